This is an optimization exercise on Yosys and OpenROAD, whose aim is small area, not a production implementation.
Only simulation tests tie the RTL to the original design; equivalence was not proved.
The runs stand in the order in which they began. Some may have run side by side, so a run need not build on the results above it, and the first need not be the original design.
Some runs may be left out. An edit can pass the tests and still lose a function that they never use.
Power figures rest on the tool's default switching activity, not on a simulated workload.

## flow/config.mk

```make
export PLATFORM = sky130hd
export DESIGN_NAME = victim_write_buffer
export DESIGN_NICKNAME = victim_write_buffer
export VERILOG_FILES = /design/flow/design.v
export SDC_FILE = /design/flow/constraint.sdc
export NUM_CORES = 4
export LEC_CHECK = 0
export CAP_MARGIN = 20
export CORE_MARGIN = 2
export CORE_UTILIZATION = 40
export SLEW_MARGIN = 20
```

## flow/constraint.sdc

```tcl
create_clock -name core_clock -period 10.0 [get_ports {clk}]
set_input_delay 2.0000 -clock core_clock [delete_from_list [all_inputs] [get_ports {clk}]]
set_output_delay 2.0000 -clock core_clock [all_outputs]
set_load 0.01 [all_outputs]
```

## flow/design.v

```verilog
package lc3b_types;
    typedef logic [15:0]  lc3b_word;
    typedef logic [127:0] l1_cache_line;
    localparam logic [1:0] ST_IDLE      = 2'd0;
    localparam logic [1:0] ST_READ_MISS = 2'd1;
    localparam logic [1:0] ST_DRAIN     = 2'd2;
endpackage
module victim_buffer_cam #(
    parameter int DEPTH  = 4,
    parameter int ADDR_W = 16
) (
    input  logic [DEPTH-1:0]             valid,
    input  logic [DEPTH-1:0][ADDR_W-1:0] entry_addr,
    input  logic [ADDR_W-1:0]            lookup_addr,
    output logic [DEPTH-1:0]             hit_vec,
    output logic                         hit
);
    always_comb begin
        hit_vec = '0;
        for (int i = 0; i < DEPTH; i++) begin
            hit_vec[i] = valid[i] && (entry_addr[i] == lookup_addr);
        end
    end
    assign hit = |hit_vec;
endmodule
module victim_write_buffer #(
    parameter int DEPTH  = 4,
    parameter int ADDR_W = 16,   
    parameter int LINE_W = 128,  
    localparam int CW    = $clog2(DEPTH + 1),
    localparam int PW    = $clog2(DEPTH)
) (
    input  logic              clk,
    input  logic              reset,
    input  logic              source_read,
    input  logic              source_write,
    input  logic [ADDR_W-1:0] source_addr,
    input  logic [LINE_W-1:0] source_data,
    output logic              out_resp,
    output logic [LINE_W-1:0] out_rdata,
    output logic              pmem_read,
    output logic              pmem_write,
    output logic [ADDR_W-1:0] pmem_addr,
    output logic [LINE_W-1:0] pmem_wdata,
    input  logic              pmem_resp,
    input  logic [LINE_W-1:0] pmem_rdata,
    output logic [CW-1:0]     count,
    output logic              full
);
    logic [DEPTH-1:0]             valid_q;
    logic [DEPTH-1:0][ADDR_W-1:0] addr_q;
    logic [DEPTH-1:0][LINE_W-1:0] data_q;
    logic [PW-1:0]                head_q, tail_q;
    logic [CW-1:0]                count_q;
    logic [1:0]                   state_q, state_d;
    logic [DEPTH-1:0]  hit_vec;
    logic              hit;
    logic [LINE_W-1:0] hit_data;
    logic              push, pop, coalesce;
    victim_buffer_cam #(
        .DEPTH  (DEPTH),
        .ADDR_W (ADDR_W)
    ) u_cam (
        .valid       (valid_q),
        .entry_addr  (addr_q),
        .lookup_addr (source_addr),
        .hit_vec     (hit_vec),
        .hit         (hit)
    );
    always_comb begin
        hit_data = '0;
        for (int i = 0; i < DEPTH; i++) begin
            if (hit_vec[i]) hit_data = hit_data | data_q[i];
        end
    end
    assign count = count_q;
    assign full  = (count_q == CW'(DEPTH));
    always_comb begin
        state_d    = state_q;
        push       = 1'b0;
        pop        = 1'b0;
        coalesce   = 1'b0;
        out_resp   = 1'b0;
        out_rdata  = '0;
        pmem_read  = 1'b0;
        pmem_write = 1'b0;
        pmem_addr  = '0;
        pmem_wdata = '0;
        if (!reset) begin
            case (state_q)
                lc3b_types::ST_IDLE: begin
                    if (source_read) begin
                        if (hit) begin
                            out_resp  = 1'b1;
                            out_rdata = hit_data;
                        end else begin
                            pmem_read = 1'b1;
                            pmem_addr = source_addr;
                            out_resp  = pmem_resp;
                            out_rdata = pmem_rdata;
                            if (!pmem_resp) state_d = lc3b_types::ST_READ_MISS;
                        end
                    end else if (source_write) begin
                        if (hit) begin
                            coalesce = 1'b1;
                            out_resp = 1'b1;
                        end else if (!full) begin
                            push     = 1'b1;
                            out_resp = 1'b1;
                        end else begin
                            state_d = lc3b_types::ST_DRAIN;
                        end
                    end else if (count_q != '0) begin
                        state_d = lc3b_types::ST_DRAIN;
                    end
                end
                lc3b_types::ST_READ_MISS: begin
                    pmem_read = 1'b1;
                    pmem_addr = source_addr;
                    if (pmem_resp) begin
                        out_resp  = 1'b1;
                        out_rdata = pmem_rdata;
                        state_d   = lc3b_types::ST_IDLE;
                    end
                end
                lc3b_types::ST_DRAIN: begin
                    pmem_write = 1'b1;
                    pmem_addr  = addr_q[head_q];
                    pmem_wdata = data_q[head_q];
                    if (pmem_resp) begin
                        pop     = 1'b1;
                        state_d = lc3b_types::ST_IDLE;
                    end
                end
                default: state_d = lc3b_types::ST_IDLE;
            endcase
        end
    end
    always_ff @(posedge clk or posedge reset) begin
        if (reset) begin
            valid_q <= '0;
            addr_q  <= '0;
            data_q  <= '0;
            head_q  <= '0;
            tail_q  <= '0;
            count_q <= '0;
            state_q <= lc3b_types::ST_IDLE;
        end else begin
            state_q <= state_d;
            if (push) begin
                valid_q[tail_q] <= 1'b1;
                addr_q[tail_q]  <= source_addr;
                data_q[tail_q]  <= source_data;
                tail_q          <= tail_q + 1'b1;
                count_q         <= count_q + 1'b1;
            end
            if (coalesce) begin
                for (int i = 0; i < DEPTH; i++) begin
                    if (hit_vec[i]) data_q[i] <= source_data;
                end
            end
            if (pop) begin
                valid_q[head_q] <= 1'b0;
                head_q          <= head_q + 1'b1;
                count_q         <= count_q - 1'b1;
            end
        end
    end
endmodule
```

## flow/run.sh

```bash
#!/bin/bash
# synth_recipe.tcl (not shown) runs the flow's synth.tcl, then flattens the netlist and writes it again
# the make line also repeats each setting of config.mk as NAME=value (left out here)
make -C /OpenROAD-flow-scripts/flow DESIGN_CONFIG=/design/flow/config.mk WORK_HOME=/design/flow/orfs CLKGATE_MAP_FILE= SYNTH_SCRIPT=/design/flow/synth_recipe.tcl finish
```

==> results of run 1 <==
## logic make-up (layout without fill, tap and decap cells)
kind of cell | count (synthesis) | after routing | synth area share, %
compound gates | 1122 | 1122 | 29.01
flops | 589 | 589 | 48.57
buf+inv | 307 | 758 | 4.560
simple gates | 214 | 214 | 4.115
mux | 160 | 160 | 11.22
xor+xnor | 68 | 68 | 1.963
fa+ha+maj | 13 | 13 | 0.5607
other cells | 0 | 17 | 0
## routing by layer
| metal | track usage, % | up-vias | wire length [um] |
|---|---|---|---|
| li1 | - | 10560 | - |
| met3 | 5.480 | 206 | 9563 |
| met1 | 38.33 | 13290 | 45290 |
| met4 | 12.48 | 16 | 3855 |
| met5 | 0 | - | 108 |
| met2 | 45.18 | 1383 | 54850 |
## power by group through the flow
stage               combinational [mW]  sequential (mW)  clock [mW]
finish                            3.60             4.33        2.64
global route                      3.85             4.46        2.78
CTS                               3.63             4.30        2.67
detailed placement                3.61             4.32           0
global placement                  3.55             4.25           0
floorplan                         2.60             4.02           0
## sequential cells by signal, summed over array words and instances (netlist names)
| name | count |
|---|---|
| count_q | 3 |
| tail_q | 2 |
| valid_q | 4 |
| data_q | 512 |
| head_q | 2 |
| addr_q | 64 |
| state_q | 2 |
## worst paths after layout
check / start / to / slack (ns) / cells past startpoint
min in group asynchronous: reset / addr_q[15] / 2.37 / 3
max in group asynchronous: reset / data_q[182] / 5.64 / 5
min: count_q[2] / count_q[2] / 0.52 / 1
max: source_addr[3] / out_rdata[32] / 1.87 / 11
max reg2reg: addr_q[51] / data_q[224] / 5.41 / 10
min reg2reg: count_q[2] / count_q[2] / 0.52 / 1
## metrics by stage
step | power (mW) | setup TNS [ns] | util (%) | setup WS, ns | instance area (um^2)
2_1_floorplan | 6.622 | -2079.05 | - | -4.133 | 30350
3_3_place_gp | 7.793 | 0 | 48.72 | 1.898 | 36450
3_5_place_dp | 7.932 | 0 | 48.72 | 1.793 | 36450
4_1_cts | 10.60 | 0 | 51.88 | 1.808 | 38820
5_1_grt | 11.09 | 0 | 52.00 | 1.661 | 38910
6_report | 10.57 | 0 | 52.00 | 1.867 | 38910
## Yosys cell counts, drive strengths merged, types with 2 or more instances
| library cell | n |
|---|---|
| mux4 | 144 |
| xnor2 | 21 |
| and2 | 130 |
| a22oi | 258 |
| clkbuf | 103 |
| nor2 | 13 |
| nand2 | 38 |
| xor2 | 47 |
| inv | 32 |
| buf | 172 |
| ha | 12 |
| or3 | 2 |
| o21ai | 10 |
| a21o | 129 |
| dfrtp | 589 |
| and3 | 2 |
| mux2i | 16 |
| nand4 | 6 |
| nor3 | 4 |
| nor4 | 14 |
| a32o | 16 |
| or4 | 2 |
| a21oi | 138 |
| a21boi | 5 |
| a22o | 560 |
## cell type report
type                       instances  area, um^2
multi-input combinational       1577       14380
inverter                          32       123.9
timing repair buffer             601        6032
clock buffer                     102        2063
clock inverter                    23       306.5
tap                              969        1212
sequential                       589       14750
fill                            6437       35910
antenna                           17       42.54
## critical path, stage by stage
cell and delay, ns:
clkdlybuf4s50_1 0.62, xor2_1 0.27, nor4_1 0.47, nand4_1 0.22, nor4_4 0.28, buf_12 0.63
or4_1 0.26, a21oi_4 0.06, buf_4 0.33, a21o_1 0.31, clkdlybuf4s50_1 0.48
==> summary.txt, run 1 <==
status complete, no violations; die width 279.4 um; Post-DRT Antenna Nets 0; clock sinks 589; Vias per Instance 6.510; first-pass GRT wire length 171.2 mm; row count 100; Die H 279.4 um; predominant post-synthesis flop cell dfrtp_1; startpoint types input pin; Longest Clk Path Bufs 3; setup repair after global routing missed its margin no; HPWL after detailed placement 64.83 mm; hold slack 0.5209 ns; Synth top area share 48.57%; CP Data Required Time 8.00 ns; Final Skew 0.02638 ns; Crit. End Element primary output; post-CTS sizing 0; Sw Pwr 3.431 mW; NumNets Final 3159; # setup viols final 0; sequential fraction of the synthesis area 48.57%; period utilisation layout 81.33%; port buffer count 555; largest net degree at the start of global routing 192; DR vias 25.45k; Sw Ratio 32.47%; leakage 16.82 nW; Synth Cell Area 30350 um^2; worst-path fanout max 135; gr ovfl total 0; Synth Register Bits 589; CTS Root Cell clkbuf_16; Tmin final 8.133 ns; number of synthesized flops with an enable pin 0; Hold Buf Count CTS 0; Detailed Routing Iterations Pass 1 5; share of cells above drive strength 1 11.18%; Int Pwr 7.135 mW; Async SR Flop Fraction 100.0%; most common cell after layout, fill and taps aside dfrtp_1; post-synth cell types 42; die area 78080 um^2; Post-CTS Setup Repair Bufs 0; clock latency on the worst-skew pair 0.60 ns; Logic pwr share 34.1%; Max Fclk 123.0 MHz; worst IR drop on VDD 0.0002253 V; Synth area leader dfrtp_1; syn avg cell area 12.27 um^2; initial drt markers 2494; Routed WL per cell 29.07 um; Tot GR Track Use 28.52%; Max transition margin 24.47%; Arr. time, crit path 6.13 ns; Syn-to-layout area delta 28.22%; Clk pin slew, worst setup/hold paths 0.06 ns; Post-Syn Instances 2473; Reg power frac 41.0%; Initial Util 40.56%; DRC 0; Max Slew Vio Count 0; Final Wtd Congestion 0.8210; core area 74820 um^2; non-filler cells, final 3910; number of global-route vias before repair 26.32k; commonest cells after routing, fill and taps aside dfrtp_1, a22o_1, clkdlybuf4s50_1; YS warnings 2; WS Path Type input pin to primary output; I/O pin cnt 556; CTS tree done; # Max-Cap Violations 0; worst slew pin tran 1.133 ns; Hold Fails Final Rpt 0; HP Class register to register; htree depth 3; Net Count, Synth 2763; Area contributors post-synth dfrtp_1, a22o_1, mux4_2, a22oi_1, a21o_1; initial antenna violation count 25; Clk pwr share 24.9%; final wirelength 113.7 mm; CTS Buf Count 68; power per cell area 271.6 nW/um^2; Placed Cells incl. Taps 3767
==> run 2, diff against run 1 <==
==> flow/design.v (replaced) <==
package lc3b_types;
    typedef logic [15:0]  lc3b_word;
    typedef logic [127:0] l1_cache_line;
    localparam logic [1:0] ST_IDLE      = 2'd0;
    localparam logic [1:0] ST_READ_MISS = 2'd1;
    localparam logic [1:0] ST_DRAIN     = 2'd2;
endpackage
module victim_buffer_cam #(
    parameter int DEPTH  = 4,
    parameter int ADDR_W = 16
) (
    input  logic [DEPTH-1:0]             valid,
    input  logic [DEPTH-1:0][ADDR_W-1:0] entry_addr,
    input  logic [ADDR_W-1:0]            lookup_addr,
    output logic [DEPTH-1:0]             hit_vec,
    output logic                         hit
);
    always_comb begin
        hit_vec = '0;
        for (int i = 0; i < DEPTH; i++) begin
            hit_vec[i] = valid[i] && (entry_addr[i] == lookup_addr);
        end
    end
    assign hit = |hit_vec;
endmodule
module victim_write_buffer #(
    parameter int DEPTH  = 4,
    parameter int ADDR_W = 16,   
    parameter int LINE_W = 128,  
    localparam int CW    = $clog2(DEPTH + 1),
    localparam int PW    = $clog2(DEPTH)
) (
    input  logic              clk,
    input  logic              reset,
    input  logic              source_read,
    input  logic              source_write,
    input  logic [ADDR_W-1:0] source_addr,
    input  logic [LINE_W-1:0] source_data,
    output logic              out_resp,
    output logic [LINE_W-1:0] out_rdata,
    output logic              pmem_read,
    output logic              pmem_write,
    output logic [ADDR_W-1:0] pmem_addr,
    output logic [LINE_W-1:0] pmem_wdata,
    input  logic              pmem_resp,
    input  logic [LINE_W-1:0] pmem_rdata,
    output logic [CW-1:0]     count,
    output logic              full
);
    logic [DEPTH-1:0][ADDR_W-1:0] addr_q;
    logic [DEPTH-1:0][LINE_W-1:0] data_q;
    logic [PW-1:0]                head_q;
    logic [CW-1:0]                count_q;
    logic                         rmiss_q, drain_q;
    logic              idle;
    logic [PW-1:0]     rel [DEPTH];
    logic [DEPTH-1:0]  valid, head_dec;
    logic [DEPTH-1:0]  hit_vec, sel;
    logic              hit, sel_mem;
    logic              wr_only, push, pop;
    logic [LINE_W-1:0] line_mux;
    logic [ADDR_W-1:0] addr_mux;
    assign idle    = !rmiss_q && !drain_q;
    assign count   = count_q;
    assign full    = count_q[CW-1];
    assign wr_only = source_write && !source_read;
    always_comb begin
        for (int i = 0; i < DEPTH; i++) begin
            rel[i]      = PW'(i) - head_q;
            valid[i]    = CW'(rel[i]) < count_q;
            head_dec[i] = (head_q == PW'(i));
        end
    end
    victim_buffer_cam #(
        .DEPTH  (DEPTH),
        .ADDR_W (ADDR_W)
    ) u_cam (
        .valid       (valid),
        .entry_addr  (addr_q),
        .lookup_addr (source_addr),
        .hit_vec     (hit_vec),
        .hit         (hit)
    );
    always_comb begin
        for (int i = 0; i < DEPTH; i++)
            sel[i] = (idle && hit_vec[i]) || (drain_q && head_dec[i]);
        sel_mem = !(|sel);
        line_mux = {LINE_W{sel_mem}} & pmem_rdata;
        addr_mux = {ADDR_W{!drain_q}} & source_addr;
        for (int i = 0; i < DEPTH; i++) begin
            line_mux = line_mux | ({LINE_W{sel[i]}} & data_q[i]);
            addr_mux = addr_mux | ({ADDR_W{drain_q && head_dec[i]}} & addr_q[i]);
        end
    end
    assign out_rdata  = line_mux;
    assign pmem_wdata = line_mux;
    assign pmem_addr  = addr_mux;
    assign out_resp   = !reset && ((idle && (source_read ? (hit || pmem_resp)
                                                         : (source_write && (hit || !full))))
                                   || (rmiss_q && pmem_resp));
    assign pmem_read  = !reset && ((idle && source_read && !hit) || rmiss_q);
    assign pmem_write = !reset && drain_q;
    assign push = idle && wr_only && !hit && !full;
    assign pop  = drain_q && pmem_resp;
    always_ff @(posedge clk or posedge reset) begin
        if (reset) begin
            head_q  <= '0;
            count_q <= '0;
            rmiss_q <= 1'b0;
            drain_q <= 1'b0;
        end else begin
            if (idle) begin
                rmiss_q <= source_read && !hit && !pmem_resp;
                drain_q <= source_read ? 1'b0
                         : source_write ? (!hit && full)
                         : (count_q != '0);
            end else begin
                if (pmem_resp) begin
                    rmiss_q <= 1'b0;
                    drain_q <= 1'b0;
                end
            end
            if (push) count_q <= count_q + 1'b1;
            if (pop) begin
                count_q <= count_q - 1'b1;
                head_q  <= head_q + 1'b1;
            end
        end
    end
    always_ff @(posedge clk) begin
        for (int i = 0; i < DEPTH; i++) begin
            if (!valid[i]) addr_q[i] <= source_addr;
            if (!valid[i] || (idle && wr_only && hit_vec[i])) data_q[i] <= source_data;
        end
    end
endmodule
==> summary.txt, run 2 <==
Tot GR Track Use 20.72% (-7.8 points); # setup viols final 0 (unchanged); Reg power frac 39.7% (-1.3 points); initial drt markers 1002 (-60%); Tmin final 7.902 ns (-0.2314 ns); count leader, synth edfxtp_1; HPWL after detailed placement 41.72 mm (-36%); leakage 10.51 nW (-37%); most common cell after layout, fill and taps aside edfxtp_1; met3 GRT Util 5.111% (-0.37 points); Area contributors post-synth edfxtp_1, a22oi_1, buf_4, o211ai_1, inv_1; largest net degree at the start of global routing 129 (-33%); biggest regs data_q (512), addr_q (64), count_q (3); WS Path Type input pin to primary output; filler cell count 4933 (-23%); Fin Setup TNS 0 ns (unchanged); Detailed Routing Iterations Pass 1 5 (unchanged); worst slew pin tran 1.028 ns (-0.1045 ns); Die H 249.4 um (-11%); Synth top area share 71.79% (+23 points); worst IR drop on VDD 0.0002215 V (-1.7%); Async SR Flop Fraction 1.201% (-99 points); first-pass GRT wire length 97.78 mm (-43%); gr ovfl total 0 (unchanged); Hold Buf Count CTS 0 (unchanged); setup repair after global routing missed its margin no; final wirelength 66.44 mm (-42%); Logic pwr share 42.9% (+8.8 points); CP Data Required Time 8.00 ns (about the same); Post-DRT Antenna Nets 0 (unchanged); YS warnings 3 (+1); Post-CTS Setup Repair Bufs 0 (unchanged); DR vias 14.97k (-41%); CTS Root Cell clkbuf_16; htree depth 2 (-1); Synth area leader edfxtp_1; NumNets Final 2261 (-28%); Hold Fails Final Rpt 0 (unchanged); clock latency on the worst-skew pair 0.61 ns (about the same); post-synth cell types 48 (+14%); Post-Syn Instances 1566 (-37%); Final Wtd Congestion 0.8338 (+1.6%); row count 89 (-11%); Syn-to-layout area delta 30.00%; Synth Register Bits 583 (-1.0%); grt met2 use 35.19% (-10 points); Initial Util 40.67% (+0.11 points); CTS Buf Count 60 (-12%); power per cell area 376.8 nW/um^2 (+39%); Synth Cell Area 24090 um^2 (-21%); most flop-heavy register data_q; core area 59240 um^2 (-21%); Arr. time, crit path 5.90 ns (-0.23 ns); max FFs per register 512 (unchanged); DRC 0 (unchanged); GR peak layer met2; number of synthesized flops with an enable pin 576 (+576); startpoint types input pin; Vias per Instance 5.338 (-18%); Design Power 11.80 mW (+12%); die width 249.4 um (-11%); share of cells above drive strength 1 7.065% (-4.1 points); initial antenna violation count 14 (-44%); Sw Pwr 4.214 mW (+23%); Max Slew Vio Count 0 (unchanged); Post-synth top cells edfxtp_1, a22oi_1, inv_1; status complete, no violations; CTS tree done; hold slack 0.6052 ns (+0.08432 ns); Longest Clk Path Bufs 3 (unchanged); met1 GRT Util 26.37% (-12 points); period utilisation layout 79.02% (-2.3 points); Sw Ratio 35.71% (+3.2 points); I/O pin cnt 556 (unchanged); clock sinks 583 (-1.0%); post-CTS sizing 0 (unchanged); worst-path fanout max 128 (-5.2%); Routed WL per cell 23.69 um (-19%); commonest cells after routing, fill and taps aside edfxtp_1, clkdlybuf4s50_1, a22oi_1; predominant post-synthesis flop cell edfxtp_1; setup slack, reg-to-reg 5.48 ns (+0.07 ns); Design Area, Final 31320 um^2 (-20%); Int Pwr 7.587 mW (+6.3%); syn avg cell area 15.39 um^2 (+25%); Max transition margin 31.44% (+7.0 points); Clk pwr share 17.4% (-7.5 points); Clk pin slew, worst setup/hold paths 0.06 ns (about the same); final core utilization 52.87% (+0.87 points); Final Skew 0.01440 ns (-0.01198 ns); Cell Area, Placed 29490 um^2 (-19%); number of global-route vias before repair 15.47k (-41%); Crit. End Element primary output; Net Count, Synth 1852 (-33%); port buffer count 555 (unchanged); sequential fraction of the synthesis area 72.52% (+24 points); die area 62210 um^2 (-20%); Max Fclk 126.6 MHz (+2.9%); # Max-Cap Violations 0 (unchanged); HP Class register to register
[run 2: critical path, stage by stage]
cell             delay, ns
clkdlybuf4s50_1       0.61
xor2_1                0.28
nor4_1                0.39
nand2_1               0.18
o41ai_4               0.45
buf_12                0.49
a22oi_1               0.24
o211ai_1              0.35
clkdlybuf4s50_1       0.66
[run 2: kinds of logic (layout without fill, tap and decap cells)]
| logic type | count (synthesis) | after routing | synth area share (%) |
|---|---|---|---|
| buffers and inverters | 367 | 825 | 8.132 |
| other | 0 | 8 | 0 |
| AO/OA/AOI/OAI | 441 | 441 | 14.36 |
| multiplexers | 1 | 1 | 0.04155 |
| AND/OR/NAND/NOR | 98 | 98 | 2.010 |
| flip-flops | 583 | 583 | 72.52 |
| adder cells (fa/ha/maj) | 9 | 9 | 0.4986 |
| XOR/XNOR | 67 | 67 | 2.436 |
[run 2: worst paths after layout]
path | from | end | depth (start not counted)
setup / recovery | source_addr[1] | out_rdata[65] | 9
hold / removal | rmiss_q | rmiss_q | 2
setup reg to reg | head_q[0] | data_q[288] | 10
hold reg to reg | rmiss_q | rmiss_q | 2
max in group asynchronous | reset | head_q[1] | 2
min in group asynchronous | reset | count_q[0] | 2
[run 2: final cells by class]
cell class	count	area (um^2)	area share, %
clock inverters	36	205.2	0.6551
repair buffers	575	5776	18.44
well taps	773	967.2	3.088
clock buffers	75	1609	5.137
diodes	8	20.02	0.06392
multi-input cells	616	4751	15.17
inverters	139	521.8	1.666
flip-flops and latches	583	17470	55.78
[run 2: metal layers]
layer	up-vias	share of wire (%)
met4	18	2.2
met1	7495	40
met3	111	7.4
li1	6782	-
met2	567	51
met5	-	0.18
[run 2: stage by stage]
| step | cells | setup WS, ns |
|---|---|---|
| 6_report | 2805 | 2.098 |
| 5_1_grt | 2801 | 1.857 |
| 4_1_cts | 2797 | 2.084 |
| 3_5_place_dp | 2686 | 2.099 |
| 3_3_place_gp | 2685 | 2.132 |
| 2_1_floorplan | 1566 | 0.5537 |
[run 2: power groups by stage]
stage                     sequential [mW]  clock, mW  combinational (mW)
after floorplan                      4.92          0                2.79
after global placement               4.68          0                5.13
after detailed placement             4.73          0                5.14
after CTS                            4.69       2.11                5.17
after global routing                 4.80       2.20                5.39
final                                4.68       2.06                5.06
==> run 3, diff against run 2 <==
==> flow/flow/run.sh (new file) <==
#!/bin/bash
set -e
cp standard.sh standard.sh.orig.log 2>/dev/null || true
cat >> config.mk <<'EOC'
export BUFFER_PORTS_ARGS = -buffer_cell sky130_fd_sc_hd__buf_1
EOC
bash standard.sh > standard_flow.log 2>&1
==> flow/standard.sh (new file) <==
#!/bin/bash
# synth_recipe.tcl (not shown) runs the flow's synth.tcl, then flattens the netlist and writes it again
# the make line also repeats each setting of config.mk as NAME=value (left out here)
make -C /OpenROAD-flow-scripts/flow DESIGN_CONFIG=/design/flow/config.mk WORK_HOME=/design/flow/orfs CLKGATE_MAP_FILE= SYNTH_SCRIPT=/design/flow/synth_recipe.tcl "${@:-finish}"
--- a/flow/config.mk
+++ b/flow/config.mk
@@ -10,2 +10,3 @@
 export CORE_UTILIZATION = 40
 export SLEW_MARGIN = 20
+export BUFFER_PORTS_ARGS = -buffer_cell sky130_fd_sc_hd__buf_1
removed: flow/run.sh
==> summary.txt, run 3 <==
status complete, no violations; Tmin final 7.313 ns (-0.5888 ns); most flop-heavy register data_q; Final Skew 0.02041 ns (+0.006010 ns); CTS tree done; die area 62210 um^2 (unchanged); startpoint types input pin; Adder-Cell Fraction of Synth Area 0.4985% (unchanged); HP Class register to register; CP most frequent cell buf_1; clock sinks 583 (unchanged); Post-DRT Antenna Nets 0 (unchanged); filler cell count 5256 (+6.5%); syn avg cell area 15.39 um^2 (unchanged); Post-Syn Instances 1566 (unchanged); Hold Buf Count CTS 0 (unchanged); Logic pwr share 35.8% (-7.1 points); commonest cells after routing, fill and taps aside edfxtp_1, buf_1, a22oi_1; setup repair after global routing missed its margin no; Fin Setup TNS 0 ns (unchanged); gr ovfl total 0 (unchanged); CP endpoint pmem_wdata[25]; Routed WL per cell 22.34 um (-5.7%); Reg power frac 43.8% (+4.1 points); I/O pin cnt 556 (unchanged); Synth Register Bits 583 (unchanged); non-filler cells, final 2796 (-0.32%); core area 59240 um^2 (unchanged); Hold Fails Final Rpt 0 (unchanged); die width 249.4 um (unchanged); WS Path Type input pin to primary output; htree depth 2 (unchanged); XOR/XNOR Fraction of Synth Area 2.436% (unchanged); Vias per Instance 5.293 (-0.84%); Async SR Flop Fraction 1.201% (unchanged); Longest Clk Path Bufs 3 (unchanged); predominant post-synthesis flop cell edfxtp_1; sequential fraction of the synthesis area 72.52% (unchanged); period utilisation layout 73.13% (-5.9 points); DRC 0 (unchanged); DR vias 14.80k (-1.2%); Initial Util 40.67% (unchanged); power per cell area 383.3 nW/um^2 (+1.7%); Critical path origin source_addr[1]; Tot GR Track Use 19.44% (-1.3 points); Max transition margin 32.60% (+1.2 points); Crit Reg-Reg Startpoint count_q[1]; Post-CTS Setup Repair Bufs 0 (unchanged); biggest regs data_q (512), addr_q (64), count_q (3); number of global-route vias before repair 14.92k (-3.5%); number of synthesized flops with an enable pin 576 (unchanged); simple-gate share of the synthesized area 2.010% (unchanged); total area of sequential cells 17470 um^2 (unchanged); Post-synth top cells edfxtp_1, a22oi_1, inv_1; initial drt markers 923 (-7.9%); row count 89 (unchanged); clock latency on the worst-skew pair 0.63 ns (+0.02 ns); count leader, synth edfxtp_1; post-synth cell types 48 (unchanged); # setup viols final 0 (unchanged); Final Wtd Congestion 0.8262 (-0.91%); area of the multi-input gates 4751 um^2 (unchanged); Detailed Routing Iterations Pass 1 8 (+3); crit-path max cell delay 0.79 ns (+0.13 ns); # Max-Cap Violations 0 (unchanged); YS warnings 3 (unchanged); Crit. End Element primary output; Die H 249.4 um (unchanged); setup slack, reg-to-reg 5.41 ns (-0.07 ns); worst reg2reg endpoint data_q[200]; worst-path fanout max 60 (-53%); Area contributors post-synth edfxtp_1, a22oi_1, buf_4, o211ai_1, inv_1; post-synthesis mux area share 0.04155% (unchanged); Arr. time, crit path 5.31 ns (-0.59 ns); share of cells above drive strength 1 6.980% (-0.085 points); slowest CP cell or4_4; most common cell after layout, fill and taps aside edfxtp_1; Max Fclk 136.7 MHz (+8.1%); Max Slew Vio Count 0 (unchanged); worst slew pin tran 1.011 ns (-0.01738 ns); Synth Cell Area 24090 um^2 (unchanged); HPWL after detailed placement 39.23 mm (-6.0%); main combinational cell family by area after synthesis compound AO/OA/AOI/OAI gates; Clk pin slew, worst setup/hold paths 0.06 ns (about the same); Design Power 10.68 mW (-9.5%); Sw Pwr 4.139 mW (-1.8%); Clk pwr share 20.4% (+3.0 points); max FFs per register 512 (unchanged); Placed Cells incl. Taps 2685 (-0.037%); worst IR drop on VDD 0.0002940 V (+33%); port buffer count 555 (unchanged); worst path cell trace buf_1 -> xor2_1 -> nor4_1 -> nand2_1 -> o41ai_4 -> or4_4 -> buf_12 -> o211ai_1 -> buf_1; CTS Root Cell clkbuf_16; leakage 9.017 nW (-14%); final wirelength 62.46 mm (-6.0%); initial antenna violation count 10 (-4); compound-gate portion of the synthesized area 14.36% (unchanged); CTS Buf Count 58 (-3.3%); Net Count, Synth 1852 (unchanged); Synth area leader edfxtp_1; NumNets Final 2258 (-0.13%); R2R depth 8 (-2); Int Pwr 6.539 mW (-14%); CP Data Required Time 8.00 ns (about the same); final core utilization 47.02% (-5.9 points); Sw Ratio 38.76% (+3.1 points); largest net degree at the start of global routing 73 (-43%); post-CTS sizing 0 (unchanged); Syn-to-layout area delta 15.61%; first-pass GRT wire length 92.61 mm (-5.3%); Synth top area share 71.79% (unchanged)
[run 3: cell families after synthesis]
kind of cell	Yosys count
AOI/OAI and AO/OA	441
xor gates and xnor gates	67
adders and majority gates	9
buffers and inverters	367
DFF	583
muxes	1
and+or+nand+nor	98
[run 3: layout make-up]
| cell class | instances | share of cell area (%) |
|---|---|---|
| inverters | 139 | 1.873 |
| multi-input cells | 616 | 17.06 |
| repair buffers | 574 | 8.036 |
| diodes | 3 | 0.02695 |
| clock inverters | 30 | 1.325 |
| clock buffers | 78 | 5.480 |
| flip-flops and latches | 583 | 62.73 |
| well taps | 773 | 3.472 |
[run 3: power groups by stage]
stage	clock (mW)	sequential (mW)	combinational (mW)
final	2.18	4.68	3.82
after global routing	2.32	4.79	4.14
after CTS	2.22	4.69	3.92
after detailed placement	0	4.73	3.91
after global placement	0	4.68	3.91
after floorplan	0	4.92	2.79
[run 3: worst min path at each step]
stage,from,end,slack [ns],depth (start not counted)
after floorplan,rmiss_q,rmiss_q,0.52,2
after global placement,rmiss_q,rmiss_q,0.58,2
after detailed placement,rmiss_q,rmiss_q,0.58,2
after CTS,rmiss_q,rmiss_q,0.60,2
after global routing,rmiss_q,rmiss_q,0.63,2
final,rmiss_q,rmiss_q,0.60,2
[run 3: metal layers]
metal	GRT usage [%]	wire [um]	vias up
li1	-	-	6755
met1	24.91	25500	7371
met2	32.72	30740	556
met3	4.579	4456	103
met4	6.145	1678	14
met5	0	84	-
[run 3: critical path: cells and delay by family]
family                    cells  cell delay (ns)
and+or+nand+nor               3             1.37
AOI/OAI and AO/OA             2             0.64
buffers and inverters         3             0.92
xor gates and xnor gates      1             0.23
[run 3: through the flow]
stage / hold WS [ns] / setup WS [ns] / cell area [um^2]
floorplan: 0.5166 / 0.5537 / 24100
detailed placement: 0.5810 / 2.719 / 25950
global placement: 0.5812 / 2.755 / 25950
global route: 0.6326 / 2.414 / 27850
CTS: 0.5982 / 2.707 / 27850
finish: 0.6037 / 2.687 / 27850
==> run 4, diff against run 3 <==
==> flow/flow/run.sh (replaced) <==
#!/bin/bash
set -e
cat >> config.mk <<'EOC'
export BUFFER_PORTS_ARGS = -buffer_cell sky130_fd_sc_hd__buf_1
export CTS_ARGS = -sink_clustering_enable -repair_clock_nets -dont_use_dummy_load -buf_list {sky130_fd_sc_hd__clkbuf_4 sky130_fd_sc_hd__clkbuf_8}
EOC
bash standard.sh > standard_flow.log 2>&1
--- a/flow/config.mk
+++ b/flow/config.mk
@@ -11,2 +11,3 @@
 export SLEW_MARGIN = 20
 export BUFFER_PORTS_ARGS = -buffer_cell sky130_fd_sc_hd__buf_1
+export CTS_ARGS = -sink_clustering_enable -repair_clock_nets -dont_use_dummy_load -buf_list {sky130_fd_sc_hd__clkbuf_4 sky130_fd_sc_hd__clkbuf_8}
==> summary.txt, run 4 <==
core area 59240 um^2 (unchanged); Hold Path Origin rmiss_q; worst path cell trace buf_1 -> xor2_1 -> nor4_1 -> nand2_1 -> o41ai_4 -> or4_4 -> buf_12 -> o211ai_1 -> buf_1; CTS Buf Count 95 (+64%); CTS tree done; DRC 0 (unchanged); Placed Cells incl. Taps 2685 (unchanged); startpoint types input pin; Hold Fails Final Rpt 0 (unchanged); I/O pin cnt 556 (unchanged); Max transition margin 32.20% (-0.40 points); worst IR drop on VDD 0.0002171 V (-26%); setup slack after layout 2.650 ns (-0.03731 ns); Post-synth top cells edfxtp_1, a22oi_1, inv_1; CP most frequent cell buf_1; Post-CTS Setup Repair Bufs 0 (unchanged); CP Data Required Time 8.00 ns (about the same); Arr. time, crit path 5.35 ns (+0.04 ns); Net Count, Synth 1852 (unchanged); R2R depth 8 (unchanged); Detailed Routing Iterations Pass 1 5 (-3); Final Skew 0.07128 ns (+0.05087 ns); non-filler cells, final 2784 (-0.43%); CTS Root Cell clkbuf_8; Crit Reg-Reg Startpoint count_q[1]; WL met2 30.93 mm (+0.63%); die width 249.4 um (unchanged); filler cell count 5321 (+1.2%); dpl ws 2.719 ns (unchanged); Cell Area, Placed 25950 um^2 (unchanged); max FFs per register 512 (unchanged); row count 89 (unchanged); final wirelength 62.42 mm (about the same); DR vias 14.89k (+0.63%); Top Metal Used met5; Vias per Instance 5.349 (+1.1%); worst slew pin tran 1.017 ns (+0.005992 ns); clock sinks 583 (unchanged); clock latency on the worst-skew pair 0.69 ns (+0.06 ns); first-pass GRT wire length 92.59 mm (about the same); Longest Clk Path Bufs 3 (unchanged); number of synthesized flops with an enable pin 576 (unchanged); htree depth 3 (+1); Post-Syn Instances 1566 (unchanged); commonest cells after routing, fill and taps aside edfxtp_1, buf_1, a22oi_1; Die H 249.4 um (unchanged); syn avg cell area 15.39 um^2 (unchanged); setup repair after global routing missed its margin no; largest net degree at the start of global routing 73 (unchanged); crit-path max cell delay 0.77 ns (-0.02 ns); Clk pin slew, worst setup/hold paths 0.06 ns (about the same); NumNets Final 2295 (+1.6%); Post-DRT Antenna Nets 0 (unchanged); power per cell area 371.7 nW/um^2 (-3.0%); initial antenna violation count 11 (+1); HP Class register to register; setup slack, reg-to-reg 5.39 ns (-0.02 ns); period utilisation layout 73.50% (+0.37 points); Max Slew Vio Count 0 (unchanged); initial drt markers 868 (-6.0%); routed wl met3 4.860 mm (+9.1%); WL met1 25.00 mm (-1.9%); post-synth cell types 48 (unchanged); # Max-Cap Violations 0 (unchanged); WS Path Type input pin to primary output; Final Wtd Congestion 0.8262 (unchanged); Design Area, Final 27270 um^2 (-2.1%); die area 62210 um^2 (unchanged); Async SR Flop Fraction 1.201% (unchanged); Syn-to-layout area delta 13.18%; gr ovfl total 0 (unchanged); Synth Cell Area 24090 um^2 (unchanged); Synth area leader edfxtp_1; worst reg2reg endpoint data_q[210]; Hold Buf Count CTS 0 (unchanged); port buffer count 555 (unchanged); worst-path fanout max 60 (unchanged); Area contributors post-synth edfxtp_1, a22oi_1, buf_4, o211ai_1, inv_1; most common cell after layout, fill and taps aside edfxtp_1; Hold Crit Depth 2 (unchanged); Tot GR Track Use 19.54% (+0.097 points); share of cells above drive strength 1 7.823% (+0.84 points); Synth top area share 71.79% (unchanged); Max Fclk 136.0 MHz (-0.51%); Synth Register Bits 583 (unchanged); Routed WL per cell 22.42 um (+0.37%); Initial Util 40.67% (unchanged); most flop-heavy register data_q; predominant post-synthesis flop cell edfxtp_1; HPWL after detailed placement 39.23 mm (unchanged); slowest CP cell or4_4; Min-Delay Endpoint rmiss_q; biggest regs data_q (512), addr_q (64), count_q (3); post-CTS sizing 0 (unchanged); number of global-route vias before repair 15.18k (+1.7%); Design Power 10.14 mW (-5.1%); Tmin final 7.350 ns (+0.03731 ns); Fin Setup TNS 0 ns (unchanged); cell family with the largest share of critical-path delay simple AND/OR/NAND/NOR gates; Crit. End Element primary output; Buf/Inv on CP 3 (unchanged); count leader, synth edfxtp_1; sequential fraction of the synthesis area 72.52% (unchanged); YS warnings 3 (unchanged); status complete, no violations; # setup viols final 0 (unchanged); leakage 8.779 nW (-2.6%)
-- run 4: layout make-up --
class | instances | area (um^2) | area share (%)
flip-flops and latches | 583 | 17470 | 64.08
multi-input cells | 616 | 4751 | 17.42
repair buffers | 574 | 2238 | 8.209
clock buffers | 95 | 1308 | 4.795
well taps | 773 | 967.2 | 3.547
inverters | 139 | 521.8 | 1.913
diodes | 4 | 10.01 | 0.03671
-- run 4: cells by family after synthesis --
group	Yosys count	synth area share (%)
compound gates	441	14.36
mux	1	0.04155
simple gates	98	2.010
fa+ha+maj	9	0.4986
flops	583	72.52
xor+xnor	67	2.436
buf+inv	367	8.132
-- run 4: routing by layer --
layer	track usage (%)	vias to the layer above
met5	0	-
met4	7.866	14
met3	4.892	105
met2	32.18	621
met1	24.77	7386
li1	-	6766
-- run 4: how the worst max path moves through the flow --
| stage | startpoint | to | slack [ns] | depth (start not counted) |
|---|---|---|---|---|
| 6_report | source_addr[1] | pmem_wdata[25] | 2.65 | 9 |
| 5_1_grt | source_addr[1] | out_rdata[25] | 2.41 | 9 |
| 4_1_cts | source_addr[1] | pmem_wdata[49] | 2.71 | 9 |
| 3_5_place_dp | source_addr[1] | pmem_wdata[49] | 2.72 | 9 |
| 3_3_place_gp | source_addr[1] | out_rdata[49] | 2.76 | 9 |
| 2_1_floorplan | source_addr[1] | data_q[128] | 0.55 | 7 |
-- run 4: tightest hold or removal path: cells and delay by family (launching register included) --
family           cells  cell delay (ns)
flip-flops           1             0.39
AO/OA/AOI/OAI        1             0.08
AND/OR/NAND/NOR      1             0.09
-- run 4: per-stage QoR --
step,utilization [%],hold WS [ns]
2_1_floorplan,-,0.5166
3_3_place_gp,43.80,0.5812
3_5_place_dp,43.80,0.5810
4_1_cts,46.01,0.5964
5_1_grt,46.03,0.6319
6_report,46.03,0.5979
-- run 4: where the power goes --
group          switching [mW]  total, mW  internal, mW  leakage [nW]
logic                    2.85       3.82         0.963          2.62
clock network           0.807       1.64         0.832         0.683
registers               0.357       4.68          4.32          5.48
==> run 5, diff against run 4 <==
--- a/flow/design.v
+++ b/flow/design.v
@@ -23,4 +23,19 @@
     end
     assign hit = |hit_vec;
+endmodule
+module victim_buffer_mux #(
+    parameter int DEPTH = 4,
+    parameter int W     = 128
+) (
+    input  logic [DEPTH-1:0]        sel,
+    input  logic                    sel_alt,
+    input  logic [DEPTH-1:0][W-1:0] entry,
+    input  logic [W-1:0]            alt,
+    output logic [W-1:0]            out
+);
+    always_comb begin
+        out = {W{sel_alt}} & alt;
+        for (int i = 0; i < DEPTH; i++) out = out | ({W{sel[i]}} & entry[i]);
+    end
 endmodule
 module victim_write_buffer #(
@@ -86,11 +101,25 @@
             sel[i] = (idle && hit_vec[i]) || (drain_q && head_dec[i]);
         sel_mem = !(|sel);
-        line_mux = {LINE_W{sel_mem}} & pmem_rdata;
-        addr_mux = {ADDR_W{!drain_q}} & source_addr;
-        for (int i = 0; i < DEPTH; i++) begin
-            line_mux = line_mux | ({LINE_W{sel[i]}} & data_q[i]);
-            addr_mux = addr_mux | ({ADDR_W{drain_q && head_dec[i]}} & addr_q[i]);
-        end
     end
+    victim_buffer_mux #(
+        .DEPTH (DEPTH),
+        .W     (LINE_W)
+    ) u_line_mux (
+        .sel     (sel),
+        .sel_alt (sel_mem),
+        .entry   (data_q),
+        .alt     (pmem_rdata),
+        .out     (line_mux)
+    );
+    victim_buffer_mux #(
+        .DEPTH (DEPTH),
+        .W     (ADDR_W)
+    ) u_addr_mux (
+        .sel     ({DEPTH{drain_q}} & head_dec),
+        .sel_alt (!drain_q),
+        .entry   (addr_q),
+        .alt     (source_addr),
+        .out     (addr_mux)
+    );
     assign out_rdata  = line_mux;
     assign pmem_wdata = line_mux;
==> flow/flow/run.sh (replaced) <==
#!/bin/bash
# The standard layout (standard.sh, unchanged synthesis) with area-lean
# settings: port buffers use the smallest buffer cell, and CTS clusters the
# flip-flops under clkbuf_8 leaves without dummy loads.
set -e
cat >> config.mk <<'EOC'
export BUFFER_PORTS_ARGS = -buffer_cell sky130_fd_sc_hd__buf_1
export CTS_ARGS = -sink_clustering_enable -repair_clock_nets -dont_use_dummy_load -buf_list {sky130_fd_sc_hd__clkbuf_8} -sink_clustering_size 15 -sink_clustering_max_diameter 60
EOC
bash standard.sh > standard_flow.log 2>&1
--- a/flow/config.mk
+++ b/flow/config.mk
@@ -10,4 +10,5 @@
 export CORE_UTILIZATION = 40
 export SLEW_MARGIN = 20
+export SYNTH_HIERARCHICAL = 1
 export BUFFER_PORTS_ARGS = -buffer_cell sky130_fd_sc_hd__buf_1
-export CTS_ARGS = -sink_clustering_enable -repair_clock_nets -dont_use_dummy_load -buf_list {sky130_fd_sc_hd__clkbuf_4 sky130_fd_sc_hd__clkbuf_8}
+export CTS_ARGS = -sink_clustering_enable -repair_clock_nets -dont_use_dummy_load -buf_list {sky130_fd_sc_hd__clkbuf_8} -sink_clustering_size 15 -sink_clustering_max_diameter 60
==> summary.txt, run 5 <==
filler cell count 5188 (-2.5%); clock latency on the worst-skew pair 0.64 ns (-0.05 ns); compound-gate portion of the synthesized area 11.39% (-3.0 points); DR vias 14.28k (-4.1%); # Max-Cap Violations 0 (unchanged); worst-path fanout max 73 (+22%); HP Class register to register; Tot GR Track Use 19.65% (+0.11 points); Net Count, Synth 1677 (-9.4%); main combinational cell family by area after synthesis compound AO/OA/AOI/OAI gates; Max Slew Vio Count 0 (unchanged); predominant post-synthesis flop cell edfxtp_1; largest net degree at the start of global routing 74 (+1.4%); commonest cells after routing, fill and taps aside edfxtp_1, buf_1, nand2_1; CTS Buf Count 49 (-48%); status complete, no violations; post-CTS sizing 0 (unchanged); syn avg cell area 16.80 um^2 (+9.2%); leakage 8.079 nW (-8.0%); Hold Fails Final Rpt 0 (unchanged); initial drt markers 1479 (+70%); clock sinks 583 (unchanged); Synth Register Bits 583 (unchanged); Post-CTS Setup Repair Bufs 0 (unchanged); Routed WL per cell 24.34 um (+8.5%); Crit Reg-Reg Startpoint head_q[0]; number of synthesized flops with an enable pin 576 (unchanged); WS Path Type input pin to primary output; Vias per Instance 5.549 (+3.7%); HPWL after detailed placement 40.12 mm (+2.3%); Synth Cell Area 23370 um^2 (-3.0%); Max Fclk 132.7 MHz (-2.5%); Final Skew 0.06914 ns (-0.002141 ns); # setup viols final 0 (unchanged); Post-Syn Instances 1391 (-11%); worst IR drop on VDD 0.0002123 V (-2.2%); Longest Clk Path Bufs 3 (unchanged); Hold Buf Count CTS 0 (unchanged); Final Wtd Congestion 0.8029 (-2.8%); row count 88 (-1.1%); YS warnings 11 (+8); Min-Delay Endpoint head_q[1]; CP Data Required Time 8.00 ns (about the same); DRC 0 (unchanged); period utilisation layout 75.37% (+1.9 points); Adder-Cell Fraction of Synth Area 0.5139% (+0.015 points); Area contributors post-synth edfxtp_1, a222oi_1, a22oi_1, buf_4, nand2_1; Arr. time, crit path 5.54 ns (+0.19 ns); worst slew pin tran 1.043 ns (+0.02650 ns); I/O pin cnt 556 (unchanged); Post-synth top cells edfxtp_1, nand2_1, a222oi_1, a22oi_1, buf_4; NumNets Final 2088 (-9.0%); R2R depth 12 (+4); Design Power 9.459 mW (-6.7%); share of cells above drive strength 1 5.167% (-2.7 points); core area 57700 um^2 (-2.6%); startpoint types input pin; biggest regs data_q (512), addr_q (64), count_q (3); most flop-heavy register data_q; Initial Util 40.51% (-0.16 points); port buffer count 555 (unchanged); count leader, synth edfxtp_1; initial antenna violation count 15 (+4); setup slack, reg-to-reg 5.83 ns (+0.44 ns); final wirelength 62.62 mm (+0.32%); Clk pin slew, worst setup/hold paths 0.07 ns (about the same); die area 60380 um^2 (-2.9%); Hold Path Origin head_q[1]; Tmin final 7.537 ns (+0.1865 ns); die width 245.7 um (-1.5%); Crit. End Element primary output; Max transition margin 30.43% (-1.8 points); power per cell area 367.4 nW/um^2 (-1.2%); Async SR Flop Fraction 1.201% (unchanged); htree depth 2 (-1); Synth area leader edfxtp_1; number of global-route vias before repair 13.90k (-8.4%); Detailed Routing Iterations Pass 1 7 (+2); gr ovfl total 0 (unchanged); Hold Crit Depth 2 (unchanged); sequential fraction of the synthesis area 74.76% (+2.2 points); Synth top area share 74.01% (+2.2 points); setup repair after global routing missed its margin no; post-synthesis mux area share 0.04283% (+0.0013 points); Die H 245.7 um (-1.5%); worst reg2reg endpoint data_q[323]; most common cell after layout, fill and taps aside edfxtp_1; CTS Root Cell clkbuf_8; Fin Setup TNS 0 ns (unchanged); simple-gate share of the synthesized area 3.855% (+1.8 points); Critical path origin source_addr[1]; post-synth cell types 40 (-17%); first-pass GRT wire length 88.64 mm (-4.3%); Syn-to-layout area delta 10.16%; Post-DRT Antenna Nets 0 (unchanged); XOR/XNOR Fraction of Synth Area 2.511% (+0.075 points); CTS tree done; max FFs per register 512 (unchanged)
[run 5: cell families (layout without fill, tap and decap cells)]
logic type,Yosys count,in the layout
DFF,583,583
AOI/OAI and AO/OA,308,308
buffers and inverters,224,633
and+or+nand+nor,199,199
xor gates and xnor gates,67,67
adders and majority gates,9,9
muxes,1,1
other,0,8
[run 5: routing by layer]
metal / global-route usage, % / part of all wire [%]
met1: 25.83 / 40
met2: 31.47 / 48
met3: 4.878 / 8.8
met4: 7.540 / 3.0
met5: 0 / 0.14
[run 5: worst max-delay path, cell delays in order]
cell	delay (ns)
buf_1	0.35
xor2_1	0.13
nor4_1	0.36
nand4_1	0.18
nor4_2	0.37
a21o_4	0.49
nor4_2	0.12
buf_4	0.43
a222oi_1	0.44
nand2_1	0.35
buf_1	0.23
[run 5: how the worst max path moves through the flow]
stage | to | cells past startpoint
6_report | pmem_wdata[11] | 11
5_1_grt | out_rdata[11] | 11
4_1_cts | pmem_wdata[11] | 11
3_5_place_dp | pmem_wdata[11] | 11
3_3_place_gp | pmem_wdata[11] | 11
2_1_floorplan | data_q[256] | 6
[run 5: cell type report]
type                       count  area, um^2  area share [%]
inverter                      10       37.54          0.1458
multi-input combinational    584        4358           16.93
antenna                        8       20.02         0.07776
timing repair buffer         574        2226           8.646
sequential                   583       17470           67.87
clock buffer                  49       674.4           2.620
tap                          765       957.2           3.718
[run 5: where the power goes]
part | leakage [nW] | internal (mW) | switching, mW | total, mW
Sequential | 5.48 | 4.21 | 0.350 | 4.56
Combinational | 2.25 | 0.962 | 2.78 | 3.74
Clock | 0.352 | 0.437 | 0.715 | 1.15
[run 5: through the flow]
stage	area (um^2)	setup WS, ns	util [%]	cells	hold slack, ns
5_1_grt	25740	2.206	44.61	2571	0.6468
3_3_place_gp	25050	2.392	43.42	2516	0.5603
4_1_cts	25720	2.398	44.59	2565	0.5923
6_report	25740	2.463	44.62	2573	0.5853
2_1_floorplan	23370	2.555	-	1391	0.5223
3_5_place_dp	25050	2.382	43.42	2516	0.5809
==> run 6, diff against run 5 <==
--- a/flow/config.mk
+++ b/flow/config.mk
@@ -8,5 +8,5 @@
 export CAP_MARGIN = 20
 export CORE_MARGIN = 2
-export CORE_UTILIZATION = 40
+export CORE_UTILIZATION = 60
 export SLEW_MARGIN = 20
 export SYNTH_HIERARCHICAL = 1
==> summary.txt, run 6 <==
status complete, no violations; Max Slew Vio Count 0 (unchanged); commonest cells after routing, fill and taps aside edfxtp_1, buf_1, nand2_1; Fin Setup TNS 0 ns (unchanged); clock latency on the worst-skew pair 0.63 ns (about the same); Post-CTS Setup Repair Bufs 0 (unchanged); Vias per Instance 6.169 (+11%); Final Wtd Congestion 0.8394 (+4.5%); max FFs per register 512 (unchanged); hold slack 0.5933 ns (+0.007963 ns); Synth Cell Area 23370 um^2 (unchanged); core area 38560 um^2 (-33%); Synth Register Bits 583 (unchanged); Post-synth top cells edfxtp_1, nand2_1, a222oi_1, a22oi_1, buf_4; number of synthesized flops with an enable pin 576 (unchanged); dpl ws 2.207 ns (-0.1747 ns); R2R depth 12 (unchanged); HPWL after detailed placement 38.22 mm (-4.7%); setup slack after layout 2.131 ns (-0.3324 ns); die area 40550 um^2 (-33%); largest net degree at the start of global routing 129 (+74%); Hold Fails Final Rpt 0 (unchanged); Hold Buf Count CTS 0 (unchanged); WS Path Type input pin to primary output; Clk pin slew, worst setup/hold paths 0.09 ns (+0.02 ns); DR vias 14.32k (+0.29%); CTS tree done; Net Count, Synth 1677 (unchanged); Hold Path Origin head_q[1]; Post-DRT Antenna Nets 0 (unchanged); Clk pwr share 12.0% (-0.2 points); NumNets Final 2080 (-0.38%); Tot GR Track Use 28.84% (+9.2 points); Final Skew 0.04350 ns (-0.02563 ns); leakage 8.034 nW (-0.55%); sequential fraction of the synthesis area 74.76% (unchanged); worst reg2reg endpoint data_q[269]; Hold Crit Depth 2 (unchanged); period utilisation layout 78.69% (+3.3 points); Syn-to-layout area delta 8.582%; worst slew pin tran 1.106 ns (+0.06232 ns); startpoint types input pin; Post-Syn Instances 1391 (unchanged); Die H 201.4 um (-18%); Initial Util 60.61% (+20 points); Tmin final 7.869 ns (+0.3324 ns); port buffer count 555 (unchanged); power per cell area 369.4 nW/um^2 (+0.54%); post-synth cell types 40 (unchanged); setup repair after global routing missed its margin no; die width 201.4 um (-18%); most flop-heavy register data_q; Crit Reg-Reg Startpoint head_q[0]; worst IR drop on VDD 0.0003522 V (+66%); Int Pwr 5.583 mW (-0.51%); setup slack, reg-to-reg 5.90 ns (+0.07 ns); Crit. End Element primary output; Placed Cells incl. Taps 2264 (-10%); Sw Pwr 3.790 mW (-1.5%); htree depth 2 (unchanged); gr ovfl total 0 (unchanged); Synth top area share 74.01% (unchanged); YS warnings 11 (unchanged); total area of sequential cells 17470 um^2 (unchanged); Logic pwr share 39.3% (-0.3 points); Detailed Routing Iterations Pass 1 8 (+1); initial drt markers 1750 (+18%); Area contributors post-synth edfxtp_1, a222oi_1, a22oi_1, buf_4, nand2_1; CP Data Required Time 8.00 ns (about the same); most common cell after layout, fill and taps aside edfxtp_1; Cell Area, Placed 24720 um^2 (-1.3%); CTS Buf Count 46 (-6.1%); Reg power frac 48.7% (+0.5 points); initial antenna violation count 14 (-1); Min-Delay Endpoint head_q[1]; HP Class register to register; Async SR Flop Fraction 1.201% (unchanged); area of the multi-input gates 4358 um^2 (unchanged); # setup viols final 0 (unchanged); I/O pin cnt 556 (unchanged); count leader, synth edfxtp_1; worst-path fanout max 77 (+5.5%); post-CTS sizing 0 (unchanged); row count 72 (-18%); Max transition margin 26.28% (-4.2 points); Synth area leader edfxtp_1; number of global-route vias before repair 13.81k (-0.70%); biggest regs data_q (512), addr_q (64), count_q (3); Max Fclk 127.1 MHz (-4.2%); syn avg cell area 16.80 um^2 (unchanged); # Max-Cap Violations 0 (unchanged); share of cells above drive strength 1 4.743% (-0.42 points); final wirelength 60.30 mm (-3.7%); Arr. time, crit path 5.87 ns (+0.33 ns); DRC 0 (unchanged); CTS Root Cell clkbuf_8; first-pass GRT wire length 86.77 mm (-2.1%); clock sinks 583 (unchanged); predominant post-synthesis flop cell edfxtp_1; Design Area, Final 25380 um^2 (-1.4%); Sw Ratio 40.44% (-0.24 points); Routed WL per cell 25.98 um (+6.7%); filler cell count 2844 (-45%); non-filler cells, final 2321 (-9.8%); Longest Clk Path Bufs 3 (unchanged)
run 6: cell count changes in the layout (fill, tap and decap cells not counted), sizes merged:
cell,change
diode,+3
clkbuf,-3
buf,-5
run 6: layout make-up:
class,count,area share (%)
diodes,11,0.1085
clock buffers,46,2.495
inverters,10,0.1479
multi-input cells,584,17.17
flip-flops and latches,583,68.85
well taps,518,2.554
repair buffers,569,8.673
run 6: how the worst max path moves through the flow:
stage	startpoint	to	slack, ns
2_1_floorplan	head_q[0]	data_q[256]	2.56
3_3_place_gp	source_addr[0]	pmem_wdata[48]	2.25
3_5_place_dp	source_addr[1]	pmem_wdata[55]	2.21
4_1_cts	source_addr[1]	pmem_wdata[55]	2.20
5_1_grt	source_addr[1]	pmem_wdata[74]	1.95
6_report	source_addr[0]	pmem_wdata[74]	2.13
run 6: power by group through the flow:
stage	sequential [mW]	combinational (mW)	clock, mW
after detailed placement	4.63	3.71	0
final	4.57	3.68	1.12
after global routing	4.66	3.95	1.23
after floorplan	4.76	2.81	0
after global placement	4.58	3.71	0
after CTS	4.57	3.72	1.15
run 6: cells by family (layout without fill, tap and decap cells):
logic type	count (synthesis)	in the layout	share of synthesized area [%]
xor gates and xnor gates	67	67	2.511
muxes	1	1	0.04283
buffers and inverters	224	625	6.933
AOI/OAI and AO/OA	308	308	11.39
adders and majority gates	9	9	0.5140
other	0	11	0
and+or+nand+nor	199	199	3.855
DFF	583	583	74.76
run 6: metrics by stage:
stage	util [%]	total power [mW]
6_report	65.82	9.374
3_5_place_dp	64.10	8.337
2_1_floorplan	-	7.568
5_1_grt	65.78	9.845
4_1_cts	65.75	9.443
3_3_place_gp	64.10	8.290
run 6: metal layers:
layer / wire (um) / global-route usage [%] / vias up
met5: 71 / 0 / -
met4: 1795 / 10.64 / 10
met3: 5194 / 6.365 / 106
met2: 30640 / 47.87 / 737
met1: 22590 / 37.77 / 7166
li1: - / - / 6300
run 6: worst max-delay path, stage by stage:
cell and delay, ns:
buf_1 0.37, xor2_1 0.14, nor4_1 0.41, nand4_1 0.19
nor4_2 0.45, a21o_4 0.66, buf_4 0.92, a222oi_1 0.22
nand2_1 0.20, buf_1 0.18
==> run 7, diff against run 6 <==
==> flow/flow/run.sh (replaced) <==
#!/bin/bash
# The standard layout (standard.sh, unchanged synthesis) with area-lean
# settings: port buffers use the smallest buffer cell, and CTS clusters the
# flip-flops under clkbuf_8 leaves without dummy loads.
set -e
cat >> config.mk <<'EOC'
export BUFFER_PORTS_ARGS = -buffer_cell sky130_fd_sc_hd__buf_1
export CTS_ARGS = -sink_clustering_enable -repair_clock_nets -dont_use_dummy_load -buf_list {sky130_fd_sc_hd__clkbuf_8} -sink_clustering_size 20 -sink_clustering_max_diameter 60
EOC
bash standard.sh > standard_flow.log 2>&1
==> flow/config.mk (replaced) <==
export PLATFORM = sky130hd
export DESIGN_NAME = victim_write_buffer
export DESIGN_NICKNAME = victim_write_buffer
export VERILOG_FILES = /design/flow/design.v
export SDC_FILE = /design/flow/constraint.sdc
export NUM_CORES = 4
export LEC_CHECK = 0
export CAP_MARGIN = 20
export CORE_MARGIN = 2
export CORE_UTILIZATION = 40
export SLEW_MARGIN = 20
export SYNTH_HIERARCHICAL = 1
export BUFFER_PORTS_ARGS = -buffer_cell sky130_fd_sc_hd__buf_1
export CTS_ARGS = -sink_clustering_enable -repair_clock_nets -dont_use_dummy_load -buf_list {sky130_fd_sc_hd__clkbuf_8} -sink_clustering_size 20 -sink_clustering_max_diameter 60
==> summary.txt, run 7 <==
startpoint types input pin; most common cell after layout, fill and taps aside edfxtp_1; final wirelength 62.15 mm (+3.1%); share of cells above drive strength 1 4.849% (+0.11 points); Critical path origin source_addr[0]; Net Count, Synth 1677 (unchanged); worst path cell trace buf_1 -> xor2_1 -> nor4_1 -> nand4_1 -> nor4_2 -> a21o_4 -> nor4_2 -> buf_4 -> a222oi_1 -> nand2_1 -> buf_1; Post-synth top cells edfxtp_1, nand2_1, a222oi_1, a22oi_1, buf_4; initial drt markers 1406 (-20%); Hold Fails Final Rpt 0 (unchanged); Post-Syn Instances 1391 (unchanged); first-pass GRT wire length 88.27 mm (+1.7%); period utilisation layout 75.31% (-3.4 points); YS warnings 11 (unchanged); Final Skew 0.07894 ns (+0.03544 ns); post-synth cell types 40 (unchanged); slowest CP cell a21o_4; Max Slew Vio Count 0 (unchanged); gr ovfl total 0 (unchanged); Tot GR Track Use 19.57% (-9.3 points); CP Data Required Time 8.00 ns (about the same); CP endpoint pmem_wdata[11]; Fin Setup TNS 0 ns (unchanged); Max transition margin 30.41% (+4.1 points); core area 57700 um^2 (+50%); Initial Util 40.51% (-20 points); Die H 245.7 um (+22%); Max Fclk 132.8 MHz (+4.5%); setup slack, reg-to-reg 5.85 ns (-0.05 ns); CTS tree done; biggest regs data_q (512), addr_q (64), count_q (3); Syn-to-layout area delta 9.802%; clock latency on the worst-skew pair 0.64 ns (about the same); # Max-Cap Violations 0 (unchanged); setup repair after global routing missed its margin no; Async SR Flop Fraction 1.201% (unchanged); sequential fraction of the synthesis area 74.76% (unchanged); number of synthesized flops with an enable pin 576 (unchanged); largest net degree at the start of global routing 74 (-43%); Hold Path Origin head_q[1]; WS Path Type input pin to primary output; predominant post-synthesis flop cell edfxtp_1; die area 60380 um^2 (+49%); Longest Clk Path Bufs 3 (unchanged); DRC 0 (unchanged); commonest cells after routing, fill and taps aside edfxtp_1, buf_1, nand2_1; worst reg2reg endpoint data_q[147]; Post-DRT Antenna Nets 0 (unchanged); worst slew pin tran 1.043 ns (-0.06313 ns); crit-path max cell delay 0.50 ns (-0.42 ns); CTS Buf Count 43 (-6.5%); Routed WL per cell 24.21 um (-6.8%); CTS Root Cell clkbuf_8; Arr. time, crit path 5.53 ns (-0.34 ns); Final Wtd Congestion 0.8029 (-4.3%); max FFs per register 512 (unchanged); Synth Cell Area 23370 um^2 (unchanged); Clk pin slew, worst setup/hold paths 0.07 ns (-0.02 ns); initial antenna violation count 15 (+1); syn avg cell area 16.80 um^2 (unchanged); power per cell area 365.4 nW/um^2 (-1.1%); Crit. End Element primary output; number of global-route vias before repair 13.85k (+0.33%); clock sinks 583 (unchanged); Synth area leader edfxtp_1; leakage 8.036 nW (about the same); # setup viols final 0 (unchanged); worst IR drop on VDD 0.0002227 V (-37%); die width 245.7 um (+22%); Design Power 9.378 mW (about the same); row count 88 (+22%); HP Class register to register; worst-path fanout max 73 (-5.2%); NumNets Final 2082 (+0.096%); htree depth 2 (unchanged); non-filler cells, final 2567 (+11%); Crit Reg-Reg Startpoint count_q[1]; Synth Register Bits 583 (unchanged); status complete, no violations; port buffer count 555 (unchanged); Tmin final 7.531 ns (-0.3387 ns); Synth top area share 74.01% (unchanged); HPWL after detailed placement 40.12 mm (+5.0%); I/O pin cnt 556 (unchanged); Post-CTS Setup Repair Bufs 0 (unchanged); Vias per Instance 5.499 (-11%); Hold Buf Count CTS 0 (unchanged); Placed Cells incl. Taps 2516 (+11%); DR vias 14.12k (-1.4%); R2R depth 9 (-3); count leader, synth edfxtp_1; most flop-heavy register data_q; Detailed Routing Iterations Pass 1 10 (+2); Area contributors post-synth edfxtp_1, a222oi_1, a22oi_1, buf_4, nand2_1; post-CTS sizing 0 (unchanged)
-- run 7: changes by cell type in the layout (fill, tap and decap cells not counted) --
cell / before / now
buf_12: 1 / 0
buf_4: 13 / 19
clkbuf_8: 46 / 43
diode_2: 11 / 8
-- run 7: per-stage QoR --
| stage | hold WS [ns] | utilization (%) | cell area (um^2) | worst slack [ns] |
|---|---|---|---|---|
| 2_1_floorplan | 0.5223 | - | 23370 | 2.555 |
| 3_3_place_gp | 0.5603 | 43.42 | 25050 | 2.392 |
| 3_5_place_dp | 0.5809 | 43.42 | 25050 | 2.382 |
| 4_1_cts | 0.5922 | 44.44 | 25640 | 2.397 |
| 5_1_grt | 0.6467 | 44.47 | 25660 | 2.176 |
| 6_report | 0.5851 | 44.48 | 25660 | 2.469 |
-- run 7: where the power goes --
part	internal (mW)	switching (mW)	total (mW)
sequential	4.21	0.349	4.56
clock	0.387	0.695	1.08
combinational	0.962	2.78	3.74
total	5.56	3.82	9.38
-- run 7: worst min-delay path by stage --
stage	endpoint	cells past startpoint	slack (ns)
finish	head_q[1]	2	0.59
global route	head_q[0]	1	0.65
CTS	head_q[1]	2	0.59
detailed placement	head_q[1]	2	0.58
global placement	head_q[1]	2	0.56
floorplan	head_q[1]	2	0.52
-- run 7: kinds of logic (layout without fill, tap and decap cells) --
family / after synthesis / after routing / share of synthesized area [%]
flip-flops: 583 / 583 / 74.76
AO/OA/AOI/OAI: 308 / 308 / 11.39
buffers and inverters: 224 / 627 / 6.933
AND/OR/NAND/NOR: 199 / 199 / 3.855
XOR/XNOR: 67 / 67 / 2.511
adder cells (fa/ha/maj): 9 / 9 / 0.5140
multiplexers: 1 / 1 / 0.04283
other: 0 / 8 / 0
-- run 7: layout make-up --
type                       count  area [um^2]
fill                        5188        32030
sequential                   583        17470
multi-input combinational    584         4358
timing repair buffer         574         2226
tap                          765        957.2
clock buffer                  43        591.8
inverter                      10        37.54
antenna                        8        20.02
-- run 7: worst max-delay path: cells and delay by family --
kind | cells | cell delay, ns
and+or+nand+nor | 5 | 1.35
buffers and inverters | 3 | 0.99
AOI/OAI and AO/OA | 2 | 0.95
xor gates and xnor gates | 1 | 0.13
-- run 7: routing by layer --
metal	share of wire (%)	global-route usage, %	vias up
met5	0.15	0	-
met4	3.3	7.825	14
met3	9.4	4.595	115
met2	48	31.41	731
met1	39	25.71	6953
li1	-	-	6304
==> run 8, diff against run 7 <==
--- a/flow/design.v
+++ b/flow/design.v
@@ -69,5 +69,4 @@
     logic                         rmiss_q, drain_q;
     logic              idle;
-    logic [PW-1:0]     rel [DEPTH];
     logic [DEPTH-1:0]  valid, head_dec;
     logic [DEPTH-1:0]  hit_vec, sel;
@@ -82,7 +81,11 @@
     always_comb begin
         for (int i = 0; i < DEPTH; i++) begin
-            rel[i]      = PW'(i) - head_q;
-            valid[i]    = CW'(rel[i]) < count_q;
             head_dec[i] = (head_q == PW'(i));
+        end
+        for (int i = 0; i < DEPTH; i++) begin
+            valid[i] = count_q[2]
+                    || (head_dec[i] && (count_q[1] || count_q[0]))
+                    || (head_dec[(i + 3) % 4] && count_q[1])
+                    || (head_dec[(i + 2) % 4] && count_q[1] && count_q[0]);
         end
     end
@@ -150,8 +153,8 @@
                 end
             end
-            if (push) count_q <= count_q + 1'b1;
+            if (push) count_q <= {count_q[1] & count_q[0], count_q[1] ^ count_q[0], !count_q[0]};
             if (pop) begin
-                count_q <= count_q - 1'b1;
-                head_q  <= head_q + 1'b1;
+                count_q <= {1'b0, !(count_q[1] ^ count_q[0]), !count_q[0]};
+                head_q  <= {head_q[1] ^ head_q[0], !head_q[0]};
             end
         end
--- a/flow/config.mk
+++ b/flow/config.mk
@@ -8,5 +8,5 @@
 export CAP_MARGIN = 20
 export CORE_MARGIN = 2
-export CORE_UTILIZATION = 40
+export CORE_UTILIZATION = 60
 export SLEW_MARGIN = 20
 export SYNTH_HIERARCHICAL = 1
==> summary.txt, run 8 <==
status complete, no violations; met1 GRT Util 38.89% (+13 points); Initial Util 60.63% (+20 points); crit-path max cell delay 0.66 ns (+0.16 ns); most common cell after layout, fill and taps aside edfxtp_1; DRC 0 (unchanged); sequential fraction of the synthesis area 74.91% (+0.16 points); worst slew pin tran 1.064 ns (+0.02084 ns); predominant post-synthesis flop cell edfxtp_1; Vias per Instance 6.205 (+13%); die area 40460 um^2 (-33%); Area contributors post-synth edfxtp_1, a222oi_1, a22oi_1, buf_4, nand2_1; worst-path fanout max 54 (-26%); commonest cells after routing, fill and taps aside edfxtp_1, buf_1, nand2_1; final wirelength 60.67 mm (-2.4%); WS Path Type input pin to primary output; power per cell area 372.2 nW/um^2 (+1.8%); Hold Crit Depth 1 (-1); met3 GRT Util 6.997% (+2.4 points); YS warnings 10 (-1); initial drt markers 1542 (+9.7%); worst reg2reg endpoint data_q[494]; worst IR drop on VDD 0.0002130 V (-4.3%); Hold Buf Count CTS 0 (unchanged); Hold Fails Final Rpt 0 (unchanged); CTS Buf Count 37 (-14%); Arr. time, crit path 5.23 ns (-0.30 ns); CP most frequent cell buf_1; count leader, synth edfxtp_1; leakage 8.294 nW (+3.2%); R2R depth 11 (+2); number of synthesized flops with an enable pin 576 (unchanged); Final Wtd Congestion 0.8314 (+3.5%); Post-Syn Instances 1386 (-0.36%); Tot GR Track Use 29.30% (+9.7 points); Fin Setup TNS 0 ns (unchanged); Longest Clk Path Bufs 3 (unchanged); Detailed Routing Iterations Pass 1 9 (-1); HPWL after detailed placement 38.99 mm (-2.8%); biggest regs data_q (512), addr_q (64), count_q (3); # setup viols final 0 (unchanged); NumNets Final 2071 (-0.53%); startpoint types input pin; first-pass GRT wire length 87.82 mm (-0.51%); Max Fclk 138.4 MHz (+4.2%); share of cells above drive strength 1 4.591% (-0.26 points); Synth Cell Area 23320 um^2 (-0.21%); Post-DRT Antenna Nets 0 (unchanged); clock sinks 583 (unchanged); row count 72 (-18%); CP Data Required Time 8.00 ns (about the same); core area 38470 um^2 (-33%); Syn-to-layout area delta 8.466%; largest net degree at the start of global routing 129 (+74%); slowest CP cell a21o_4; setup repair after global routing missed its margin no; syn avg cell area 16.83 um^2 (+0.15%); Die H 201.2 um (-18%); Max transition margin 29.10% (-1.3 points); CTS Root Cell clkbuf_8; number of global-route vias before repair 13.83k (-0.14%); Crit Reg-Reg Startpoint count_q[1]; DR vias 14.41k (+2.1%); post-CTS sizing 0 (unchanged); period utilisation layout 72.27% (-3.0 points); worst path cell trace buf_1 -> xor2_1 -> nor4_1 -> nand4_1 -> nor4_2 -> a21o_4 -> nor4_4 -> buf_4 -> a222oi_1 -> nand2_1 -> buf_1; setup slack after layout 2.773 ns (+0.3035 ns); GR peak layer met2; Async SR Flop Fraction 1.201% (unchanged); gr ovfl total 0 (unchanged); HP Class register to register; Min-Delay Endpoint head_q[0]; Net Count, Synth 1669 (-0.48%); Buf/Inv on CP 3 (unchanged); Clk pin slew, worst setup/hold paths 0.08 ns (about the same); max FFs per register 512 (unchanged); Synth Register Bits 583 (unchanged); initial antenna violation count 26 (+11); Hold Path Origin head_q[0]; grt met2 use 47.40% (+16 points); CTS tree done; Post-synth top cells edfxtp_1, nand2_1, a222oi_1, a22oi_1, buf_4; # Max-Cap Violations 0 (unchanged); most flop-heavy register data_q; hold slack 0.5682 ns (-0.01690 ns); Final Skew 0.04772 ns (-0.03122 ns); clock latency on the worst-skew pair 0.63 ns (about the same); post-synth cell types 34 (-15%); Design Power 9.415 mW (+0.40%); Crit. End Element primary output; Synth top area share 74.16% (+0.15 points); Post-CTS Setup Repair Bufs 0 (unchanged); I/O pin cnt 556 (unchanged); Routed WL per cell 26.13 um (+7.9%); htree depth 2 (unchanged); cell family with the largest share of critical-path delay compound AO/OA/AOI/OAI gates; dpl ws 2.841 ns (+0.4593 ns); Tmin final 7.227 ns (-0.3035 ns); die width 201.2 um (-18%); setup slack, reg-to-reg 5.64 ns (-0.21 ns); Synth area leader edfxtp_1; Max Slew Vio Count 0 (unchanged); port buffer count 555 (unchanged)
==> run 8: worst max path at each step <==
stage                    start        endpoint  slack, ns  depth (start not counted)
3_5_place_dp    source_addr[1]  pmem_wdata[64]       2.84                         11
6_report        source_addr[1]   out_rdata[76]       2.77                         11
5_1_grt        source_addr[13]  pmem_wdata[64]       2.49                         11
3_3_place_gp    source_addr[1]   out_rdata[64]       2.88                         11
2_1_floorplan   source_addr[5]     data_q[256]       3.92                          6
4_1_cts         source_addr[1]  pmem_wdata[64]       2.82                         11
==> run 8: cell type report <==
cell class	count	area (um^2)
clock buffer	37	509.2
fill	2821	13170
timing repair buffer	576	2253
antenna	18	45.04
multi-input combinational	577	4320
sequential	583	17470
tap	518	648.1
inverter	13	48.80
==> run 8: layer usage <==
layer	wire length, um	share of wire (%)
met4	1602	2.6
met5	115	0.19
met3	5292	8.7
met1	23340	38
met2	30320	50
==> run 8: report_power, final <==
group / total, mW / switching [mW] / leakage [nW] / internal (mW)
Combinational: 3.51 / 2.61 / 2.21 / 0.904
Clock: 1.02 / 0.685 / 0.266 / 0.336
Sequential: 4.88 / 0.423 / 5.82 / 4.46
==> run 8: cells by family after synthesis <==
group                      after synthesis  synth area share [%]
adders and majority gates                6                0.3219
DFF                                    583                 74.91
AOI/OAI and AO/OA                      310                 11.51
and+or+nand+nor                        194                 3.766
xor gates and xnor gates                66                 2.479
buffers and inverters                  226                 6.963
muxes                                    1               0.04828
==> run 8: through the flow <==
step / instances / utilization [%] / instance area, um^2
2_1_floorplan: 1386 / - / 23320
3_3_place_gp: 2267 / 64.32 / 24740
3_5_place_dp: 2267 / 64.32 / 24740
4_1_cts: 2304 / 65.65 / 25250
5_1_grt: 2319 / 65.74 / 25290
6_report: 2322 / 65.76 / 25300
==> run 9, diff against run 8 <==
--- a/flow/config.mk
+++ b/flow/config.mk
@@ -8,5 +8,5 @@
 export CAP_MARGIN = 20
 export CORE_MARGIN = 2
-export CORE_UTILIZATION = 60
+export CORE_UTILIZATION = 70
 export SLEW_MARGIN = 20
 export SYNTH_HIERARCHICAL = 1
==> summary.txt, run 9 <==
initial antenna violation count 16 (-38%); Final Wtd Congestion 0.8291 (-0.28%); max FFs per register 512 (unchanged); HP Class register to register; HPWL after detailed placement 37.45 mm (-4.0%); Crit Reg-Reg Startpoint count_q[1]; CP Data Required Time 8.00 ns (about the same); WS Path Type input pin to primary output; Die H 186.5 um (-7.3%); crit-path max cell delay 0.90 ns (+0.24 ns); CTS Root Cell clkbuf_8; Longest Clk Path Bufs 3 (unchanged); power per cell area 372.9 nW/um^2 (+0.20%); worst path cell trace buf_1 -> xor2_1 -> nor4_1 -> nand4_1 -> nor4_2 -> a21o_4 -> buf_4 -> a22oi_1 -> nand2_1 -> buf_1; Post-synth top cells edfxtp_1, nand2_1, a222oi_1, a22oi_1, buf_4; post-CTS sizing 0 (unchanged); DR vias 14.59k (+1.2%); Net Count, Synth 1669 (unchanged); # setup viols final 0 (unchanged); gr ovfl total 0 (unchanged); Logic pwr share 36.9% (-0.4 points); port buffer count 555 (unchanged); period utilisation layout 76.47% (+4.2 points); Fin Setup TNS 0 ns (unchanged); DRC 0 (unchanged); CTS Buf Count 37 (unchanged); most flop-heavy register data_q; Async SR Flop Fraction 1.201% (unchanged); worst slew pin tran 1.116 ns (+0.05244 ns); YS warnings 10 (unchanged); Clk pin slew, worst setup/hold paths 0.10 ns (+0.02 ns); Synth top area share 74.16% (unchanged); I/O pin cnt 556 (unchanged); post-synth cell types 34 (unchanged); die area 34790 um^2 (-14%); Int Pwr 5.696 mW (about the same); Tot GR Track Use 32.63% (+3.3 points); Synth area leader edfxtp_1; GR peak layer met2; number of synthesized flops with an enable pin 576 (unchanged); Max Slew Vio Count 0 (unchanged); worst reg2reg endpoint data_q[445]; Sw Pwr 3.675 mW (-1.0%); Reg power frac 52.3% (+0.4 points); Hold Fails Final Rpt 0 (unchanged); Post-Syn Instances 1386 (unchanged); setup slack, reg-to-reg 5.78 ns (+0.14 ns); Hold Buf Count CTS 0 (unchanged); final wirelength 58.47 mm (-3.6%); first-pass GRT wire length 85.39 mm (-2.8%); worst IR drop on VDD 0.0002447 V (+15%); R2R depth 11 (unchanged); leakage 8.257 nW (-0.44%); worst-path fanout max 85 (+57%); CTS tree done; hold slack 0.5581 ns (-0.01009 ns); htree depth 2 (unchanged); startpoint types input pin; Synth Register Bits 583 (unchanged); predominant post-synthesis flop cell edfxtp_1; core area 32700 um^2 (-15%); Crit. End Element primary output; Area contributors post-synth edfxtp_1, a222oi_1, a22oi_1, buf_4, nand2_1; met1 GRT Util 43.87% (+5.0 points); die width 186.5 um (-7.3%); CP most frequent cell buf_1; sequential fraction of the synthesis area 74.91% (unchanged); setup repair after global routing missed its margin no; Max Fclk 130.8 MHz (-5.5%); number of global-route vias before repair 13.94k (+0.77%); Clk pwr share 10.7% (-0.2 points); Post-DRT Antenna Nets 0 (unchanged); largest net degree at the start of global routing 86 (-33%); Synth Cell Area 23320 um^2 (unchanged); Post-CTS Setup Repair Bufs 0 (unchanged); Arr. time, crit path 5.65 ns (+0.42 ns); Hold Path Origin head_q[0]; clock latency on the worst-skew pair 0.59 ns (-0.04 ns); Vias per Instance 6.527 (+5.2%); syn avg cell area 16.83 um^2 (unchanged); NumNets Final 2064 (-0.34%); Max transition margin 25.60% (-3.5 points); commonest cells after routing, fill and taps aside edfxtp_1, buf_1, nand2_1; met3 GRT Util 5.793% (-1.2 points); slowest CP cell buf_4; most common cell after layout, fill and taps aside edfxtp_1; Sw Ratio 39.22% (-0.23 points); Detailed Routing Iterations Pass 1 9 (unchanged); biggest regs data_q (512), addr_q (64), count_q (3); initial drt markers 2076 (+35%); Syn-to-layout area delta 7.752%; status complete, no violations; Final Skew 0.07782 ns (+0.03009 ns); Initial Util 71.32% (+11 points); Min-Delay Endpoint head_q[0]; share of cells above drive strength 1 4.216% (-0.38 points); Hold Crit Depth 1 (unchanged); row count 66 (-8.3%); Routed WL per cell 26.16 um (+0.12%); clock sinks 583 (unchanged); grt met2 use 54.61% (+7.2 points); Tmin final 7.647 ns (+0.4204 ns); count leader, synth edfxtp_1; # Max-Cap Violations 0 (unchanged)
-- run 9: cell counts after synthesis --
Identical to the previous run, type by type.
-- run 9: critical path, delay by kind of cell --
| kind | cells | cell delay [ns] |
|---|---|---|
| compound gates | 2 | 0.89 |
| xor+xnor | 1 | 0.14 |
| simple gates | 4 | 1.05 |
| buf+inv | 3 | 1.48 |
-- run 9: kinds of logic (layout without fill, tap and decap cells) --
kind of cell	count (synthesis)	in the layout	share of synthesized area [%]
flip-flops	583	583	74.91
AO/OA/AOI/OAI	310	310	11.51
buffers and inverters	226	619	6.963
AND/OR/NAND/NOR	194	194	3.766
XOR/XNOR	66	66	2.479
adder cells (fa/ha/maj)	6	6	0.3219
multiplexers	1	1	0.04828
other	0	14	0
-- run 9: stage by stage --
| step | area [um^2] | instances | util [%] | worst slack (ns) | power [mW] |
|---|---|---|---|---|---|
| after detailed placement | 24580 | 2184 | 75.17 | 2.443 | 8.426 |
| final | 25130 | 2235 | 76.85 | 2.353 | 9.372 |
| after floorplan | 23320 | 1386 | - | 3.918 | 7.625 |
| after global routing | 25130 | 2233 | 76.83 | 2.120 | 9.810 |
| after CTS | 25090 | 2221 | 76.73 | 2.423 | 9.394 |
| after global placement | 24580 | 2184 | 75.17 | 2.465 | 8.323 |
-- run 9: cell type report --
type / count / area, um^2
sequential: 583 / 17470
fill: 2001 / 7571
multi-input combinational: 577 / 4320
timing repair buffer: 569 / 2192
tap: 442 / 553.0
clock buffer: 37 / 509.2
inverter: 13 / 48.80
antenna: 14 / 35.03
-- run 9: layer usage --
layer,vias to the layer above,part of all wire (%)
met5,-,0.097
met4,8,3.3
met3,117,10
met2,992,51
met1,7190,35
li1,6280,-
-- run 9: worst max-delay path by stage --
stage | from | end | slack (ns) | cells after the start
6_report | source_addr[10] | out_rdata[4] | 2.35 | 10
5_1_grt | source_addr[10] | out_rdata[4] | 2.12 | 10
4_1_cts | source_addr[12] | pmem_wdata[44] | 2.42 | 10
3_5_place_dp | source_addr[0] | pmem_wdata[44] | 2.44 | 10
3_3_place_gp | source_addr[1] | pmem_wdata[44] | 2.47 | 10
2_1_floorplan | source_addr[5] | data_q[256] | 3.92 | 6
-- run 9: power by group through the flow --
stage          sequential, mW  clock, mW  combinational, mW
6_report                 4.90       1.00               3.46
5_1_grt                  5.02       1.10               3.69
4_1_cts                  4.91       1.02               3.47
3_5_place_dp             4.97          0               3.46
3_3_place_gp             4.88          0               3.45
2_1_floorplan            5.01          0               2.61
==> run 10, diff against run 9 <==
--- a/flow/config.mk
+++ b/flow/config.mk
@@ -8,5 +8,5 @@
 export CAP_MARGIN = 20
 export CORE_MARGIN = 2
-export CORE_UTILIZATION = 70
+export CORE_UTILIZATION = 80
 export SLEW_MARGIN = 20
 export SYNTH_HIERARCHICAL = 1
==> summary.txt, run 10 <==
Hold Buf Count CTS 0 (unchanged); final core utilization 87.43% (+11 points); number of synthesized flops with an enable pin 576 (unchanged); Max Fclk 128.2 MHz (-2.0%); initial antenna violation count 18 (+2); sequential fraction of the synthesis area 74.91% (unchanged); Crit Reg-Reg Startpoint count_q[1]; status complete, no violations; Synth Cell Area 23320 um^2 (unchanged); final wirelength 60.23 mm (+3.0%); Hold Path Origin head_q[0]; Post-synth top cells edfxtp_1, nand2_1, a222oi_1, a22oi_1, buf_4; syn avg cell area 16.83 um^2 (unchanged); predominant post-synthesis flop cell edfxtp_1; leakage 8.269 nW (+0.14%); NumNets Final 2065 (+0.048%); grt met2 use 62.58% (+8.0 points); Final Skew 0.04343 ns (-0.03439 ns); Synth area leader edfxtp_1; die area 30530 um^2 (-12%); filler cell count 1258 (-37%); Max Slew Vio Count 0 (unchanged); met3 GRT Util 6.440% (+0.65 points); row count 62 (-6.1%); Tmin final 7.803 ns (+0.1556 ns); total area of sequential cells 17470 um^2 (unchanged); worst IR drop on VDD 0.0002734 V (+12%); die width 174.7 um (-6.3%); htree depth 2 (unchanged); first-pass GRT wire length 85.15 mm (-0.29%); WS Path Type input pin to primary output; post-synth cell types 34 (unchanged); Fin Setup TNS 0 ns (unchanged); CTS Buf Count 35 (-5.4%); Cell Area, Placed 24520 um^2 (-0.26%); startpoint types input pin; Synth Register Bits 583 (unchanged); Hold Crit Depth 1 (unchanged); clock sinks 583 (unchanged); share of cells above drive strength 1 4.270% (+0.054 points); # setup viols final 0 (unchanged); Post-Syn Instances 1386 (unchanged); Net Count, Synth 1669 (unchanged); Area contributors post-synth edfxtp_1, a222oi_1, a22oi_1, buf_4, nand2_1; Min-Delay Endpoint head_q[0]; Arr. time, crit path 5.80 ns (+0.15 ns); Critical path origin source_addr[12]; max FFs per register 512 (unchanged); Crit. End Element primary output; Vias per Instance 6.916 (+6.0%); GR peak layer met2; Final Wtd Congestion 0.8995 (+8.5%); Initial Util 81.26% (+9.9 points); commonest cells after routing, fill and taps aside edfxtp_1, buf_1, nand2_1; initial drt markers 2405 (+16%); I/O pin cnt 556 (unchanged); area of the multi-input gates 4320 um^2 (unchanged); post-CTS sizing 0 (unchanged); Routed WL per cell 27.59 um (+5.5%); worst reg2reg endpoint data_q[279]; setup repair after global routing missed its margin no; Post-DRT Antenna Nets 0 (unchanged); Clk pin slew, worst setup/hold paths 0.11 ns (about the same); count leader, synth edfxtp_1; biggest regs data_q (512), addr_q (64), count_q (3); most common cell after layout, fill and taps aside edfxtp_1; most flop-heavy register data_q; worst slew pin tran 1.103 ns (-0.01280 ns); number of global-route vias before repair 14.12k (+1.3%); gr ovfl total 0 (unchanged); DR vias 15.10k (+3.5%); Tot GR Track Use 37.84% (+5.2 points); HP Class register to register; CP Data Required Time 8.00 ns (about the same); clock latency on the worst-skew pair 0.58 ns (about the same); Async SR Flop Fraction 1.201% (unchanged); largest net degree at the start of global routing 84 (-2.3%); setup slack after layout 2.197 ns (-0.1556 ns); Max transition margin 26.46% (+0.85 points); setup slack, reg-to-reg 5.61 ns (-0.17 ns); power per cell area 376.3 nW/um^2 (+0.91%); Design Area, Final 25090 um^2 (-0.14%); YS warnings 10 (unchanged); met1 GRT Util 48.58% (+4.7 points); Hold Fails Final Rpt 0 (unchanged); DRC 0 (unchanged); core area 28700 um^2 (-12%); port buffer count 555 (unchanged); worst-path fanout max 72 (-15%); Synth top area share 74.16% (unchanged); period utilisation layout 78.03% (+1.6 points); Post-CTS Setup Repair Bufs 0 (unchanged); Die H 174.7 um (-6.3%); HPWL after detailed placement 39.52 mm (+5.5%); dpl ws 2.340 ns (-0.1028 ns); CTS tree done; Detailed Routing Iterations Pass 1 10 (+1); Syn-to-layout area delta 7.597%; # Max-Cap Violations 0 (unchanged); R2R depth 12 (+1); CTS Root Cell clkbuf_8; Longest Clk Path Bufs 3 (unchanged)
==> run 10: changes by cell type in the layout (fill, tap and decap cells not counted) <==
cell      change
diode_2       +5
buf_4         +2
clkbuf_8      -2
buf_12        +1
buf_16        +1
buf_6         -1
==> run 10: worst max path at each step <==
stage	end	slack, ns	depth (start not counted)
2_1_floorplan	data_q[256]	3.92	6
3_3_place_gp	pmem_wdata[127]	2.40	11
3_5_place_dp	pmem_wdata[127]	2.34	11
4_1_cts	pmem_wdata[80]	2.32	11
5_1_grt	pmem_wdata[103]	2.05	11
6_report	pmem_wdata[29]	2.20	11
==> run 10: kinds of logic after synthesis <==
group                      synth area share, %
DFF                                      74.91
adders and majority gates               0.3219
muxes                                  0.04828
xor gates and xnor gates                 2.479
AOI/OAI and AO/OA                        11.51
buffers and inverters                    6.963
and+or+nand+nor                          3.766
==> run 10: per-stage QoR <==
step / power [mW] / std cells / hold WS [ns]
3_3_place_gp: 8.275 / 2127 / 0.5159
2_1_floorplan: 7.625 / 1386 / 0.4980
3_5_place_dp: 8.431 / 2127 / 0.5464
4_1_cts: 9.354 / 2162 / 0.5663
6_report: 9.444 / 2183 / 0.5697
5_1_grt: 9.818 / 2181 / 0.6003
==> run 10: worst max-delay path, cell delays in order <==
cell,delay [ns]
buf_1,0.36
xor2_1,0.15
nor4_1,0.43
nand4_1,0.18
nor4_2,0.42
a21o_4,0.74
nor4_4,0.10
buf_4,0.43
a222oi_1,0.50
nand2_1,0.19
buf_1,0.18
==> run 10: final cells by class <==
type | count | share of cell area, %
antenna | 19 | 0.1895
clock buffer | 35 | 1.920
inverter | 13 | 0.1945
multi-input combinational | 577 | 17.22
sequential | 583 | 69.63
tap | 384 | 1.915
timing repair buffer | 572 | 8.940
==> run 10: layer usage <==
layer / part of all wire (%) / vias up / routed length [um]
met3: 12 / 190 / 7173
met5: 0.022 / - / 13
met2: 51 / 1313 / 30440
li1: - / 6286 / -
met4: 5.6 / 2 / 3401
met1: 32 / 7307 / 19210
==> run 10: where the power goes <==
group	internal [mW]	total, mW	switching [mW]
logic	0.921	3.53	2.61
clock network	0.319	0.973	0.654
registers	4.47	4.94	0.474
==> run 11, diff against run 10 <==
==> flow/flow/run.sh (replaced) <==
#!/bin/bash
# The standard layout (standard.sh, unchanged synthesis) with area-lean
# settings: port buffers use the smallest buffer cell, and CTS clusters the
# flip-flops under clkbuf_8 leaves without dummy loads.
set -e
cat >> config.mk <<'EOC'
export BUFFER_PORTS_ARGS = -buffer_cell sky130_fd_sc_hd__buf_1
export CTS_ARGS = -sink_clustering_enable -repair_clock_nets -dont_use_dummy_load -buf_list {sky130_fd_sc_hd__clkbuf_8} -sink_clustering_size 18 -sink_clustering_max_diameter 45
EOC
bash standard.sh > standard_flow.log 2>&1
==> flow/config.mk (replaced) <==
export PLATFORM = sky130hd
export DESIGN_NAME = victim_write_buffer
export DESIGN_NICKNAME = victim_write_buffer
export VERILOG_FILES = /design/flow/design.v
export SDC_FILE = /design/flow/constraint.sdc
export NUM_CORES = 4
export LEC_CHECK = 0
export CAP_MARGIN = 20
export CORE_MARGIN = 2
export CORE_UTILIZATION = 70
export SLEW_MARGIN = 20
export SYNTH_HIERARCHICAL = 1
export BUFFER_PORTS_ARGS = -buffer_cell sky130_fd_sc_hd__buf_1
export CTS_ARGS = -sink_clustering_enable -repair_clock_nets -dont_use_dummy_load -buf_list {sky130_fd_sc_hd__clkbuf_8} -sink_clustering_size 18 -sink_clustering_max_diameter 45
==> summary.txt, run 11 <==
status complete, no violations; Net Count, Synth 1669 (unchanged); Initial Util 71.32% (-9.9 points); DRC 0 (unchanged); power per cell area 375.6 nW/um^2 (-0.20%); Reg power frac 51.6% (-0.7 points); clock sinks 583 (unchanged); Int Pwr 5.799 mW (+1.6%); setup repair after global routing missed its margin no; Logic pwr share 36.7% (-0.7 points); Crit. End Element primary output; predominant post-synthesis flop cell edfxtp_1; biggest regs data_q (512), addr_q (64), count_q (3); # setup viols final 0 (unchanged); Sw Ratio 38.96% (-0.62 points); CTS tree done; core area 32700 um^2 (+14%); initial antenna violation count 16 (-2); row count 66 (+6.5%); Max Fclk 130.5 MHz (+1.8%); WS Path Type input pin to primary output; YS warnings 10 (unchanged); worst slew pin tran 1.117 ns (+0.01398 ns); post-synth cell types 34 (unchanged); clock latency on the worst-skew pair 0.62 ns (+0.04 ns); Buf/Inv on CP 3 (unchanged); Hold Buf Count CTS 0 (unchanged); Design Area, Final 25290 um^2 (+0.80%); post-CTS sizing 0 (unchanged); cell family with the largest share of critical-path delay buffers and inverters; Fin Setup TNS 0 ns (unchanged); Hold Fails Final Rpt 0 (unchanged); Max transition margin 25.52% (-0.93 points); Tmin final 7.662 ns (-0.1414 ns); startpoint types input pin; CP most frequent cell buf_1; initial drt markers 1921 (-20%); sequential fraction of the synthesis area 74.91% (unchanged); Final Skew 0.1017 ns (+0.05831 ns); syn avg cell area 16.83 um^2 (unchanged); I/O pin cnt 556 (unchanged); Post-DRT Antenna Nets 0 (unchanged); # Max-Cap Violations 0 (unchanged); Clk pin slew, worst setup/hold paths 0.09 ns (-0.02 ns); Max Slew Vio Count 0 (unchanged); CP Data Required Time 8.00 ns (about the same); CTS Root Cell clkbuf_8; number of synthesized flops with an enable pin 576 (unchanged); Syn-to-layout area delta 8.455%; most flop-heavy register data_q; filler cell count 1984 (+58%); setup slack, reg-to-reg 5.76 ns (+0.15 ns); Longest Clk Path Bufs 3 (unchanged); CTS Buf Count 47 (+34%); period utilisation layout 76.62% (-1.4 points); Post-Syn Instances 1386 (unchanged); count leader, synth edfxtp_1; Synth top area share 74.16% (unchanged); Final Wtd Congestion 0.8291 (-7.8%); worst reg2reg endpoint data_q[425]; share of cells above drive strength 1 4.804% (+0.53 points); port buffer count 555 (unchanged); worst-path fanout max 85 (+18%); Synth area leader edfxtp_1; area of the multi-input gates 4320 um^2 (unchanged); Routed WL per cell 26.14 um (-5.3%); leakage 8.341 nW (+0.87%); hold slack 0.5601 ns (-0.009641 ns); most common cell after layout, fill and taps aside edfxtp_1; gr ovfl total 0 (unchanged); R2R depth 11 (-1); total area of sequential cells 17470 um^2 (unchanged); crit-path max cell delay 0.92 ns (+0.18 ns); Synth Register Bits 583 (unchanged); Cell Area, Placed 24580 um^2 (+0.27%); final wirelength 58.74 mm (-2.5%); HPWL after detailed placement 37.45 mm (-5.2%); Design Power 9.500 mW (+0.60%); HP Class register to register; Vias per Instance 6.524 (-5.7%); Post-synth top cells edfxtp_1, nand2_1, a222oi_1, a22oi_1, buf_4; worst path cell trace buf_1 -> xor2_1 -> nor4_1 -> nand4_1 -> nor4_2 -> a21o_4 -> buf_4 -> a22oi_1 -> nand2_1 -> buf_1; Synth Cell Area 23320 um^2 (unchanged); final core utilization 77.35% (-10 points); first-pass GRT wire length 85.59 mm (+0.52%); slowest CP cell buf_4; number of global-route vias before repair 13.99k (-0.91%); NumNets Final 2075 (+0.48%); largest net degree at the start of global routing 86 (+2.4%); worst IR drop on VDD 0.0002653 V (-3.0%); Hold Crit Depth 1 (unchanged); max FFs per register 512 (unchanged); Detailed Routing Iterations Pass 1 10 (unchanged); Clk pwr share 11.6% (+1.3 points); die width 186.5 um (+6.7%); Area contributors post-synth edfxtp_1, a222oi_1, a22oi_1, buf_4, nand2_1; Crit Reg-Reg Startpoint count_q[1]; commonest cells after routing, fill and taps aside edfxtp_1, buf_1, nand2_1; Min-Delay Endpoint head_q[0]; Post-CTS Setup Repair Bufs 0 (unchanged); htree depth 2 (unchanged); DR vias 14.66k (-2.9%); Tot GR Track Use 32.67% (-5.2 points); Sw Pwr 3.702 mW (-0.97%); die area 34790 um^2 (+14%); Arr. time, crit path 5.66 ns (-0.14 ns); Hold Path Origin head_q[0]; Die H 186.5 um (+6.7%); Async SR Flop Fraction 1.201% (unchanged)
[run 11: cell counts after synthesis]
Identical to the previous run, type by type.
[run 11: final cells by class]
type                    count  share of cell area [%]
flip-flops and latches    583                   69.07
inverters                  13                  0.1929
diodes                     15                  0.1484
repair buffers            570                   8.760
well taps                 442                   2.186
clock buffers              47                   2.557
multi-input cells         577                   17.08
[run 11: metal layers]
layer  up-vias  global-route usage (%)  part of all wire, %
li1       6309                       -                    -
met5         -                       0                0.097
met2       934                   54.31                   50
met1      7281                   43.78                   36
met4         8                   12.15                  3.8
met3       127                   6.244                  9.9
[run 11: worst max-delay path by stage]
stage	from	to	slack (ns)	cells after the start
2_1_floorplan	source_addr[5]	data_q[256]	3.92	6
3_3_place_gp	source_addr[1]	pmem_wdata[44]	2.47	10
3_5_place_dp	source_addr[0]	pmem_wdata[44]	2.44	10
4_1_cts	source_addr[12]	pmem_wdata[44]	2.42	10
5_1_grt	source_addr[10]	out_rdata[4]	2.14	10
6_report	source_addr[10]	out_rdata[4]	2.34	10
[run 11: metrics by stage]
stage,std cells,worst slack [ns]
final,2247,2.338
after global routing,2244,2.136
after CTS,2231,2.424
after detailed placement,2184,2.443
after global placement,2184,2.465
after floorplan,1386,3.918
[run 11: worst reg2reg max path, stage by stage (launching register included)]
cell,delay (ns)
dfrtp_1,0.56
inv_1,0.08
ha_1,0.21
inv_1,0.18
a221oi_2,0.10
buf_4,0.24
inv_1,0.15
nand2_1,0.08
nor4_2,0.30
nand2_1,0.16
nand2_4,0.67
buf_4,1.02
[run 11: cells by family (layout without fill, tap and decap cells)]
logic type / after synthesis / in the layout / synth area share [%]
buffers and inverters: 226 / 630 / 6.963
multiplexers: 1 / 1 / 0.04828
XOR/XNOR: 66 / 66 / 2.479
flip-flops: 583 / 583 / 74.91
AND/OR/NAND/NOR: 194 / 194 / 3.766
adder cells (fa/ha/maj): 6 / 6 / 0.3219
AO/OA/AOI/OAI: 310 / 310 / 11.51
other: 0 / 15 / 0
[run 11: power groups by stage]
stage / logic (mW) / clock network, mW / registers, mW
finish: 3.49 / 1.11 / 4.90
global route: 3.71 / 1.21 / 5.02
CTS: 3.47 / 1.12 / 4.91
detailed placement: 3.46 / 0 / 4.97
global placement: 3.45 / 0 / 4.88
floorplan: 2.61 / 0 / 5.01
==> run 12, diff against run 11 <==
==> flow/flow/run.sh (replaced) <==
#!/bin/bash
# The standard layout (standard.sh, unchanged synthesis) with area-lean
# settings: port buffers use the smallest buffer cell, and CTS clusters the
# flip-flops under clkbuf_8 leaves without dummy loads.
set -e
cat >> config.mk <<'EOC'
export BUFFER_PORTS_ARGS = -buffer_cell sky130_fd_sc_hd__buf_1
export CTS_ARGS = -sink_clustering_enable -repair_clock_nets -dont_use_dummy_load -buf_list {sky130_fd_sc_hd__clkbuf_8} -sink_clustering_size 20 -sink_clustering_max_diameter 60
EOC
bash standard.sh > standard_flow.log 2>&1
==> flow/config.mk (replaced) <==
export PLATFORM = sky130hd
export DESIGN_NAME = victim_write_buffer
export DESIGN_NICKNAME = victim_write_buffer
export VERILOG_FILES = /design/flow/design.v
export SDC_FILE = /design/flow/constraint.sdc
export NUM_CORES = 4
export LEC_CHECK = 0
export CAP_MARGIN = 5
export CORE_MARGIN = 2
export CORE_UTILIZATION = 70
export SLEW_MARGIN = 5
export SYNTH_HIERARCHICAL = 1
export BUFFER_PORTS_ARGS = -buffer_cell sky130_fd_sc_hd__buf_1
export CTS_ARGS = -sink_clustering_enable -repair_clock_nets -dont_use_dummy_load -buf_list {sky130_fd_sc_hd__clkbuf_8} -sink_clustering_size 20 -sink_clustering_max_diameter 60
==> summary.txt, run 12 <==
gr ovfl total 0 (unchanged); DR vias 14.56k (-0.69%); die width 186.5 um (unchanged); filler cell count 2001 (+0.86%); most common cell after layout, fill and taps aside edfxtp_1; Crit Reg-Reg Startpoint count_q[1]; number of synthesized flops with an enable pin 576 (unchanged); CTS Buf Count 37 (-21%); port buffer count 555 (unchanged); Synth top area share 74.16% (unchanged); non-filler cells, final 2236 (-0.49%); Buf/Inv on CP 3 (unchanged); Synth area leader edfxtp_1; clock latency on the worst-skew pair 0.59 ns (-0.03 ns); # Max-Cap Violations 0 (unchanged); syn avg cell area 16.83 um^2 (unchanged); htree depth 2 (unchanged); compound-gate portion of the synthesized area 11.51% (unchanged); simple-gate share of the synthesized area 3.766% (unchanged); Arr. time, crit path 5.69 ns (+0.03 ns); period utilisation layout 76.92% (+0.30 points); status complete, no violations; Critical path origin source_addr[8]; sequential fraction of the synthesis area 74.91% (unchanged); share of cells above drive strength 1 4.216% (-0.59 points); I/O pin cnt 556 (unchanged); worst slew pin tran 1.141 ns (+0.02383 ns); most flop-heavy register data_q; Vias per Instance 6.511 (-0.20%); DRC 0 (unchanged); max FFs per register 512 (unchanged); Area contributors post-synth edfxtp_1, a222oi_1, a22oi_1, buf_4, nand2_1; worst IR drop on VDD 0.0002443 V (-7.9%); worst-path fanout max 67 (-21%); Final Wtd Congestion 0.8291 (unchanged); Synth Register Bits 583 (unchanged); Post-synth top cells edfxtp_1, nand2_1, a222oi_1, a22oi_1, buf_4; Hold Path Origin head_q[0]; slowest CP cell buf_4; crit-path max cell delay 0.81 ns (-0.11 ns); largest net degree at the start of global routing 86 (unchanged); Hold Fails Final Rpt 0 (unchanged); Longest Clk Path Bufs 3 (unchanged); cell family with the largest share of critical-path delay buffers and inverters; power per cell area 372.8 nW/um^2 (-0.75%); Async SR Flop Fraction 1.201% (unchanged); Syn-to-layout area delta 7.747%; Max transition margin 23.94% (-1.6 points); count leader, synth edfxtp_1; commonest cells after routing, fill and taps aside edfxtp_1, buf_1, nand2_1; # setup viols final 0 (unchanged); CTS Root Cell clkbuf_8; setup slack after layout 2.308 ns (-0.03038 ns); HP Class register to register; final core utilization 76.84% (-0.51 points); NumNets Final 2064 (-0.53%); Placed Cells incl. Taps 2184 (unchanged); WS Path Type input pin to primary output; Detailed Routing Iterations Pass 1 10 (unchanged); number of global-route vias before repair 13.94k (-0.36%); CP Data Required Time 8.00 ns (about the same); Tot GR Track Use 32.63% (-0.037 points); first-pass GRT wire length 85.39 mm (-0.23%); row count 66 (unchanged); Tmin final 7.692 ns (+0.03038 ns); Synth Cell Area 23320 um^2 (unchanged); final wirelength 58.47 mm (-0.46%); Post-CTS Setup Repair Bufs 0 (unchanged); YS warnings 10 (unchanged); Routed WL per cell 26.15 um (about the same); CP most frequent cell buf_1; Clk pin slew, worst setup/hold paths 0.10 ns (about the same); Hold Buf Count CTS 0 (unchanged); predominant post-synthesis flop cell edfxtp_1; clock sinks 583 (unchanged); XOR/XNOR Fraction of Synth Area 2.479% (unchanged); initial drt markers 2075 (+8.0%); Max Fclk 130.0 MHz (-0.39%); Post-DRT Antenna Nets 0 (unchanged); biggest regs data_q (512), addr_q (64), count_q (3); Final Skew 0.07620 ns (-0.02553 ns); initial antenna violation count 16 (unchanged); Crit. End Element primary output; Net Count, Synth 1669 (unchanged); core area 32700 um^2 (unchanged); Die H 186.5 um (unchanged); Fin Setup TNS 0 ns (unchanged); Initial Util 71.32% (unchanged); post-synth cell types 34 (unchanged); CTS tree done; leakage 8.256 nW (-1.0%); dpl ws 2.443 ns (unchanged); worst path cell trace buf_1 -> xor2_1 -> nor4_1 -> nand4_1 -> nor4_2 -> a21o_4 -> buf_4 -> a222oi_1 -> nand2_1 -> buf_1; Adder-Cell Fraction of Synth Area 0.3219% (unchanged); Post-Syn Instances 1386 (unchanged); startpoint types input pin; HPWL after detailed placement 37.45 mm (unchanged); setup repair after global routing missed its margin no; die area 34790 um^2 (unchanged); post-CTS sizing 0 (unchanged); main combinational cell family by area after synthesis compound AO/OA/AOI/OAI gates; post-synthesis mux area share 0.04828% (unchanged); Max Slew Vio Count 0 (unchanged)
run 12: cell counts after synthesis:
No cell type changed its count.
run 12: worst register-to-register path: cells and delay by family (launching register included):
family | cells | cell delay (ns)
AO/OA/AOI/OAI | 1 | 0.10
adder cells (fa/ha/maj) | 1 | 0.21
buffers and inverters | 5 | 1.63
flip-flops | 1 | 0.56
AND/OR/NAND/NOR | 4 | 1.21
run 12: cell type report:
class                           count  area, um^2  area share [%]
Sequential cell                   583       17470           69.53
Multi-Input combinational cell    577        4320           17.19
Clock buffer                       37       509.2           2.026
Timing Repair Buffer              569        2188           8.708
Antenna cell                       15       37.54          0.1494
Tap cell                          442       553.0           2.201
Inverter                           13       48.80          0.1942
run 12: cells by family (layout without fill, tap and decap cells):
logic type | Yosys count | in the layout
DFF | 583 | 583
AOI/OAI and AO/OA | 310 | 310
buffers and inverters | 226 | 619
and+or+nand+nor | 194 | 194
xor gates and xnor gates | 66 | 66
adders and majority gates | 6 | 6
muxes | 1 | 1
other | 0 | 15
run 12: metrics by stage:
stage	total power, mW	cell area [um^2]	hold WS [ns]
after detailed placement	8.426	24580	0.5410
final	9.367	25130	0.5582
after global placement	8.323	24580	0.5255
after global routing	9.810	25120	0.5977
after floorplan	7.625	23320	0.4980
after CTS	9.394	25090	0.5632
run 12: final timing paths:
check                                       to  slack, ns  cells after the start
worst max-delay path            pmem_wdata[44]       2.31                     10
worst min-delay path                 head_q[0]       0.56                      1
worst max register to register     data_q[445]       5.77                     11
worst min register to register       head_q[0]       0.56                      1
max in group asynchronous           count_q[0]       8.31                      2
min in group asynchronous            head_q[1]       1.40                      2
run 12: routing by layer:
layer	global-route usage, %	part of all wire, %
met5	0	0.097
met2	54.61	51
met3	5.793	9.7
met1	43.87	36
met4	11.78	3.4
run 12: report_power, final:
group	total, mW	switching (mW)	internal (mW)	leakage, nW
combinational	3.46	2.57	0.883	2.17
sequential	4.91	0.430	4.48	5.82
clock	1.00	0.668	0.336	0.266
total	9.37	3.67	5.70	8.26

what the ideal ports hide:
The results above use ideal ports. As a check the final layouts listed here were re-extracted and re-timed, cells and wires unchanged. Step 1 (the two cells are an assumption about what drives the block):
set clk [get_ports {clk}]
set_driving_cell -lib_cell sky130_fd_sc_hd__clkbuf_16 $clk
set_driving_cell -lib_cell sky130_fd_sc_hd__buf_2 [delete_from_list [all_inputs] $clk]
Step 2 moves the port delays by t, midway between the first and last clock arrival at a register: inputs arrive t later, outputs are due t later. That takes back most of the time a late clock gives input paths. Slacks: ideal ports / drivers / drivers and shift; pairs: ideal ports / drivers.
run	t (ns)	setup slack, ns	slew at the worst register clock pin (ns)
run 1	0.650	1.867 / 1.844 / 1.844	0.06 / 0.06
run 2	0.662	2.098 / 2.058 / 2.058	0.06 / 0.06
run 3	0.675	2.687 / 2.662 / 2.662	0.06 / 0.06
run 4	0.698	2.650 / 2.625 / 2.625	0.06 / 0.06
run 5	0.663	2.463 / 2.438 / 2.438	0.10 / 0.10
run 6	0.665	2.131 / 2.099 / 2.099	0.10 / 0.10
run 7	0.651	2.469 / 2.445 / 2.445	0.12 / 0.12
run 8	0.656	2.773 / 2.746 / 2.746	0.12 / 0.12
run 9	0.602	2.353 / 2.320 / 2.320	0.12 / 0.12
run 10	0.606	2.197 / 2.155 / 2.155	0.12 / 0.12
run 11	0.621	2.338 / 2.309 / 2.309	0.11 / 0.11
run 12	0.604	2.308 / 2.285 / 2.285	0.12 / 0.12
After both steps every run listed still meets setup and hold. The setup slack of run 10, which loses most, moves by -0.042 ns with the drivers and by -0.042 ns with both steps.
